What follows belongs to an exercise in optimizing a design on an open flow for small area; a production flow would make more cautious choices.
At most, simulation tests tie the RTL to the original design; equivalence was not proved.
Order is by start time. A run may have started before the one above it ended, and the first run may already hold edits.
Some runs may be left out. An edit can pass the tests and still lose a function that they never use.
Only the layout flow was run in run 4; the RTL was not checked for function there.
Power and IR drop assume default switching activity.

`flow/config.mk`:
```
export PLATFORM = sky130hd
export DESIGN_NAME = writeback_regfile
export DESIGN_NICKNAME = writeback_regfile
export VERILOG_FILES = /design/flow/design.v
export SDC_FILE = /design/flow/constraint.sdc
export NUM_CORES = 4
export LEC_CHECK = 0
export CAP_MARGIN = 20
export CORE_MARGIN = 2
export CORE_UTILIZATION = 30
export SLEW_MARGIN = 20
```
`flow/constraint.sdc`:
```
create_clock -name core_clock -period 7.0 [get_ports {clock}]
set_input_delay 1.4000 -clock core_clock [delete_from_list [all_inputs] [get_ports {clock}]]
set_output_delay 1.4000 -clock core_clock [all_outputs]
set_load 0.01 [all_outputs]
```
`flow/run.sh`:
```
#!/bin/bash
# synth_recipe.tcl (not shown) runs the flow's synth.tcl, then flattens the netlist and writes it again
# the make line also repeats each setting of config.mk as NAME=value (left out here)
make -C /OpenROAD-flow-scripts/flow DESIGN_CONFIG=/design/flow/config.mk WORK_HOME=/design/flow/orfs CLKGATE_MAP_FILE= SYNTH_SCRIPT=/design/flow/synth_recipe.tcl finish
```
`flow/design.v`:
```
package writeback_regfile_pkg;
    localparam int WB_XLEN   = 32;
    localparam int REG_NUM   = 32;
    localparam int REG_IDX_W = $clog2(REG_NUM);
    localparam logic [1:0] RES_ALU = 2'b00;
    localparam logic [1:0] RES_MEM = 2'b01;
    localparam logic [1:0] RES_PC4 = 2'b10;
    localparam logic [1:0] RES_IMM = 2'b11;
endpackage
module wb_result_mux
#(
    parameter int W = writeback_regfile_pkg::WB_XLEN
) (
    input  logic [1:0]   ResultSrc,
    input  logic [W-1:0] ALUResult,
    input  logic [W-1:0] ReadData,
    input  logic [W-1:0] PCPlus4,
    input  logic [W-1:0] ExtImm,
    output logic [W-1:0] Result
);
    always_comb begin
        Result = ALUResult;
        case (ResultSrc)
            writeback_regfile_pkg::RES_ALU: Result = ALUResult;
            writeback_regfile_pkg::RES_MEM: Result = ReadData;
            writeback_regfile_pkg::RES_PC4: Result = PCPlus4;
            writeback_regfile_pkg::RES_IMM: Result = ExtImm;
            default: Result = ALUResult;
        endcase
    end
endmodule
module writeback_regfile
#(
    parameter int XLEN  = writeback_regfile_pkg::WB_XLEN,
    parameter int NREG  = writeback_regfile_pkg::REG_NUM,
    parameter int CNT_W = 32
) (
    input  logic                    clock,
    input  logic                    reset,
    input  logic                    RegWrite,
    input  logic [1:0]              ResultSrc,
    input  logic [$clog2(NREG)-1:0] RegAdrWrite,
    input  logic [XLEN-1:0]         ALUResult,
    input  logic [XLEN-1:0]         ReadData,
    input  logic [XLEN-1:0]         PCPlus4,
    input  logic [XLEN-1:0]         ExtImm,
    input  logic [$clog2(NREG)-1:0] Rs1Adr,
    input  logic [$clog2(NREG)-1:0] Rs2Adr,
    output logic [XLEN-1:0]         Rs1Data,
    output logic [XLEN-1:0]         Rs2Data,
    output logic [XLEN-1:0]         Result,
    output logic [CNT_W-1:0]        WbCount
);
    localparam int AW = $clog2(NREG);
    logic [XLEN-1:0]  regs_r [NREG];
    logic [CNT_W-1:0] wb_count_r;
    logic [XLEN-1:0]  result_s;
    logic             commit_s;
    logic [XLEN-1:0]  rs1_data_s;
    logic [XLEN-1:0]  rs2_data_s;
    wb_result_mux #(.W(XLEN)) u_result_mux (
        .ResultSrc (ResultSrc),
        .ALUResult (ALUResult),
        .ReadData  (ReadData),
        .PCPlus4   (PCPlus4),
        .ExtImm    (ExtImm),
        .Result    (result_s)
    );
    assign commit_s = RegWrite && !reset && (RegAdrWrite != {AW{1'b0}});
    always_ff @(posedge clock) begin
        if (reset) begin
            for (int i = 0; i < NREG; i++) begin
                regs_r[i] <= {XLEN{1'b0}};
            end
        end else if (commit_s) begin
            regs_r[RegAdrWrite] <= result_s;
        end
    end
    always_ff @(posedge clock) begin
        if (reset) begin
            wb_count_r <= {CNT_W{1'b0}};
        end else if (commit_s) begin
            wb_count_r <= wb_count_r + {{(CNT_W-1){1'b0}}, 1'b1};
        end else begin
            wb_count_r <= wb_count_r;
        end
    end
    always_comb begin
        rs1_data_s = {XLEN{1'b0}};
        rs2_data_s = {XLEN{1'b0}};
        if (Rs1Adr == {AW{1'b0}}) begin
            rs1_data_s = {XLEN{1'b0}};
        end else if (commit_s && (Rs1Adr == RegAdrWrite)) begin
            rs1_data_s = result_s;
        end else begin
            rs1_data_s = regs_r[Rs1Adr];
        end
        if (Rs2Adr == {AW{1'b0}}) begin
            rs2_data_s = {XLEN{1'b0}};
        end else if (commit_s && (Rs2Adr == RegAdrWrite)) begin
            rs2_data_s = result_s;
        end else begin
            rs2_data_s = regs_r[Rs2Adr];
        end
    end
    assign Rs1Data = rs1_data_s;
    assign Rs2Data = rs2_data_s;
    assign Result  = result_s;
    assign WbCount = wb_count_r;
endmodule
```
==> results of run 1 <==
==> placed cells by master, fill, tap and decap left out, drive strengths merged, types with 17 or more instances in the layout <==
cell type,instances
mux2i,426
nor2,1023
o21ai,79
nand3,24
mux2,38
buf,226
a22oi,21
nand2b,49
clkdlybuf4s50,260
nand4,27
or2,19
a221oi,141
clkinv,53
edfxtp,1024
o22ai,17
o211ai,17
mux4,388
a21oi,67
conb,32
clkbuf,130
inv,45
nand2,122
dfxtp,32
==> worst min-delay path by stage <==
stage | to | start | slack [ns] | depth (start not counted)
after global placement | wb_count_r[31]$_SDFFE_PP0P_ | wb_count_r[31]$_SDFFE_PP0P_ | 0.47 | 2
after detailed placement | wb_count_r[30]$_SDFFE_PP0P_ | wb_count_r[30]$_SDFFE_PP0P_ | 0.49 | 2
final | wb_count_r[30]$_SDFFE_PP0P_ | wb_count_r[30]$_SDFFE_PP0P_ | 0.50 | 2
after global routing | wb_count_r[30]$_SDFFE_PP0P_ | wb_count_r[30]$_SDFFE_PP0P_ | 0.52 | 2
after floorplan | wb_count_r[31]$_SDFFE_PP0P_ | wb_count_r[31]$_SDFFE_PP0P_ | 0.50 | 2
after CTS | wb_count_r[30]$_SDFFE_PP0P_ | wb_count_r[30]$_SDFFE_PP0P_ | 0.50 | 2
==> stage by stage <==
| step | cell area [um^2] | setup slack [ns] | instances | hold WS, ns |
|---|---|---|---|---|
| after floorplan | 56680 | 2.562 | 4248 | 0.5023 |
| after global placement | 62580 | 0.2856 | 6787 | 0.4698 |
| after detailed placement | 62620 | 0.2987 | 6787 | 0.4920 |
| after CTS | 66340 | 0.3032 | 6992 | 0.5025 |
| after global routing | 66350 | 0.3647 | 6994 | 0.5193 |
| final | 66350 | 0.4492 | 6995 | 0.5006 |
==> cell families after synthesis <==
group / Yosys count
buffers and inverters: 484
other: 1
and+or+nand+nor: 1341
adders and majority gates: 1
muxes: 852
xor gates and xnor gates: 23
AOI/OAI and AO/OA: 459
DFF: 1056
==> worst max-delay path, stage by stage <==
cell and delay [ns]:
clkdlybuf4s50_1 0.67, nor3_2 0.32, a21o_1 0.21, or4_1 0.65, buf_4 0.25, nand2_1 0.23
o22ai_1 0.68, clkdlybuf4s50_1 0.70
==> per-layer routing <==
metal  part of all wire [%]  up-vias  track usage [%]
met5                  0.019        -                0
met4                    6.1        6            12.37
met3                     13      634            6.032
met2                     44     3370            35.36
met1                     37    21670            32.03
li1                       -    16490                -
==> sequential cells by signal, indices dropped and copies added (netlist names) <==
register	flops
wb_count_r	32
regs_r	1024
==> area by class of cell <==
cell class,instances,area (um^2)
fillers,18010,121300
well taps,2495,3122
multi-input cells,2708,23310
clock inverters,75,912.1
diodes,3,7.507
inverters,42,162.7
repair buffers,486,4638
clock buffers,130,2806
flip-flops and latches,1056,31390
==> power by group <==
part | internal [W] | switching [W] | leakage [nW] | total (W)
Sequential | 0.00727 | 0.000173 | 10.0 | 0.00745
Clock | 0.00348 | 0.00272 | 1.81 | 0.00620
Combinational | 0.00100 | 0.00161 | 11.9 | 0.00261
==> out/qor.tcl, run 1 <==
set qor(finalClockSkew_ns) 0.01014
set qor(utilization_pct) 35.37
set qor(antenna_violations_before_repair) 12
set qor(finalSetupViolations) 0
set qor(clock_tree_from_tritoncts) {done}
set qor(initial_standard_cell_utilization_of_the_core_pct) 30.15
set qor(maximum_number_of_pins_on_one_net_before_global_route_repair) 69
set qor(synth.area.top_cells) {edfxtp_1 54%, mux4_2 15%, mux2i_1 7.5%}
set qor(post_cts.repair.setup_buffers) 0
set qor(dieArea_um2) 192000
set qor(power_per_cell_area_nw_per_um2) 245.1
set qor(synth_cell_area_um2) 56560
set qor(critical_path_arrival_ns) 5.15
set qor(synth_fa_ha_area_share_pct) 0.02212
set qor(hold_class) {reg -> reg}
set qor(async_flop_share_pct) 0
set qor(nets) 4552
set qor(dr.pass1.iters) 8
set qor(detailedRoute.firstIterationViolations) 7180
set qor(setup.worst_path.start_class) {input pin}
set qor(yosysUniqueCellTypes) 72
set qor(rsz0062_at_grt) {no}
set qor(grt_pass1_vias) 40540
set qor(max_freq_ghz) 0.1527
set qor(critPathLaunch) {RegAdrWrite[2]}
set qor(xor_xnor_share_of_the_synthesized_area_pct) 0.3561
set qor(ctsLongestPathBuffers) 3
set qor(post-dp-hpwl_um) 143600
set qor(htree_num_levels) 3
set qor(p_leak_nw) 23.67
set qor(route.vias.total) 42170
set qor(die_h_um) 438.2
set qor(synth_enable_flop_cells) 1024
set qor(worst_r2r_startpoint) {wb_count_r[1]$_SDFFE_PP0P_}
set qor(route.final.wire_length_um) 234500
set qor(clock-root-buffer) {clkbuf_16}
set qor(pin_count) 276
set qor(ys_seq_area_share_pct) 55.50
set qor(area_of_the_placeable_core_um2) 187600
set qor(worstSetupEndpoint) {Rs1Data[2]}
set qor(finalWorstPathRequiredPeriod_ns) 6.551
set qor(worstSetupEndpointType) {output port}
set qor(ir_drop_mv) 0.2296
set qor(maxCapViolCount) 0
set qor(cts_sinks) 1056
set qor(required_ns) 5.60
set qor(number_of_nets_with_antenna_violations_after_routing) 0
set qor(finalHoldViolCount) 0
set qor(detail_route.vias_per_cell) 6.029
set qor(dominant_combinational_cell_family_by_area_after_synthesis) {multiplexers}
set qor(postSynthCellCount) 4217
set qor(portBuffers) 275
set qor(finalCritPeriodShare_pct) 93.58
set qor(synth_top_area_share_pct) 54.36
set qor(syn-mean-instance-area_um2) 13.41
set qor(finalPower_w) 0.01626
set qor(residual_drc) 0
set qor(dominant_cell_type_by_area_after_synthesis) {edfxtp_1}
set qor(timing.final.max_slew_violations) 0
set qor(cts_repair_resize_count) 0
set qor(synth_compound_area_share_pct) 6.103
set qor(criticalPathCategory) {in -> out}
set qor(cts_inserted_buffers) 109
set qor(synthesis.yosys.warnings) 2
set qor(synthMostInstantiatedCell) {edfxtp_1}
set qor(outcome) {finished clean}
set qor(grtUsageTotal_pct) 23.80
set qor(post_synth_mux_area_share_pct) 23.75
set qor(synth_common_cells) {1024 x edfxtp_1, 1022 x nor2_1, 426 x mux2i_1}
set qor(first_pass_grt_wire_length_um) 322500
set qor(place.gp.congestion) 0.9125
set qor(worstSkewPairLatency_ns) 0.71
set qor(synthSimpleGateAreaFrac_pct) 9.844
set qor(area_growth_syn_to_layout_pct) 17.30
set qor(total_global_routing_overflow) 0
set qor(fraction_of_final_layout_cells_with_drive_strength_greater_than_1_pct) 21.39
set qor(cts_hold_buf) 0
set qor(top_reg_cell_synth) {edfxtp_1}
set qor(finalSetupTns_ns) 0
set qor(synth_register_bits) 1056
set qor(wl_per_cell_um) 33.53
set qor(relSlewSlack_pct) 18.13
set qor(ff2ff_path_depth) 5
set qor(crit_path_max_fanout) 10
set qor(tightestPinTransition_ns) 1.228
set qor(die_width_um) 438.2
set qor(std_cell_rows) 159
set qor(cts.clk_slew.worst_paths_ns) 0.06
set qor(r2r_end) {wb_count_r[31]$_SDFFE_PP0P_}
set qor(reg2reg_slack_ns) 4.46
==> run 2, diff against run 1 <==
--- a/flow/design.v
+++ b/flow/design.v
@@ -31,2 +31,41 @@
 endmodule
+module wb_rf_row #(
+    parameter int W = 32
+) (
+    input  logic         clock,
+    input  logic         hold,
+    input  logic         we,
+    input  logic [W-1:0] d,
+    output logic [W-1:0] q
+);
+    always_ff @(posedge clock) begin
+        q <= (q & {W{hold}}) | (d & {W{we}});
+    end
+endmodule
+module wb_aoi222 (
+    input  logic [2:0] d,
+    input  logic [2:0] s,
+    output logic       y_n
+);
+    assign y_n = !((d[0] & s[0]) | (d[1] & s[1]) | (d[2] & s[2]));
+endmodule
+module wb_aoi22 (
+    input  logic [1:0] d,
+    input  logic [1:0] s,
+    output logic       y_n
+);
+    assign y_n = !((d[0] & s[0]) | (d[1] & s[1]));
+endmodule
+module wb_rd_bit (
+    input  logic [31:0] d,
+    input  logic [31:0] s,
+    output logic        y
+);
+    logic [10:0] t_n;
+    for (genvar k = 0; k < 10; k++) begin : g_t
+        wb_aoi222 u_t (.d(d[3*k+2:3*k]), .s(s[3*k+2:3*k]), .y_n(t_n[k]));
+    end
+    wb_aoi22 u_t10 (.d(d[31:30]), .s(s[31:30]), .y_n(t_n[10]));
+    assign y = !(&t_n[3:0]) | !(&t_n[7:4]) | !(&t_n[10:8]);
+endmodule
 module writeback_regfile
@@ -58,4 +97,8 @@
     logic             commit_s;
-    logic [XLEN-1:0]  rs1_data_s;
-    logic [XLEN-1:0]  rs2_data_s;
+    logic [NREG-1:1]  we_s;
+    logic [NREG-1:1]  hold_s;
+    logic             byp1_s;
+    logic             byp2_s;
+    logic [NREG-1:0]  sel1_s;
+    logic [NREG-1:0]  sel2_s;
     wb_result_mux #(.W(XLEN)) u_result_mux (
@@ -69,40 +112,38 @@
     assign commit_s = RegWrite && !reset && (RegAdrWrite != {AW{1'b0}});
-    always_ff @(posedge clock) begin
-        if (reset) begin
-            for (int i = 0; i < NREG; i++) begin
-                regs_r[i] <= {XLEN{1'b0}};
-            end
-        end else if (commit_s) begin
-            regs_r[RegAdrWrite] <= result_s;
+    assign regs_r[0] = result_s;
+    for (genvar i = 1; i < NREG; i++) begin : g_reg
+        assign we_s[i]   = commit_s && (RegAdrWrite == AW'(i));
+        assign hold_s[i] = !reset && !we_s[i];
+        wb_rf_row #(.W(XLEN)) u_row (
+            .clock (clock),
+            .hold  (hold_s[i]),
+            .we    (we_s[i]),
+            .d     (result_s),
+            .q     (regs_r[i])
+        );
+    end
+    logic [CNT_W:0] carry_s;
+    assign carry_s[0] = commit_s;
+    for (genvar b = 0; b < CNT_W; b++) begin : g_cnt
+        assign carry_s[b+1] = carry_s[b] & wb_count_r[b];
+        always_ff @(posedge clock) begin
+            wb_count_r[b] <= !reset & (wb_count_r[b] ^ carry_s[b]);
         end
     end
-    always_ff @(posedge clock) begin
-        if (reset) begin
-            wb_count_r <= {CNT_W{1'b0}};
-        end else if (commit_s) begin
-            wb_count_r <= wb_count_r + {{(CNT_W-1){1'b0}}, 1'b1};
-        end else begin
-            wb_count_r <= wb_count_r;
+    assign byp1_s = commit_s && (Rs1Adr == RegAdrWrite);
+    assign byp2_s = commit_s && (Rs2Adr == RegAdrWrite);
+    assign sel1_s[0] = byp1_s;
+    assign sel2_s[0] = byp2_s;
+    for (genvar i = 1; i < NREG; i++) begin : g_sel
+        assign sel1_s[i] = !byp1_s && (Rs1Adr == AW'(i));
+        assign sel2_s[i] = !byp2_s && (Rs2Adr == AW'(i));
+    end
+    for (genvar b = 0; b < XLEN; b++) begin : g_rd
+        logic [NREG-1:0] col;
+        for (genvar i = 0; i < NREG; i++) begin : g_col
+            assign col[i] = regs_r[i][b];
         end
+        wb_rd_bit u_rd1 (.d(col), .s(sel1_s), .y(Rs1Data[b]));
+        wb_rd_bit u_rd2 (.d(col), .s(sel2_s), .y(Rs2Data[b]));
     end
-    always_comb begin
-        rs1_data_s = {XLEN{1'b0}};
-        rs2_data_s = {XLEN{1'b0}};
-        if (Rs1Adr == {AW{1'b0}}) begin
-            rs1_data_s = {XLEN{1'b0}};
-        end else if (commit_s && (Rs1Adr == RegAdrWrite)) begin
-            rs1_data_s = result_s;
-        end else begin
-            rs1_data_s = regs_r[Rs1Adr];
-        end
-        if (Rs2Adr == {AW{1'b0}}) begin
-            rs2_data_s = {XLEN{1'b0}};
-        end else if (commit_s && (Rs2Adr == RegAdrWrite)) begin
-            rs2_data_s = result_s;
-        end else begin
-            rs2_data_s = regs_r[Rs2Adr];
-        end
-    end
-    assign Rs1Data = rs1_data_s;
-    assign Rs2Data = rs2_data_s;
     assign Result  = result_s;
--- a/flow/config.mk
+++ b/flow/config.mk
@@ -11 +11,2 @@
 export SLEW_MARGIN = 20
+export SYNTH_HIERARCHICAL = 1
==> out/qor.tcl, run 2 <==
set qor(grt_pass1_vias) 38940 ;# -4.0%
set qor(post-dp-hpwl_um) 126200 ;# -12%
set qor(hold_ws_ns) 0.5109 ;# +0.01026 ns
set qor(dr.pass1.iters) 12 ;# +4
set qor(combined_area_of_the_multi_input_logic_cells_um2) 21460 ;# -7.9%
set qor(place.gp.congestion) 0.9725 ;# +6.6%
set qor(outcome) {complete, but fails checks}
set qor(dieArea_um2) 145900 ;# -24%
set qor(synth_register_bits) 1024 ;# -3.0%
set qor(nets) 4132 ;# -9.2%
set qor(dominant_cell_type_by_area_after_synthesis) {dfxtp_1}
set qor(finalSetupViolations) 1 ;# +1
set qor(power.clock.fraction_pct) 46.1 ;# +8.0 points
set qor(synth_top_area_share_pct) 47.82 ;# -6.5 points
set qor(cp_slowest_cell) {clkdlybuf4s50_1}
set qor(yosysUniqueCellTypes) 38 ;# -47%
set qor(residual_drc) 0 ;# unchanged
set qor(cts_inserted_buffers) 105 ;# -3.7%
set qor(finalClockSkew_ns) 0.03691 ;# +0.02677 ns
set qor(worstSetupEndpointType) {output port}
set qor(async_flop_share_pct) 0 ;# unchanged
set qor(reg_top3) {g.u_row.q: 992 flops, wb_count_r: 32 flops}
set qor(global_route.peak_usage_layer) {met2}
set qor(grtUsageTotal_pct) 25.31 ;# +1.5 points
set qor(total_global_routing_overflow) 0 ;# unchanged
set qor(portBuffers) 275 ;# unchanged
set qor(required_ns) 5.60 ;# about the same
set qor(rsz0062_at_grt) {no}
set qor(internal-power_w) 0.009688 ;# -18%
set qor(sw_frac_of_total_pct) 25.37 ;# -2.3 points
set qor(timing.final.max_slew_violations) 0 ;# unchanged
set qor(fraction_of_final_layout_cells_with_drive_strength_greater_than_1_pct) 20.09 ;# -1.3 points
set qor(relSlewSlack_pct) 11.89 ;# -6.2 points
set qor(finalSetupTns_ns) -0.008506 ;# -0.008506 ns
set qor(combPwrFrac_pct) 8.3 ;# -7.8 points
set qor(area_growth_syn_to_layout_pct) 26.33
set qor(number_of_flip_flops_under_the_largest_register_name) 992 ;# -3.1%
set qor(hold_class) {reg -> reg}
set qor(synth.area.top_cells) {dfxtp_1 48%, a22o_1 19%, a222oi_1 15%}
set qor(utilization_pct) 38.21 ;# +2.8 points
set qor(wl_per_cell_um) 32.84 ;# -2.1%
set qor(detail_route.vias_per_cell) 6.911 ;# +15%
set qor(syn-mean-instance-area_um2) 12.29 ;# -8.3%
set qor(clock_tree_from_tritoncts) {done}
set qor(synthMostInstantiatedCell) {dfxtp_1}
set qor(max_freq_ghz) 0.1427 ;# -6.5%
set qor(setup_ws_ns) -0.008506 ;# -0.4577 ns
set qor(largest_register) {g.u_row.q}
set qor(switch_pwr_w) 0.003293 ;# -27%
set qor(layout.cells.most_common_list) {1024 x dfxtp_1, 930 x a22o_1, 640 x a222oi_1, 268 x clkdlybuf4s50_1, 228 x buf_4}
set qor(antenna_violations_before_repair) 7 ;# -5
set qor(cts_sinks) 1024 ;# -3.0%
set qor(cts.clk_slew.worst_paths_ns) 0.06 ;# about the same
set qor(postSynthCellCount) 3487 ;# -17%
set qor(crit_path_max_fanout) 9 ;# -1
set qor(std_cell_rows) 138 ;# -13%
set qor(finalWorstPathRequiredPeriod_ns) 7.009 ;# +0.4577 ns
set qor(failed_layout_checks) {setup timing}
set qor(top_reg_cell_synth) {dfxtp_1}
set qor(initial_standard_cell_utilization_of_the_core_pct) 30.24 ;# +0.093 points
set qor(cts_hold_buf) 0 ;# unchanged
set qor(power_per_cell_area_nw_per_um2) 239.7 ;# -2.2%
set qor(preCtsSetupSlack_ns) -0.9882 ;# -1.287 ns
set qor(fill_cells) 13600 ;# -24%
set qor(clock-root-buffer) {clkbuf_16}
set qor(groute.layer.met1.usage_pct) 34.02 ;# +2.0 points
set qor(cp_cell_sequence) {clkdlybuf4s50_1, xnor2_1, nand3_1, nor4_4, buf_12, buf_12, nor4_4, buf_4, buf_4, a222oi_1, nand4_1, or3_1, clkdlybuf4s50_1}
set qor(p_leak_nw) 19.16 ;# -19%
set qor(die_h_um) 382.0 ;# -13%
set qor(first_pass_grt_wire_length_um) 277900 ;# -14%
set qor(area_of_the_placeable_core_um2) 141800 ;# -24%
set qor(criticalPathCategory) {in -> out}
set qor(use_met2_pct) 36.66 ;# +1.3 points
set qor(ctsLongestPathBuffers) 3 ;# unchanged
set qor(synth_enable_flop_cells) 0 ;# -100%
set qor(route.final.wire_length_um) 194700 ;# -17%
set qor(synth_cell_area_um2) 42870 ;# -24%
set qor(pin_count) 276 ;# unchanged
set qor(htree_num_levels) 3 ;# unchanged
set qor(pwr-share-seq_pct) 45.6 ;# -0.2 points
set qor(grtUsageMet3_pct) 6.922 ;# +0.89 points
set qor(setup.worst_path.start_class) {input pin}
set qor(synth_common_cells) {1024 x dfxtp_1, 930 x a22o_1, 640 x a222oi_1}
set qor(critical_path_arrival_ns) 5.61 ;# +0.46 ns
set qor(finalPower_w) 0.01298 ;# -20%
set qor(finalCritPeriodShare_pct) 100.1 ;# +6.5 points
set qor(cpPeakStageDelay_ns) 0.74 ;# +0.04 ns
set qor(ys_seq_area_share_pct) 47.82 ;# -7.7 points
set qor(maxCapViolCount) 0 ;# unchanged
set qor(maximum_number_of_pins_on_one_net_before_global_route_repair) 45 ;# -35%
set qor(finalHoldViolCount) 0 ;# unchanged
set qor(number_of_nets_with_antenna_violations_after_routing) 0 ;# unchanged
set qor(detailedRoute.firstIterationViolations) 10420 ;# +45%
set qor(route.vias.total) 40980 ;# -2.8%
set qor(tightestPinTransition_ns) 1.316 ;# +0.08794 ns
set qor(die_width_um) 382.0 ;# -13%
set qor(worstSkewPairLatency_ns) 0.72 ;# about the same
set qor(layout.cells.most_common) {dfxtp_1}
set qor(synthesis.yosys.warnings) 11 ;# +9
set qor(ir_drop_mv) 0.1878 ;# -18%
set qor(layout.area.seq_um2) 20500 ;# -35%
run 2: cell count changes after synthesis, moves of 103 or more:
cell / before / now
a222oi_1: 0 / 640
buf_6: 39 / 187
a22o_1: 2 / 930
nor2_1: 1022 / 60
mux2i_1: 426 / 0
dfxtp_1: 32 / 1024
nand2_1: 122 / 13
nand4_1: 27 / 130
mux4_2: 387 / 30
edfxtp_1: 1024 / 0
a221oi_1: 130 / 0
clkbuf_1: 256 / 19
run 2: final cells by class:
type | instances | share of cell area, %
multi-input cells | 2234 | 39.62
flip-flops and latches | 1024 | 37.85
repair buffers | 587 | 11.42
clock buffers | 156 | 5.724
well taps | 1890 | 4.366
clock inverters | 35 | 1.010
diodes | 2 | 0.009240
inverters | 1 | 0.006930
run 2: power groups by stage:
stage	Sequential (W)	Clock [W]	Combinational [W]
global placement	0.00604	0	0.00102
floorplan	0.00603	0	0.000483
detailed placement	0.00604	0	0.00103
CTS	0.00591	0.00602	0.00103
finish	0.00591	0.00599	0.00108
global route	0.00592	0.00628	0.00110
run 2: cells by family after synthesis:
group,Yosys count,synth area share (%)
compound gates,1705,37.41
xor+xnor,11,0.2247
fa+ha+maj,31,0.9047
buf+inv,229,5.446
flops,1024,47.82
mux,32,1.699
simple gates,455,6.496
run 2: metrics by stage:
stage	instances	area [um^2]
5_1_grt	5927	54160
2_1_floorplan	3487	43300
6_report	5929	54160
4_1_cts	5911	53790
3_3_place_gp	5715	50010
3_5_place_dp	5720	50140
run 2: modules after synthesis (local to each module, per instance), excerpt:
module / area, um^2 / copies in the design / cells inside / flip-flops and latches
wb_aoi22: 12.51 / 64 / 1 / 0
wb_rd_bit: 23.77 / 64 / 4 / 0
writeback_regfile: 2610 / 1 / 318 / 32
wb_aoi222: 10.01 / 640 / 1 / 0
run 2: worst paths after layout:
| path | startpoint | to | slack [ns] | cells after the start |
|---|---|---|---|---|
| setup reg to reg | wb_count_r[0]$_DFF_P_ | wb_count_r[31]$_DFF_P_ | 1.52 | 33 |
| hold / removal | g_reg[7].u_row.q[11]$_DFF_P_ | g_reg[7].u_row.q[11]$_DFF_P_ | 0.51 | 1 |
| hold reg to reg | g_reg[7].u_row.q[11]$_DFF_P_ | g_reg[7].u_row.q[11]$_DFF_P_ | 0.51 | 1 |
| setup / recovery | Rs1Adr[0] | Rs1Data[2] | -0.009 | 13 |
run 2: critical path, delay by kind of cell:
| family | cells | cell delay, ns |
|---|---|---|
| buf+inv | 6 | 2.06 |
| simple gates | 5 | 1.55 |
| compound gates | 1 | 0.40 |
| xor+xnor | 1 | 0.17 |
run 2: timing repair:
action | in CTS | in global routing
pin swaps | 1 | 13
gates cloned | 0 | 0
endpoints found under the setup margin | 53 | 35
gates resized for setup | 1 | 11
setup buffers | 0 | 4
run 2: routing by layer:
layer	up-vias	share of wire, %
met5	-	0.082
met4	8	5.8
met3	531	13
met2	3350	42
met1	20380	39
li1	16710	-
==> run 3, diff against run 2 <==
--- a/flow/config.mk
+++ b/flow/config.mk
@@ -9,3 +9,4 @@
 export CORE_MARGIN = 2
-export CORE_UTILIZATION = 30
+export CORE_UTILIZATION = 50
+export CTS_BUF_LIST = sky130_fd_sc_hd__clkbuf_4 sky130_fd_sc_hd__clkbuf_8
 export SLEW_MARGIN = 20
==> out/qor.tcl, run 3 <==
set qor(outcome) {complete, but fails checks}
set qor(failed_layout_checks) {setup timing}
set qor(ff2ff_path_depth) 33 ;# unchanged
set qor(clock_tree_from_tritoncts) {done}
set qor(pwr-share-seq_pct) 46.0 ;# +0.4 points
set qor(maxCapViolCount) 0 ;# unchanged
set qor(r2r_end) {wb_count_r[31]$_DFF_P_}
set qor(hp-start) {g_reg[22].u_row.q[14]$_DFF_P_}
set qor(worst_r2r_startpoint) {wb_count_r[0]$_DFF_P_}
set qor(synth_enable_flop_cells) 0 ;# unchanged
set qor(whs_endpoint) {g_reg[22].u_row.q[14]$_DFF_P_}
set qor(hold_class) {reg -> reg}
set qor(synth_top_area_share_pct) 47.82 ;# unchanged
set qor(finalHoldViolCount) 0 ;# unchanged
set qor(synthesis.yosys.warnings) 11 ;# unchanged
set qor(fraction_of_final_layout_cells_with_drive_strength_greater_than_1_pct) 22.84 ;# +2.7 points
set qor(dp.cells) 4980 ;# -13%
set qor(die_h_um) 296.8 ;# -22%
set qor(tightestPinTransition_ns) 1.316 ;# -0.0005083 ns
set qor(synth_fa_ha_area_share_pct) 0.9047 ;# unchanged
set qor(sw_frac_of_total_pct) 25.92 ;# +0.55 points
set qor(syn-mean-instance-area_um2) 12.29 ;# unchanged
set qor(top_reg_cell_synth) {dfxtp_1}
set qor(cts_inserted_buffers) 169 ;# +61%
set qor(cts_hold_buf) 0 ;# unchanged
set qor(dieArea_um2) 88100 ;# -40%
set qor(reg2reg_slack_ns) 1.47 ;# -0.05 ns
set qor(post_synth_mux_area_share_pct) 1.699 ;# unchanged
set qor(setup_ws_ns) -0.03776 ;# -0.02925 ns
set qor(nets) 4204 ;# +1.7%
set qor(post-dp-hpwl_um) 126700 ;# +0.35%
set qor(std_cell_rows) 107 ;# -22%
set qor(grt_pass1_vias) 41570 ;# +6.8%
set qor(internal-power_w) 0.009526 ;# -1.7%
set qor(ir_drop_mv) 0.1969 ;# +4.8%
set qor(postSynthCellCount) 3487 ;# unchanged
set qor(initial_standard_cell_utilization_of_the_core_pct) 50.43 ;# +20 points
set qor(grtUsageTotal_pct) 43.33 ;# +18 points
set qor(layout.cell_area.non_filler_um2) 53220 ;# -1.7%
set qor(hold_ws_ns) 0.5138 ;# +0.002963 ns
set qor(die_width_um) 296.8 ;# -22%
set qor(place.gp.congestion) 1.005 ;# +3.3%
set qor(finalWorstPathRequiredPeriod_ns) 7.038 ;# +0.02925 ns
set qor(timing.final.max_slew_violations) 0 ;# unchanged
set qor(largest_register) {g.u_row.q}
set qor(wl_per_cell_um) 37.84 ;# +15%
set qor(synth_register_bits) 1024 ;# unchanged
set qor(p_leak_nw) 19.35 ;# +1.0%
set qor(synth.area.top_cells) {dfxtp_1 48%, a22o_1 19%, a222oi_1 15%}
set qor(required_ns) 5.60 ;# about the same
set qor(dominant_combinational_cell_family_by_area_after_synthesis) {compound AO/OA/AOI/OAI gates}
set qor(synthSimpleGateAreaFrac_pct) 6.496 ;# unchanged
set qor(max_freq_ghz) 0.1421 ;# -0.42%
set qor(finalCritPeriodShare_pct) 100.5 ;# +0.42 points
set qor(reg_top3) {g.u_row.q: 992 flops, wb_count_r: 32 flops}
set qor(combPwrFrac_pct) 8.3 ;# about the same
set qor(number_of_nets_with_antenna_violations_after_routing) 0 ;# unchanged
set qor(antenna_violations_before_repair) 8 ;# +1
set qor(yosysUniqueCellTypes) 38 ;# unchanged
set qor(area_growth_syn_to_layout_pct) 24.14
set qor(crit_path_max_fanout) 21 ;# +12
set qor(portBuffers) 275 ;# unchanged
set qor(switch_pwr_w) 0.003333 ;# +1.2%
set qor(critical_path_arrival_ns) 5.64 ;# +0.03 ns
set qor(htree_num_levels) 4 ;# +1
set qor(synth_common_cells) {1024 x dfxtp_1, 930 x a22o_1, 640 x a222oi_1}
set qor(detail_route.vias_per_cell) 8.086 ;# +17%
set qor(synth_compound_area_share_pct) 37.41 ;# unchanged
set qor(ys_seq_area_share_pct) 47.82 ;# unchanged
set qor(area_of_the_placeable_core_um2) 85010 ;# -40%
set qor(layout.cells.most_common) {dfxtp_1}
set qor(clock-root-buffer) {clkbuf_8}
set qor(final_cells) 5311 ;# -10%
set qor(rsz0062_at_grt) {no}
set qor(cts_repair_resize_count) 0 ;# -1
set qor(setup.worst_path.start_class) {input pin}
set qor(power_per_cell_area_nw_per_um2) 241.6 ;# +0.82%
set qor(route.final.wire_length_um) 200900 ;# +3.2%
set qor(synth_cell_area_um2) 42870 ;# unchanged
set qor(power.clock.fraction_pct) 45.7 ;# -0.4 points
set qor(synthMostInstantiatedCell) {dfxtp_1}
set qor(number_of_flip_flops_under_the_largest_register_name) 992 ;# unchanged
set qor(first_pass_grt_wire_length_um) 285000 ;# +2.5%
set qor(preCtsSetupSlack_ns) -0.7853 ;# +0.2029 ns
set qor(dominant_cell_type_by_area_after_synthesis) {dfxtp_1}
set qor(maximum_number_of_pins_on_one_net_before_global_route_repair) 49 ;# +8.9%
set qor(worstSkewPairLatency_ns) 0.86 ;# +0.14 ns
set qor(xor_xnor_share_of_the_synthesized_area_pct) 0.2247 ;# unchanged
set qor(ctsLongestPathBuffers) 3 ;# unchanged
set qor(pin_count) 276 ;# unchanged
set qor(worstSetupEndpointType) {output port}
set qor(route.vias.total) 42950 ;# +4.8%
set qor(finalClockSkew_ns) 0.03550 ;# -0.001410 ns
set qor(finalSetupViolations) 3 ;# +2
set qor(residual_drc) 0 ;# unchanged
set qor(holdPathStages) 1 ;# unchanged
set qor(cts.clk_slew.worst_paths_ns) 0.07 ;# about the same
set qor(layout.cells.most_common_list) {1024 x dfxtp_1, 930 x a22o_1, 640 x a222oi_1, 270 x clkdlybuf4s50_1, 241 x buf_4}
set qor(detailedRoute.firstIterationViolations) 10700 ;# +2.7%
set qor(place_area_um2) 49200 ;# -1.9%
set qor(criticalPathCategory) {in -> out}
set qor(dr.pass1.iters) 15 ;# +3
set qor(async_flop_share_pct) 0 ;# unchanged
set qor(relSlewSlack_pct) 11.93 ;# +0.034 points
set qor(cts_sinks) 1024 ;# unchanged
set qor(total_global_routing_overflow) 0 ;# unchanged
-- run 3: cell counts after synthesis --
No cell type changed its count.
-- run 3: cells by family after synthesis --
kind of cell,Yosys count
compound gates,1705
flops,1024
simple gates,455
buf+inv,229
mux,32
fa+ha+maj,31
xor+xnor,11
-- run 3: power by group through the flow --
stage | clock, W | combinational, W | sequential, W
floorplan | 0 | 0.000483 | 0.00603
global placement | 0 | 0.000992 | 0.00604
detailed placement | 0 | 0.00102 | 0.00604
CTS | 0.00588 | 0.00102 | 0.00592
global route | 0.00615 | 0.00107 | 0.00592
finish | 0.00587 | 0.00107 | 0.00592
-- run 3: critical path, stage by stage --
cell and delay (ns):
clkdlybuf4s50_1 0.42, buf_4 0.18, o41ai_4 0.36, buf_4 0.22, nor4_4 0.06, buf_4 0.15, buf_12 0.17, nor4b_4 1.13
buf_12 0.30, a222oi_1 0.13, nand4_1 0.16, or3_1 0.29, clkdlybuf4s50_1 0.62
-- run 3: layer usage --
metal / up-vias / track usage, % / wire [um]
li1: 16870 / - / -
met1: 21040 / 54.99 / 70910
met3: 866 / 10.68 / 27350
met4: 4 / 33.60 / 17230
met2: 4161 / 63.16 / 85440
met5: - / 0 / 27
-- run 3: worst max path at each step --
stage / start / endpoint / slack (ns) / depth (start not counted)
4_1_cts: RegAdrWrite[0] / Rs1Data[0] / 0.004 / 12
5_1_grt: RegAdrWrite[0] / Rs1Data[0] / 0.004 / 13
2_1_floorplan: RegAdrWrite[1] / wb_count_r[30]$_DFF_P_ / -0.34 / 37
6_report: RegAdrWrite[3] / Rs1Data[31] / -0.04 / 13
3_5_place_dp: RegAdrWrite[0] / wb_count_r[31]$_DFF_P_ / -0.79 / 37
3_3_place_gp: RegAdrWrite[1] / wb_count_r[31]$_DFF_P_ / -0.79 / 37
-- run 3: per-stage QoR --
stage / setup TNS (ns) / power (W) / util (%)
finish: -0.07589 / 0.01286 / 62.60
global route: 0 / 0.01315 / 62.58
CTS: 0 / 0.01281 / 62.34
detailed placement: -3.108 / 0.007061 / 57.87
global placement: -4.675 / 0.007030 / 57.72
floorplan: -0.9179 / 0.006515 / -
-- run 3: repair_timing --
item                                    CTS  global route
endpoints found under the setup margin    2            26
cloned                                    0             0
setup buffers                             0            11
pin swaps                                 4             8
-- run 3: cell type report --
type                    count  area [um^2]
fillers                  6689        31790
multi-input cells        2234        21330
flip-flops and latches   1024        20500
repair buffers            595         6138
clock buffers             266         3417
well taps                1144         1431
clock inverters            40        377.9
diodes                      7        17.52
inverters                   1        3.754
-- run 3: Yosys stat by module (local to each module, per instance), a selection --
module             area (um^2)  flops+latches
wb_aoi22                 12.51              0
writeback_regfile         2610             32
wb_aoi222                10.01              0
wb_rd_bit                23.77              0
==> run 4, diff against run 3 <==
--- a/flow/design.v
+++ b/flow/design.v
@@ -38,6 +38,8 @@
     input  logic [W-1:0] d,
-    output logic [W-1:0] q
+    output logic [W-1:0] nxt
 );
+    logic [W-1:0] q;
+    assign nxt = (q & {W{hold}}) | (d & {W{we}});
     always_ff @(posedge clock) begin
-        q <= (q & {W{hold}}) | (d & {W{we}});
+        q <= nxt;
     end
@@ -51,12 +53,5 @@
 endmodule
-module wb_aoi22 (
-    input  logic [1:0] d,
-    input  logic [1:0] s,
-    output logic       y_n
-);
-    assign y_n = !((d[0] & s[0]) | (d[1] & s[1]));
-endmodule
 module wb_rd_bit (
-    input  logic [31:0] d,
-    input  logic [31:0] s,
+    input  logic [31:1] d,
+    input  logic [31:1] s,
     output logic        y
@@ -65,5 +60,5 @@
     for (genvar k = 0; k < 10; k++) begin : g_t
-        wb_aoi222 u_t (.d(d[3*k+2:3*k]), .s(s[3*k+2:3*k]), .y_n(t_n[k]));
+        wb_aoi222 u_t (.d(d[3*k+3:3*k+1]), .s(s[3*k+3:3*k+1]), .y_n(t_n[k]));
     end
-    wb_aoi22 u_t10 (.d(d[31:30]), .s(s[31:30]), .y_n(t_n[10]));
+    assign t_n[10] = !(d[31] & s[31]);
     assign y = !(&t_n[3:0]) | !(&t_n[7:4]) | !(&t_n[10:8]);
@@ -93,3 +88,3 @@
     localparam int AW = $clog2(NREG);
-    logic [XLEN-1:0]  regs_r [NREG];
+    logic [XLEN-1:0]  regs_nxt [1:NREG-1];
     logic [CNT_W-1:0] wb_count_r;
@@ -99,6 +94,4 @@
     logic [NREG-1:1]  hold_s;
-    logic             byp1_s;
-    logic             byp2_s;
-    logic [NREG-1:0]  sel1_s;
-    logic [NREG-1:0]  sel2_s;
+    logic [NREG-1:1]  sel1_s;
+    logic [NREG-1:1]  sel2_s;
     wb_result_mux #(.W(XLEN)) u_result_mux (
@@ -112,3 +105,2 @@
     assign commit_s = RegWrite && !reset && (RegAdrWrite != {AW{1'b0}});
-    assign regs_r[0] = result_s;
     for (genvar i = 1; i < NREG; i++) begin : g_reg
@@ -121,3 +113,3 @@
             .d     (result_s),
-            .q     (regs_r[i])
+            .nxt   (regs_nxt[i])
         );
@@ -132,14 +124,10 @@
     end
-    assign byp1_s = commit_s && (Rs1Adr == RegAdrWrite);
-    assign byp2_s = commit_s && (Rs2Adr == RegAdrWrite);
-    assign sel1_s[0] = byp1_s;
-    assign sel2_s[0] = byp2_s;
     for (genvar i = 1; i < NREG; i++) begin : g_sel
-        assign sel1_s[i] = !byp1_s && (Rs1Adr == AW'(i));
-        assign sel2_s[i] = !byp2_s && (Rs2Adr == AW'(i));
+        assign sel1_s[i] = (Rs1Adr == AW'(i));
+        assign sel2_s[i] = (Rs2Adr == AW'(i));
     end
     for (genvar b = 0; b < XLEN; b++) begin : g_rd
-        logic [NREG-1:0] col;
-        for (genvar i = 0; i < NREG; i++) begin : g_col
-            assign col[i] = regs_r[i][b];
+        logic [NREG-1:1] col;
+        for (genvar i = 1; i < NREG; i++) begin : g_col
+            assign col[i] = regs_nxt[i][b];
         end
==> flow/flow/run.sh (new file) <==
#!/bin/bash
# Standard ORFS layout with changes that only affect how the layout is built:
# small port buffers, a clock tree without dummy loads, a setup margin, and
# gate downsizing on paths with slack after global routing.
set -euo pipefail
export BUFFER_PORTS_ARGS="-buffer_cell sky130_fd_sc_hd__buf_1"
export CTS_ARGS="-sink_clustering_enable -repair_clock_nets -dont_use_dummy_load"
export RECOVER_POWER=100
bash standard.sh finish > make_finish.log 2>&1
==> flow/standard.sh (new file) <==
#!/bin/bash
# synth_recipe.tcl (not shown) runs the flow's synth.tcl, then flattens the netlist and writes it again
# the make line also repeats each setting of config.mk as NAME=value (left out here)
make -C /OpenROAD-flow-scripts/flow DESIGN_CONFIG=/design/flow/config.mk WORK_HOME=/design/flow/orfs CLKGATE_MAP_FILE= SYNTH_SCRIPT=/design/flow/synth_recipe.tcl "${@:-finish}"
--- a/flow/config.mk
+++ b/flow/config.mk
@@ -9,4 +9,4 @@
 export CORE_MARGIN = 2
-export CORE_UTILIZATION = 50
-export CTS_BUF_LIST = sky130_fd_sc_hd__clkbuf_4 sky130_fd_sc_hd__clkbuf_8
+export CORE_UTILIZATION = 40
+export SETUP_SLACK_MARGIN = 0.15
 export SLEW_MARGIN = 20
removed: flow/run.sh
==> out/qor.tcl, run 4 <==
set qor(route.final.wire_length_um) 185700 ;# -7.6%
set qor(ctsLongestPathBuffers) 3 ;# unchanged
set qor(cpPeakStageDelay_ns) 1.37 ;# +0.24 ns
set qor(syn-mean-instance-area_um2) 12.34 ;# +0.34%
set qor(wl_per_cell_um) 36.25 ;# -4.2%
set qor(cp_cell_sequence) {clkbuf_4, buf_4, nand4bb_1, nor2_1, buf_4, a22o_1, a222oi_1, nand4_1, a2111o_1, buf_1}
set qor(required_ns) 5.60 ;# about the same
set qor(synth_enable_flop_cells) 0 ;# unchanged
set qor(antenna_violations_before_repair) 10 ;# +2
set qor(async_flop_share_pct) 0 ;# unchanged
set qor(crit_path_max_fanout) 36 ;# +71%
set qor(layout.cells.most_common_list) {1024 x dfxtp_1, 930 x a22o_1, 640 x a222oi_1, 272 x buf_1, 128 x nand4_1}
set qor(p_leak_nw) 17.19 ;# -11%
set qor(cts_inserted_buffers) 105 ;# -38%
set qor(maxCapViolCount) 2 ;# +2
set qor(hold_class) {reg -> reg}
set qor(residual_drc) 0 ;# unchanged
set qor(utilization_pct) 46.20 ;# -16 points
set qor(setup.worst_path.start_class) {input pin}
set qor(relSlewSlack_pct) -35.13 ;# -47 points
set qor(critical_path_arrival_ns) 5.28 ;# -0.36 ns
set qor(timing.final.max_slew_violations) 43 ;# +43
set qor(dr.pass1.iters) 14 ;# -1
set qor(outcome) {complete, but fails checks}
set qor(postSynthCellCount) 3409 ;# -2.2%
set qor(finalSetupTns_ns) 0 ;# +0.07589 ns
set qor(largest_register) {g.u_row.q}
set qor(max_freq_ghz) 0.1496 ;# +5.3%
set qor(hold_ws_ns) 0.4907 ;# -0.02317 ns
set qor(top_reg_cell_synth) {dfxtp_1}
set qor(finalHoldViolCount) 0 ;# unchanged
set qor(ir_drop_mv) 0.1846 ;# -6.2%
set qor(detail_route.vias_per_cell) 7.728 ;# -4.4%
set qor(layout.cells.most_common) {dfxtp_1}
set qor(std_cell_rows) 118 ;# +10%
set qor(synthMostInstantiatedCell) {dfxtp_1}
set qor(dieArea_um2) 107700 ;# +22%
set qor(route.vias.total) 39580 ;# -7.8%
set qor(total_global_routing_overflow) 0 ;# unchanged
set qor(synthesis.yosys.warnings) 10 ;# -1
set qor(preCtsSetupSlack_ns) 0.04426 ;# +0.8296 ns
set qor(ys_seq_area_share_pct) 48.75 ;# +0.93 points
set qor(setup_ws_ns) 0.3176 ;# +0.3554 ns
set qor(htree_num_levels) 3 ;# -1
set qor(grtUsageTotal_pct) 32.73 ;# -11 points
set qor(nets) 3920 ;# -6.8%
set qor(finalSetupViolations) 0 ;# -3
set qor(post-dp-hpwl_um) 106900 ;# -16%
set qor(reg_top3) {g.u_row.q: 992 flops, wb_count_r: 32 flops}
set qor(rsz0062_at_grt) {no}
set qor(fraction_of_final_layout_cells_with_drive_strength_greater_than_1_pct) 13.24 ;# -9.6 points
set qor(critical_path.top_delay_family) {simple AND/OR/NAND/NOR gates}
set qor(number_of_nets_with_antenna_violations_after_routing) 0 ;# unchanged
set qor(criticalPathCategory) {in -> out}
set qor(area_of_the_placeable_core_um2) 103900 ;# +22%
set qor(cts_hold_buf) 0 ;# unchanged
set qor(cts_repair_resize_count) 0 ;# unchanged
set qor(power_per_cell_area_nw_per_um2) 242.4 ;# +0.32%
set qor(synth_top_area_share_pct) 48.75 ;# +0.93 points
set qor(detailedRoute.firstIterationViolations) 10400 ;# -2.8%
set qor(synth.area.top_cells) {dfxtp_1 49%, a22o_1 19%, a222oi_1 15%}
set qor(synth_register_bits) 1024 ;# unchanged
set qor(tightestPinTransition_ns) 2.027 ;# +0.7114 ns
set qor(portBuffers) 275 ;# unchanged
set qor(synth_common_cells) {1024 x dfxtp_1, 930 x a22o_1, 640 x a222oi_1}
set qor(cp.buffers_inverters) 4 ;# -3
set qor(first_pass_grt_wire_length_um) 263200 ;# -7.6%
set qor(synth_cell_area_um2) 42050 ;# -1.9%
set qor(place.gp.congestion) 0.9340 ;# -7.0%
set qor(cp_slowest_cell) {nor2_1}
set qor(die_h_um) 328.2 ;# +11%
set qor(dominant_cell_type_by_area_after_synthesis) {dfxtp_1}
set qor(number_of_flip_flops_under_the_largest_register_name) 992 ;# unchanged
set qor(post_cts.repair.setup_buffers) 0 ;# unchanged
set qor(worstSkewPairLatency_ns) 0.64 ;# -0.22 ns
set qor(die_width_um) 328.2 ;# +11%
set qor(finalClockSkew_ns) 0.008909 ;# -0.02659 ns
set qor(finalWorstPathRequiredPeriod_ns) 6.682 ;# -0.3554 ns
set qor(cts_sinks) 1024 ;# unchanged
set qor(grt_pass1_vias) 37370 ;# -10%
set qor(failed_layout_checks) {capacitance limit, slew limit}
set qor(cpMostUsedCell) {buf_4}
set qor(initial_standard_cell_utilization_of_the_core_pct) 40.46 ;# -10 points
set qor(cts.clk_slew.worst_paths_ns) 0.05 ;# -0.02 ns
set qor(finalCritPeriodShare_pct) 95.46 ;# -5.1 points
set qor(clock-root-buffer) {clkbuf_16}
set qor(worstSetupEndpointType) {output port}
set qor(finalPower_w) 0.01164 ;# -9.5%
set qor(maximum_number_of_pins_on_one_net_before_global_route_repair) 39 ;# -20%
set qor(pin_count) 276 ;# unchanged
set qor(yosysUniqueCellTypes) 42 ;# +11%
set qor(area_growth_syn_to_layout_pct) 14.19
set qor(clock_tree_from_tritoncts) {done}
==> run 4: per-layer routing <==
layer	global-route usage, %	up-vias	wire (um)
li1	-	16090	-
met1	43.28	19430	71190
met2	48.86	3376	79220
met3	10.25	684	26140
met4	14.58	6	9020
met5	0	-	103
==> run 4: layout make-up <==
cell class                      instances  area (um^2)
Antenna cell                            3        7.507
Clock buffer                          105         2628
Tap cell                             1380         1727
Multi-Input combinational cell       2164        20370
Timing Repair Buffer                  446         2786
Fill cell                            9534        55920
Sequential cell                      1024        20500
==> run 4: cell families after synthesis <==
| kind of cell | after synthesis | share of synthesized area [%] |
|---|---|---|
| simple gates | 372 | 4.838 |
| flops | 1024 | 48.75 |
| buf+inv | 221 | 5.528 |
| compound gates | 1728 | 38.21 |
| fa+ha+maj | 31 | 0.9223 |
| xor+xnor | 1 | 0.02083 |
| mux | 32 | 1.732 |
==> run 4: metrics by stage <==
stage | area, um^2 | std cells
detailed placement | 45670 | 5014
global route | 48020 | 5121
finish | 48020 | 5122
global placement | 45630 | 5012
CTS | 48300 | 5119
floorplan | 42460 | 3409
==> run 4: where the power goes <==
part / internal, W / total (W) / switching, W
sequential: 0.00588 / 0.00589 / 0.0000130
combinational: 0.000198 / 0.000903 / 0.000705
clock: 0.00261 / 0.00485 / 0.00224
==> run 4: modules after synthesis, one instance, submodules excluded, excerpt <==
module,flops+latches,cell area [um^2],cells inside
wb_aoi222,0,10.01,1
wb_rd_bit,0,27.53,4
writeback_regfile,32,2352,304
==> run 4: final timing paths <==
path | from | slack (ns) | endpoint | cells after the start
worst max-delay path | reset | 0.32 | Rs1Data[5] | 10
worst min-delay path | g_reg[12].u_row.q[29]$_DFF_P_ | 0.49 | g_reg[12].u_row.q[29]$_DFF_P_ | 1
worst max register to register | wb_count_r[0]$_DFF_P_ | 1.37 | wb_count_r[31]$_DFF_P_ | 33
worst min register to register | g_reg[12].u_row.q[29]$_DFF_P_ | 0.49 | g_reg[12].u_row.q[29]$_DFF_P_ | 1
==> run 5, diff against run 4 <==
--- a/flow/design.v
+++ b/flow/design.v
@@ -9,2 +9,9 @@
 endpackage
+module wb_result_bit (
+    input  logic [3:0] d,
+    input  logic [3:0] s,
+    output logic       y
+);
+    assign y = |(d & s);
+endmodule
 module wb_result_mux
@@ -20,11 +27,13 @@
 );
-    always_comb begin
-        Result = ALUResult;
-        case (ResultSrc)
-            writeback_regfile_pkg::RES_ALU: Result = ALUResult;
-            writeback_regfile_pkg::RES_MEM: Result = ReadData;
-            writeback_regfile_pkg::RES_PC4: Result = PCPlus4;
-            writeback_regfile_pkg::RES_IMM: Result = ExtImm;
-            default: Result = ALUResult;
-        endcase
+    logic [3:0] sel;
+    assign sel[0] = (ResultSrc == writeback_regfile_pkg::RES_ALU);
+    assign sel[1] = (ResultSrc == writeback_regfile_pkg::RES_MEM);
+    assign sel[2] = (ResultSrc == writeback_regfile_pkg::RES_PC4);
+    assign sel[3] = (ResultSrc == writeback_regfile_pkg::RES_IMM);
+    for (genvar b = 0; b < W; b++) begin : g_bit
+        wb_result_bit u_bit (
+            .d ({ExtImm[b], PCPlus4[b], ReadData[b], ALUResult[b]}),
+            .s (sel),
+            .y (Result[b])
+        );
     end
@@ -64,2 +73,16 @@
     assign y = !(&t_n[3:0]) | !(&t_n[7:4]) | !(&t_n[10:8]);
+endmodule
+module wb_inc_grp (
+    input  logic [3:0] q,
+    input  logic       cin,
+    output logic [3:0] s,
+    output logic       ones
+);
+    logic [4:0] c;
+    assign c[0] = cin;
+    for (genvar j = 0; j < 4; j++) begin : g_bit
+        assign s[j]   = q[j] ^ c[j];
+        assign c[j+1] = q[j] & c[j];
+    end
+    assign ones = &q;
 endmodule
@@ -116,10 +139,23 @@
     end
-    logic [CNT_W:0] carry_s;
-    assign carry_s[0] = commit_s;
-    for (genvar b = 0; b < CNT_W; b++) begin : g_cnt
-        assign carry_s[b+1] = carry_s[b] & wb_count_r[b];
-        always_ff @(posedge clock) begin
-            wb_count_r[b] <= !reset & (wb_count_r[b] ^ carry_s[b]);
-        end
+    localparam int NGRP = CNT_W / 4;
+    logic [CNT_W-1:0] cnt_r;
+    logic [CNT_W-1:0] cnt_s;
+    logic             pend_r;
+    logic [NGRP:0]    gcarry_s;
+    logic [NGRP-1:0]  gones_s;
+    assign gcarry_s[0] = pend_r;
+    for (genvar k = 0; k < NGRP; k++) begin : g_cnt
+        wb_inc_grp u_grp (
+            .q    (cnt_r[4*k+3:4*k]),
+            .cin  (gcarry_s[k]),
+            .s    (cnt_s[4*k+3:4*k]),
+            .ones (gones_s[k])
+        );
+        assign gcarry_s[k+1] = gcarry_s[k] & gones_s[k];
     end
+    always_ff @(posedge clock) begin
+        pend_r <= commit_s;
+        cnt_r  <= cnt_s & {CNT_W{!reset}};
+    end
+    assign wb_count_r = cnt_s;
     for (genvar i = 1; i < NREG; i++) begin : g_sel
==> flow/flow/run.sh (replaced) <==
#!/bin/bash
# Standard ORFS layout with changes that only affect how the layout is built:
# small port buffers and a clock tree with larger sink clusters and no dummy
# loads. All ORFS logs stay under orfs/logs; make's own output goes to
# make_finish.log here.
set -euo pipefail
export BUFFER_PORTS_ARGS="-buffer_cell sky130_fd_sc_hd__buf_1"
export CTS_ARGS="-sink_clustering_enable -repair_clock_nets -dont_use_dummy_load -sink_clustering_size 25 -sink_clustering_max_diameter 100"
bash standard.sh finish > make_finish.log 2>&1
--- a/flow/config.mk
+++ b/flow/config.mk
@@ -10,3 +10,3 @@
 export CORE_UTILIZATION = 40
-export SETUP_SLACK_MARGIN = 0.15
+export SETUP_SLACK_MARGIN = 0.1
 export SLEW_MARGIN = 20
==> out/qor.tcl, run 5 <==
set qor(outcome) {finished clean}
set qor(die_h_um) 327.8 ;# -0.13%
set qor(dieArea_um2) 107500 ;# -0.26%
set qor(power_per_cell_area_nw_per_um2) 215.2 ;# -11%
set qor(pin_count) 276 ;# unchanged
set qor(finalHoldViolCount) 0 ;# unchanged
set qor(first_pass_grt_wire_length_um) 266700 ;# +1.3%
set qor(ir_drop_mv) 0.1491 ;# -19%
set qor(finalClockSkew_ns) 0.008743 ;# -0.0001658 ns
set qor(synth_cell_area_um2) 41940 ;# -0.26%
set qor(criticalPathCategory) {in -> out}
set qor(wl_per_cell_um) 36.40 ;# +0.41%
set qor(layout.cells.most_common) {dfxtp_1}
set qor(worstSkewPairLatency_ns) 0.64 ;# about the same
set qor(hold_ws_ns) 0.4982 ;# +0.007483 ns
set qor(cts_sinks) 1025 ;# +0.098%
set qor(fill_cells) 9619 ;# +0.89%
set qor(cp.buffers_inverters) 3 ;# -1
set qor(cp_slowest_cell) {and2b_1}
set qor(syn-mean-instance-area_um2) 12.09 ;# -2.0%
set qor(route.vias.total) 39760 ;# +0.44%
set qor(finalCritPeriodShare_pct) 93.71 ;# -1.8 points
set qor(antenna_violations_before_repair) 4 ;# -6
set qor(synthesis.yosys.warnings) 9 ;# -1
set qor(timing.final.max_slew_violations) 0 ;# -100%
set qor(residual_drc) 0 ;# unchanged
set qor(nets) 3961 ;# +1.0%
set qor(std_cell_rows) 118 ;# unchanged
set qor(number_of_flip_flops_under_the_largest_register_name) 992 ;# unchanged
set qor(route.final.wire_length_um) 188100 ;# +1.3%
set qor(hold_class) {reg -> reg}
set qor(area_growth_syn_to_layout_pct) 10.36
set qor(critical_path.top_delay_family) {compound AO/OA/AOI/OAI gates}
set qor(cts_repair_resize_count) 0 ;# unchanged
set qor(clock-root-buffer) {clkbuf_16}
set qor(detailedRoute.firstIterationViolations) 9675 ;# -7.0%
set qor(required_ns) 5.60 ;# about the same
set qor(finalWorstPathRequiredPeriod_ns) 6.560 ;# -0.1225 ns
set qor(cts.clk_slew.worst_paths_ns) 0.10 ;# +0.05 ns
set qor(ctsLongestPathBuffers) 3 ;# unchanged
set qor(setup.worst_path.start_class) {input pin}
set qor(cts_inserted_buffers) 47 ;# -55%
set qor(grt_pass1_vias) 37710 ;# +0.90%
set qor(portBuffers) 275 ;# unchanged
set qor(cp_cell_sequence) {buf_1, and2b_1, a31oi_4, buf_4, a22o_1, a222oi_1, nand4_1, a2111o_1, buf_1}
set qor(p_leak_nw) 16.91 ;# -1.6%
set qor(maximum_number_of_pins_on_one_net_before_global_route_repair) 40 ;# +2.6%
set qor(critical_path_arrival_ns) 5.16 ;# -0.12 ns
set qor(finalSetupTns_ns) 0 ;# unchanged
set qor(layout.cells.most_common_list) {1025 x dfxtp_1, 930 x a22o_1, 640 x a222oi_1, 274 x buf_1, 195 x buf_4}
set qor(number_of_nets_with_antenna_violations_after_routing) 0 ;# unchanged
set qor(total_global_routing_overflow) 0 ;# unchanged
set qor(layout.cell_area.non_filler_um2) 46290 ;# -3.6%
set qor(detail_route.vias_per_cell) 7.693 ;# -0.46%
set qor(cpPeakStageDelay_ns) 0.86 ;# -0.51 ns
set qor(place_area_um2) 45080 ;# -1.3%
set qor(max_freq_ghz) 0.1524 ;# +1.9%
set qor(rsz0062_at_grt) {no}
set qor(largest_register) {g.u_row.q}
set qor(post_cts.repair.setup_buffers) 0 ;# unchanged
set qor(htree_num_levels) 2 ;# -1
set qor(finalSetupViolations) 0 ;# unchanged
set qor(postSynthCellCount) 3469 ;# +1.8%
set qor(reg_top3) {g.u_row.q: 992 flops, cnt_r: 32 flops, pend_r: 1 flops}
set qor(grtUsageTotal_pct) 33.08 ;# +0.35 points
set qor(dr.pass1.iters) 22 ;# +8
set qor(maxCapViolCount) 0 ;# -2
set qor(cts_hold_buf) 0 ;# unchanged
set qor(crit_path_max_fanout) 21 ;# -42%
set qor(cpMostUsedCell) {buf_1}
set qor(tightestPinTransition_ns) 1.270 ;# -0.7567 ns
set qor(worstSetupEndpointType) {output port}
set qor(area_of_the_placeable_core_um2) 103800 ;# -0.14%
set qor(relSlewSlack_pct) 15.32 ;# +50 points
set qor(initial_standard_cell_utilization_of_the_core_pct) 40.41 ;# -0.050 points
set qor(post-dp-hpwl_um) 115200 ;# +7.7%
set qor(fraction_of_final_layout_cells_with_drive_strength_greater_than_1_pct) 11.70 ;# -1.5 points
set qor(place.gp.congestion) 0.9369 ;# +0.31%
set qor(die_width_um) 327.8 ;# -0.13%
set qor(clock_tree_from_tritoncts) {done}
-- run 5: worst reg2reg max path, stage by stage, from the launching register on --
cell and delay [ns]:
dfxtp_1 0.33, and4_1 0.21, and4_1 0.26, and4_1 0.23
ha_1 0.18, ha_1 0.18, ha_1 0.18, xor2_1 0.16
nor2b_1 0.13
-- run 5: path summary, 6_finish.rpt --
kind / depth (start not counted) / start / slack [ns] / to
max: 9 / RegAdrWrite[1] / 0.44 / Rs1Data[25]
min: 1 / g_reg[29].u_row.q[29]$_DFF_P_ / 0.50 / g_reg[29].u_row.q[29]$_DFF_P_
max reg2reg: 8 / cnt_r[7]$_DFF_P_ / 5.03 / cnt_r[27]$_DFF_P_
min reg2reg: 1 / g_reg[29].u_row.q[29]$_DFF_P_ / 0.50 / g_reg[29].u_row.q[29]$_DFF_P_
-- run 5: cell type report --
type / instances / area [um^2] / area share (%)
clock buffer: 47 / 1176 / 2.541
multi-input combinational: 2230 / 20070 / 43.37
sequential: 1025 / 20520 / 44.33
tap: 1380 / 1727 / 3.730
inverter: 2 / 7.507 / 0.01622
timing repair buffer: 483 / 2783 / 6.012
antenna: 1 / 2.502 / 0.005406
-- run 5: metrics by stage --
stage	instances	total power, W	setup WS (ns)	utilization (%)
3_5_place_dp	5119	0.006917	0.5874	43.43
3_3_place_gp	5117	0.006910	0.6492	43.38
2_1_floorplan	3469	0.006463	1.595	-
6_report	5168	0.009962	0.4401	44.60
5_1_grt	5167	0.01019	0.3335	44.59
4_1_cts	5166	0.009934	0.5927	44.57
-- run 5: report_power, final --
group,internal [W],switching (W),total [W]
Sequential,0.00587,0.0000118,0.00588
Combinational,0.000207,0.000735,0.000941
Clock,0.00121,0.00193,0.00314
Total,0.00728,0.00268,0.00996
-- run 5: per-layer routing --
| layer | up-vias | wire length [um] | GRT usage, % |
|---|---|---|---|
| met4 | 8 | 8864 | 14.19 |
| li1 | 16260 | - | - |
| met5 | - | 95 | 0.3993 |
| met2 | 3287 | 80350 | 49.68 |
| met3 | 657 | 26010 | 10.37 |
| met1 | 19540 | 72790 | 43.64 |
==> run 6, diff against run 5 <==
==> flow/flow/run.sh (replaced) <==
#!/bin/bash
# Standard ORFS layout with changes that only affect how the layout is built:
# small port buffers, a clock tree with larger sink clusters and no dummy
# loads, and gate downsizing on paths with slack after global routing,
# followed by a second slew/capacitance repair (flow/post_grt.tcl).
set -euo pipefail
export BUFFER_PORTS_ARGS="-buffer_cell sky130_fd_sc_hd__buf_1"
export CTS_ARGS="-sink_clustering_enable -repair_clock_nets -dont_use_dummy_load -sink_clustering_size 25 -sink_clustering_max_diameter 100"
export RECOVER_POWER=100
export POST_GLOBAL_ROUTE_TCL="$PWD/flow/post_grt.tcl"
bash standard.sh finish > make_finish.log 2>&1
==> flow/flow/post_grt.tcl (new file) <==
# Power recovery may downsize drivers past the slew and capacitance limits:
# repair those again and legalise, then reroute the touched nets.
log_cmd global_route -start_incremental
repair_design_helper
log_cmd detailed_placement
log_cmd global_route -end_incremental
log_cmd estimate_parasitics -global_routing
report_worst_slack -max
report_check_types -max_slew -max_capacitance -violators
==> out/qor.tcl, run 6 <==
set qor(clock-root-buffer) {clkbuf_16}
set qor(total_global_routing_overflow) 0 ;# unchanged
set qor(critPathLaunch) {reset}
set qor(outcome) {finished clean}
set qor(worstSkewPairLatency_ns) 0.64 ;# about the same
set qor(maximum_number_of_pins_on_one_net_before_global_route_repair) 40 ;# unchanged
set qor(maxCapViolCount) 0 ;# unchanged
set qor(antenna_violations_before_repair) 4 ;# unchanged
set qor(residual_drc) 0 ;# unchanged
set qor(groute.layer.met1.usage_pct) 43.64 ;# unchanged
set qor(dr.pass1.iters) 14 ;# -36%
set qor(cts_sinks) 1025 ;# unchanged
set qor(worstSetupEndpointType) {output port}
set qor(grtUsageTotal_pct) 33.08 ;# unchanged
set qor(dieArea_um2) 107500 ;# unchanged
set qor(nets) 3967 ;# +0.15%
set qor(route.vias.total) 39800 ;# +0.11%
set qor(wl_per_cell_um) 36.31 ;# -0.25%
set qor(hold_class) {reg -> reg}
set qor(finalHoldViolCount) 0 ;# unchanged
set qor(fraction_of_final_layout_cells_with_drive_strength_greater_than_1_pct) 10.36 ;# -1.3 points
set qor(number_of_nets_with_antenna_violations_after_routing) 0 ;# unchanged
set qor(setup.worst_path.start_class) {input pin}
set qor(clock_tree_from_tritoncts) {done}
set qor(first_pass_grt_wire_length_um) 266700 ;# unchanged
set qor(area_of_the_placeable_core_um2) 103800 ;# unchanged
set qor(htree_num_levels) 2 ;# unchanged
set qor(cts_inserted_buffers) 47 ;# unchanged
set qor(finalWorstPathRequiredPeriod_ns) 6.843 ;# +0.2836 ns
set qor(max_freq_ghz) 0.1461 ;# -4.1%
set qor(crit_path_max_fanout) 25 ;# +19%
set qor(detail_route.vias_per_cell) 7.689 ;# about the same
set qor(finalClockSkew_ns) 0.006486 ;# -0.002257 ns
set qor(use_met2_pct) 49.68 ;# unchanged
set qor(synthesis.yosys.warnings) 9 ;# unchanged
set qor(synth_cell_area_um2) 41940 ;# unchanged
set qor(number_of_flip_flops_under_the_largest_register_name) 992 ;# unchanged
set qor(portBuffers) 275 ;# unchanged
set qor(route.final.wire_length_um) 187900 ;# about the same
set qor(finalCritPeriodShare_pct) 97.76 ;# +4.1 points
set qor(hp-start) {g_reg[3].u_row.q[29]$_DFF_P_}
set qor(pin_count) 276 ;# unchanged
set qor(relSlewSlack_pct) 17.19 ;# +1.9 points
set qor(hold_ws_ns) 0.4998 ;# +0.001668 ns
set qor(finalSetupViolations) 0 ;# unchanged
set qor(post_cts.repair.setup_buffers) 0 ;# unchanged
set qor(syn-mean-instance-area_um2) 12.09 ;# unchanged
set qor(detailedRoute.firstIterationViolations) 9952 ;# +2.9%
set qor(initial_standard_cell_utilization_of_the_core_pct) 40.41 ;# unchanged
set qor(p_leak_nw) 16.76 ;# -0.90%
set qor(ir_drop_mv) 0.1478 ;# -0.87%
set qor(finalSetupTns_ns) 0 ;# unchanged
set qor(cp_slowest_cell) {and3b_4}
set qor(grt_pass1_vias) 37710 ;# unchanged
set qor(cts_hold_buf) 0 ;# unchanged
set qor(ctsLongestPathBuffers) 3 ;# unchanged
set qor(fill_cells) 9648 ;# +0.30%
set qor(largest_register) {g.u_row.q}
set qor(required_ns) 5.60 ;# about the same
set qor(postSynthCellCount) 3469 ;# unchanged
set qor(timing.final.max_slew_violations) 0 ;# unchanged
set qor(cts.clk_slew.worst_paths_ns) 0.08 ;# -0.02 ns
set qor(layout.cells.most_common) {dfxtp_1}
set qor(layout.cells.most_common_list) {1025 x dfxtp_1, 930 x a22o_1, 640 x a222oi_1, 273 x buf_1, 142 x buf_4}
set qor(critical_path_arrival_ns) 5.44 ;# +0.28 ns
set qor(post-dp-hpwl_um) 115200 ;# unchanged
set qor(die_width_um) 327.8 ;# unchanged
set qor(grtUsageMet3_pct) 10.37 ;# unchanged
set qor(cpPeakStageDelay_ns) 0.84 ;# -0.02 ns
set qor(criticalPathCategory) {in -> out}
set qor(place.gp.congestion) 0.9369 ;# unchanged
set qor(cpMostUsedCell) {clkbuf_1}
set qor(die_h_um) 327.8 ;# unchanged
set qor(cp_cell_sequence) {clkbuf_1, and3b_4, a31oi_4, clkbuf_1, a22o_1, a222oi_1, nand4_1, a2111o_1, buf_1}
set qor(cts_repair_resize_count) 0 ;# unchanged
set qor(global_route.peak_usage_layer) {met2}
set qor(power_per_cell_area_nw_per_um2) 215.3 ;# about the same
set qor(std_cell_rows) 118 ;# unchanged
set qor(tightestPinTransition_ns) 1.242 ;# -0.02808 ns
set qor(reg_top3) {g.u_row.q: 992 flops, cnt_r: 32 flops, pend_r: 1 flops}
set qor(worst_r2r_startpoint) {cnt_r[7]$_DFF_P_}
set qor(area_growth_syn_to_layout_pct) 10.15
==> run 6: cell types whose count changed in the layout (fill, tap and decap cells not counted), moves of 2 or more <==
| cell | previous run | this run |
|---|---|---|
| clkbuf_1 | 0 | 54 |
| diode_2 | 1 | 3 |
| buf_4 | 195 | 142 |
| and3_1 | 10 | 13 |
| and3_2 | 25 | 22 |
| buf_12 | 10 | 14 |
==> run 6: critical path: cells and delay by family <==
family	cells	cell delay, ns
buffers and inverters	3	1.06
AO/OA/AOI/OAI	4	1.66
AND/OR/NAND/NOR	2	1.25
==> run 6: worst paths after layout <==
path / end / slack (ns) / cells past startpoint
min reg2reg: g_reg[3].u_row.q[29]$_DFF_P_ / 0.50 / 1
min: g_reg[3].u_row.q[29]$_DFF_P_ / 0.50 / 1
max: Rs2Data[4] / 0.16 / 9
max reg2reg: cnt_r[27]$_DFF_P_ / 5.02 / 8
==> run 6: final cells by class <==
type                    instances  area [um^2]  share of cell area (%)
diodes                          3        7.507                 0.01625
clock buffers                  47         1176                   2.546
inverters                       2        7.507                 0.01625
multi-input cells            2230        20060                   43.42
flip-flops and latches       1025        20520                   44.42
well taps                    1380         1727                   3.738
repair buffers                489         2700                   5.845
==> run 6: routing by layer <==
layer	vias to the layer above	share of wire (%)
met5	-	0.051
met4	8	4.5
met3	621	14
met2	3256	43
met1	19620	39
li1	16300	-
==> run 6: report_power, final <==
group          leakage, nW  internal [W]  switching [W]
clock network        0.579       0.00121        0.00193
registers             8.26       0.00587      0.0000118
logic                 7.92      0.000189       0.000734
==> run 6: metrics by stage <==
stage | utilization (%) | worst slack (ns) | power (W) | instances | instance area, um^2
3_5_place_dp | 43.43 | 0.5874 | 0.006917 | 5119 | 45080
2_1_floorplan | - | 1.595 | 0.006463 | 3469 | 41940
6_report | 44.51 | 0.1565 | 0.009945 | 5176 | 46200
4_1_cts | 44.57 | 0.5927 | 0.009934 | 5166 | 46260
3_3_place_gp | 43.38 | 0.6492 | 0.006910 | 5117 | 45030
==> run 7, diff against run 6 <==
--- a/flow/flow/run.sh
+++ b/flow/flow/run.sh
@@ -4,3 +4,4 @@
 # loads, and gate downsizing on paths with slack after global routing,
-# followed by a second slew/capacitance repair (flow/post_grt.tcl).
+# followed by a second slew/capacitance repair (flow/post_grt.tcl). Synthesis gate
+# sizes are reset to the smallest drive before placement (flow/post_floorplan.tcl).
 set -euo pipefail
@@ -10,2 +11,3 @@
 export POST_GLOBAL_ROUTE_TCL="$PWD/flow/post_grt.tcl"
+export POST_FLOORPLAN_TCL="$PWD/flow/post_floorplan.tcl"
 bash standard.sh finish > make_finish.log 2>&1
==> flow/flow/post_floorplan.tcl (new file) <==
# Area recovery: start every combinational gate at its smallest drive
# strength (synthesis sized gates without wires). The flow's later
# repair_design and repair_timing upsize the ones that need it.
set db [ord::get_db]
set n 0
foreach inst [[ord::get_db_block] getInsts] {
  set m [[$inst getMaster] getName]
  if {![regexp {^(sky130_fd_sc_hd__[a-z0-9]+)_([0-9]+)$} $m -> base sz]} { continue }
  if {$sz <= 1} { continue }
  if {[regexp {__(df|edf|sdf|dl|clk|conb|tap|fill|decap|diode|buf)} $base]} { continue }
  foreach cand [list ${base}_1 ${base}_0] {
    set nm [$db findMaster $cand]
    if {$nm ne "NULL" && $nm ne ""} {
      $inst swapMaster $nm
      incr n
      break
    }
  }
}
puts "post_floorplan: downsized $n gates"
==> out/qor.tcl, run 7 <==
set qor(std_cell_rows) 118 ;# unchanged
set qor(critical_path_arrival_ns) 5.45 ;# about the same
set qor(cts_sinks) 1025 ;# unchanged
set qor(crit_path_max_fanout) 18 ;# -28%
set qor(dieArea_um2) 107500 ;# unchanged
set qor(critical_path.top_delay_family) {compound AO/OA/AOI/OAI gates}
set qor(layout.cells.most_common_list) {1025 x dfxtp_1, 992 x a22o_1, 640 x a222oi_1, 271 x buf_1, 151 x buf_4}
set qor(r2r_end) {cnt_r[27]$_DFF_P_}
set qor(preCtsSetupSlack_ns) 0.5807 ;# -0.006695 ns
set qor(area_of_the_placeable_core_um2) 103800 ;# unchanged
set qor(detail_route.vias_per_cell) 7.630 ;# -0.77%
set qor(power.clock.fraction_pct) 31.5 ;# about the same
set qor(portBuffers) 275 ;# unchanged
set qor(critPathLaunch) {RegAdrWrite[2]}
set qor(finalSetupViolations) 0 ;# unchanged
set qor(worstSkewPairLatency_ns) 0.64 ;# about the same
set qor(htree_num_levels) 2 ;# unchanged
set qor(syn-mean-instance-area_um2) 12.09 ;# unchanged
set qor(p_leak_nw) 16.77 ;# about the same
set qor(die_width_um) 327.8 ;# unchanged
set qor(first_pass_grt_wire_length_um) 257200 ;# -3.5%
set qor(timing.final.max_slew_violations) 0 ;# unchanged
set qor(postSynthCellCount) 3469 ;# unchanged
set qor(antenna_violations_before_repair) 0 ;# -4
set qor(dr.pass1.iters) 15 ;# +1
set qor(max_freq_ghz) 0.1460 ;# about the same
set qor(clock_tree_from_tritoncts) {done}
set qor(reg_top3) {g.u_row.q: 992 flops, cnt_r: 32 flops, pend_r: 1 flops}
set qor(largest_register) {g.u_row.q}
set qor(layout.cells.most_common) {dfxtp_1}
set qor(post-dp-hpwl_um) 116400 ;# +1.0%
set qor(nets) 3967 ;# unchanged
set qor(ff2ff_path_depth) 8 ;# unchanged
set qor(fraction_of_final_layout_cells_with_drive_strength_greater_than_1_pct) 8.911 ;# -1.5 points
set qor(cpMostUsedCell) {buf_1}
set qor(cp_cell_sequence) {buf_1, and2_0, a31oi_4, clkbuf_2, a22o_1, a222oi_1, nand4_1, a2111o_1, buf_1}
set qor(place_area_um2) 45000 ;# -0.17%
set qor(cp.buffers_inverters) 3 ;# unchanged
set qor(whs_endpoint) {g_reg[1].u_row.q[28]$_DFF_P_}
set qor(cpPeakStageDelay_ns) 0.92 ;# +0.08 ns
set qor(cts_inserted_buffers) 47 ;# unchanged
set qor(number_of_flip_flops_under_the_largest_register_name) 992 ;# unchanged
set qor(synth_cell_area_um2) 41940 ;# unchanged
set qor(total_global_routing_overflow) 0 ;# unchanged
set qor(required_ns) 5.60 ;# about the same
set qor(route.final.wire_length_um) 180600 ;# -3.9%
set qor(clock-root-buffer) {clkbuf_16}
set qor(layout.cell_area.non_filler_um2) 46130 ;# -0.15%
set qor(ctsLongestPathBuffers) 3 ;# unchanged
set qor(finalClockSkew_ns) 0.009577 ;# +0.003091 ns
set qor(reg2reg_slack_ns) 4.99 ;# -0.03 ns
set qor(internal-power_w) 0.007276 ;# +0.14%
set qor(setup_ws_ns) 0.1506 ;# -0.005945 ns
set qor(cp_slowest_cell) {and2_0}
set qor(outcome) {finished clean}
set qor(finalSetupTns_ns) 0 ;# unchanged
set qor(route.vias.total) 39470 ;# -0.83%
set qor(fill_cells) 9635 ;# -0.13%
set qor(number_of_nets_with_antenna_violations_after_routing) 0 ;# unchanged
set qor(hp-start) {g_reg[1].u_row.q[28]$_DFF_P_}
set qor(place.gp.congestion) 0.9263 ;# -1.1%
set qor(residual_drc) 0 ;# unchanged
set qor(initial_standard_cell_utilization_of_the_core_pct) 40.41 ;# unchanged
set qor(wl_per_cell_um) 34.90 ;# -3.9%
set qor(worstSetupEndpointType) {output port}
set qor(relSlewSlack_pct) 10.94 ;# -6.3 points
set qor(tightestPinTransition_ns) 1.336 ;# +0.09382 ns
set qor(switch_pwr_w) 0.002652 ;# -1.0%
set qor(maxCapViolCount) 0 ;# unchanged
set qor(post_cts.repair.setup_buffers) 0 ;# unchanged
set qor(utilization_pct) 44.44 ;# -0.069 points
set qor(detailedRoute.firstIterationViolations) 10020 ;# +0.64%
set qor(die_h_um) 327.8 ;# unchanged
set qor(setup.worst_path.start_class) {input pin}
set qor(grtUsageTotal_pct) 31.65 ;# -1.4 points
set qor(cts.clk_slew.worst_paths_ns) 0.05 ;# -0.03 ns
set qor(cts_hold_buf) 0 ;# unchanged
set qor(pwr-share-seq_pct) 59.2 ;# about the same
set qor(combPwrFrac_pct) 9.3 ;# about the same
set qor(synthesis.yosys.warnings) 9 ;# unchanged
set qor(sw_frac_of_total_pct) 26.71 ;# -0.23 points
set qor(holdPathStages) 1 ;# unchanged
set qor(maximum_number_of_pins_on_one_net_before_global_route_repair) 34 ;# -15%
set qor(criticalPathCategory) {in -> out}
set qor(cts_repair_resize_count) 0 ;# unchanged
set qor(finalWorstPathRequiredPeriod_ns) 6.849 ;# +0.005945 ns
set qor(grt_pass1_vias) 35970 ;# -4.6%
set qor(finalHoldViolCount) 0 ;# unchanged
set qor(ir_drop_mv) 0.1536 ;# +3.9%
set qor(worst_r2r_startpoint) {cnt_r[7]$_DFF_P_}
set qor(n_antenna_cell) 0 ;# -3
set qor(area_growth_syn_to_layout_pct) 9.975
set qor(power_per_cell_area_nw_per_um2) 215.2 ;# about the same
set qor(hold_class) {reg -> reg}
set qor(finalCritPeriodShare_pct) 97.85 ;# about the same
set qor(pin_count) 276 ;# unchanged
run 7: cell count changes in the layout (fill, tap and decap cells not counted), moves of 3 or more:
cell      before  now
a22o_1       930  992
a22o_2        62    0
buf_4        142  151
clkbuf_1      54   45
clkbuf_2       1    4
diode_2        3    0
run 7: cell type report:
class	instances	area (um^2)	area share, %
Timing Repair Buffer	489	2745	5.951
Sequential cell	1025	20520	44.49
Inverter	2	7.507	0.01628
Clock buffer	47	1176	2.550
Tap cell	1380	1727	3.743
Multi-Input combinational cell	2230	19950	43.25
run 7: power groups by stage:
stage	Sequential, W	Combinational [W]	Clock (W)
2_1_floorplan	0.00601	0.000452	0
3_3_place_gp	0.00601	0.000895	0
3_5_place_dp	0.00601	0.000900	0
4_1_cts	0.00588	0.000901	0.00313
6_report	0.00588	0.000921	0.00313
run 7: how the worst max path moves through the flow:
stage / endpoint / cells after the start
after floorplan: Rs2Data[29] / 7
after global placement: Rs1Data[7] / 10
after detailed placement: Rs1Data[18] / 9
after CTS: Rs1Data[18] / 9
final: Rs2Data[18] / 9
run 7: stage by stage:
step,hold slack (ns),total power (W),cells
2_1_floorplan,0.4583,0.006463,3469
3_3_place_gp,0.4844,0.006909,5118
3_5_place_dp,0.4890,0.006914,5120
4_1_cts,0.5092,0.009913,5167
6_report,0.5161,0.009928,5173
run 7: routing by layer:
layer | GRT usage, % | share of wire [%] | up-vias
li1 | - | - | 16260
met1 | 43.96 | 40 | 19570
met2 | 46.59 | 42 | 3216
met3 | 9.988 | 15 | 426
met4 | 9.822 | 3.6 | 0
met5 | 0 | 0 | -
==> run 8, diff against run 7 <==
--- a/flow/config.mk
+++ b/flow/config.mk
@@ -9,3 +9,3 @@
 export CORE_MARGIN = 2
-export CORE_UTILIZATION = 40
+export CORE_UTILIZATION = 55
 export SETUP_SLACK_MARGIN = 0.1
==> out/qor.tcl, run 8 <==
set qor(outcome) {finished clean}
set qor(setup_ws_ns) 0.1808 ;# +0.03022 ns
set qor(worstSkewPairLatency_ns) 0.64 ;# about the same
set qor(hold_ws_ns) 0.5115 ;# -0.004626 ns
set qor(nets) 3967 ;# unchanged
set qor(portBuffers) 275 ;# unchanged
set qor(synth_cell_area_um2) 41940 ;# unchanged
set qor(postSynthCellCount) 3469 ;# unchanged
set qor(number_of_flip_flops_under_the_largest_register_name) 992 ;# unchanged
set qor(antenna_violations_before_repair) 14 ;# +14
set qor(timing.final.max_slew_violations) 0 ;# unchanged
set qor(pin_count) 276 ;# unchanged
set qor(preCtsSetupSlack_ns) 0.5008 ;# -0.07982 ns
set qor(htree_num_levels) 2 ;# unchanged
set qor(place.gp.congestion) 1.011 ;# +9.1%
set qor(cts_hold_buf) 0 ;# unchanged
set qor(detailedRoute.firstIterationViolations) 12220 ;# +22%
set qor(grt_pass1_vias) 39360 ;# +9.4%
set qor(grtUsageTotal_pct) 44.50 ;# +13 points
set qor(relSlewSlack_pct) 17.98 ;# +7.0 points
set qor(cts_sinks) 1025 ;# unchanged
set qor(largest_register) {g.u_row.q}
set qor(wl_per_cell_um) 38.63 ;# +11%
set qor(die_h_um) 280.2 ;# -15%
set qor(whs_endpoint) {g_reg[23].u_row.q[23]$_DFF_P_}
set qor(crit_path_max_fanout) 31 ;# +13
set qor(initial_standard_cell_utilization_of_the_core_pct) 55.41 ;# +15 points
set qor(tightestPinTransition_ns) 1.230 ;# -0.1056 ns
set qor(synthesis.yosys.warnings) 9 ;# unchanged
set qor(area_growth_syn_to_layout_pct) 8.305
set qor(criticalPathCategory) {in -> out}
set qor(dr.pass1.iters) 14 ;# -1
set qor(worstSetupEndpointType) {output port}
set qor(dieArea_um2) 78480 ;# -27%
set qor(route.vias.total) 41020 ;# +3.9%
set qor(clock_tree_from_tritoncts) {done}
set qor(ff2ff_path_depth) 8 ;# unchanged
set qor(detail_route.vias_per_cell) 8.590 ;# +13%
set qor(layout.cells.most_common) {dfxtp_1}
set qor(maxCapViolCount) 0 ;# unchanged
set qor(finalSetupTns_ns) 0 ;# unchanged
set qor(finalCritPeriodShare_pct) 97.42 ;# -0.43 points
set qor(p_leak_nw) 16.77 ;# about the same
set qor(post-dp-hpwl_um) 110300 ;# -5.2%
set qor(die_width_um) 280.2 ;# -15%
set qor(cts_inserted_buffers) 47 ;# unchanged
set qor(max_freq_ghz) 0.1466 ;# +0.44%
set qor(ctsLongestPathBuffers) 3 ;# unchanged
set qor(finalPower_w) 0.009901 ;# -0.26%
set qor(critical_path_arrival_ns) 5.42 ;# -0.03 ns
set qor(worst_r2r_startpoint) {cnt_r[6]$_DFF_P_}
set qor(finalSetupViolations) 0 ;# unchanged
set qor(power_per_cell_area_nw_per_um2) 218.0 ;# +1.3%
set qor(cts.clk_slew.worst_paths_ns) 0.03 ;# -0.02 ns
set qor(area_of_the_placeable_core_um2) 75700 ;# -27%
set qor(route.final.wire_length_um) 184500 ;# +2.2%
set qor(holdPathStages) 1 ;# unchanged
set qor(ir_drop_mv) 0.1657 ;# +7.9%
set qor(fraction_of_final_layout_cells_with_drive_strength_greater_than_1_pct) 8.753 ;# -0.16 points
set qor(cts_repair_resize_count) 0 ;# unchanged
set qor(total_global_routing_overflow) 0 ;# unchanged
set qor(syn-mean-instance-area_um2) 12.09 ;# unchanged
set qor(required_ns) 5.60 ;# about the same
set qor(number_of_nets_with_antenna_violations_after_routing) 0 ;# unchanged
set qor(hp-start) {g_reg[23].u_row.q[23]$_DFF_P_}
set qor(reg_top3) {g.u_row.q: 992 flops, cnt_r: 32 flops, pend_r: 1 flops}
set qor(finalWorstPathRequiredPeriod_ns) 6.819 ;# -0.03022 ns
set qor(first_pass_grt_wire_length_um) 261900 ;# +1.8%
set qor(hold_class) {reg -> reg}
set qor(reg2reg_slack_ns) 4.99 ;# about the same
set qor(clock-root-buffer) {clkbuf_16}
set qor(std_cell_rows) 101 ;# -14%
set qor(finalHoldViolCount) 0 ;# unchanged
set qor(fill_cells) 6209 ;# -36%
set qor(setup.worst_path.start_class) {input pin}
set qor(r2r_end) {cnt_r[27]$_DFF_P_}
set qor(post_cts.repair.setup_buffers) 0 ;# unchanged
set qor(maximum_number_of_pins_on_one_net_before_global_route_repair) 48 ;# +41%
set qor(residual_drc) 0 ;# unchanged
set qor(layout.cells.most_common_list) {1025 x dfxtp_1, 992 x a22o_1, 640 x a222oi_1, 271 x buf_1, 172 x buf_4}
set qor(finalClockSkew_ns) 0.009473 ;# -0.0001038 ns
run 8: changes by cell type in the layout (fill, tap and decap cells not counted), moves of 4 or more:
cell,previous run,this run
buf_4,151,172
diode_2,0,4
buf_12,12,8
clkbuf_1,45,34
nor2_2,5,18
and3_1,15,33
buf_16,6,0
and3_2,20,2
nor2_4,38,25
run 8: how the worst max path moves through the flow:
| stage | end | from | slack (ns) | cells past startpoint |
|---|---|---|---|---|
| finish | Rs2Data[15] | RegAdrWrite[4] | 0.18 | 9 |
| floorplan | Rs2Data[29] | ResultSrc[0] | 1.60 | 7 |
| detailed placement | Rs1Data[5] | RegAdrWrite[4] | 0.50 | 9 |
| global placement | Rs1Data[5] | RegAdrWrite[4] | 0.67 | 9 |
| CTS | Rs1Data[5] | RegAdrWrite[4] | 0.45 | 9 |
run 8: where the power goes:
group | internal [W] | total (W) | switching (W) | leakage [nW]
sequential | 0.00587 | 0.00588 | 0.0000122 | 8.26
combinational | 0.000183 | 0.000902 | 0.000719 | 7.93
clock | 0.00121 | 0.00312 | 0.00191 | 0.579
total | 0.00726 | 0.00990 | 0.00264 | 16.8
run 8: routing by layer:
layer	vias up	global-route usage (%)	wire length [um]
met5	-	0	94
met4	16	24.72	11550
met3	903	15.66	28780
met2	3923	66.00	77730
met1	19890	56.36	66310
li1	16280	-	-
run 8: metrics by stage:
| stage | cells | util, % | cell area, um^2 |
|---|---|---|---|
| 6_report | 4775 | 60.01 | 45430 |
| 4_1_cts | 4768 | 60.13 | 45520 |
| 3_5_place_dp | 4721 | 58.58 | 44340 |
| 3_3_place_gp | 4721 | 58.58 | 44340 |
| 2_1_floorplan | 3469 | - | 41940 |
run 8: area by class of cell:
cell class | count | area (um^2) | area share [%]
multi-input combinational | 2230 | 19870 | 43.73
inverter | 2 | 7.507 | 0.01653
clock buffer | 47 | 1176 | 2.589
tap | 978 | 1224 | 2.694
antenna | 4 | 10.01 | 0.02203
timing repair buffer | 489 | 2623 | 5.773
sequential | 1025 | 20520 | 45.17
run 8: worst max-delay path: stages:
cell      delay, ns
clkbuf_1       0.27
and3b_2        0.97
and3_1         1.03
clkbuf_1       0.66
a22o_1         0.29
a222oi_1       0.13
nand4_1        0.31
a2111o_1       0.17
buf_1          0.15
==> run 9, diff against run 8 <==
--- a/flow/config.mk
+++ b/flow/config.mk
@@ -9,3 +9,3 @@
 export CORE_MARGIN = 2
-export CORE_UTILIZATION = 55
+export CORE_UTILIZATION = 62
 export SETUP_SLACK_MARGIN = 0.1
==> out/qor.tcl, run 9 <==
set qor(timing.final.max_slew_violations) 0 ;# unchanged
set qor(relSlewSlack_pct) 11.91 ;# -6.1 points
set qor(holdPathStages) 1 ;# unchanged
set qor(route.vias.total) 41380 ;# +0.88%
set qor(reg2reg_slack_ns) 4.96 ;# -0.03 ns
set qor(finalCritPeriodShare_pct) 97.46 ;# about the same
set qor(cts_sinks) 1025 ;# unchanged
set qor(detail_route.vias_per_cell) 8.885 ;# +3.4%
set qor(fraction_of_final_layout_cells_with_drive_strength_greater_than_1_pct) 8.699 ;# -0.054 points
set qor(cts_hold_buf) 0 ;# unchanged
set qor(residual_drc) 0 ;# unchanged
set qor(area_growth_syn_to_layout_pct) 7.759
set qor(finalClockSkew_ns) 0.002508 ;# -0.006965 ns
set qor(ff2ff_path_depth) 8 ;# unchanged
set qor(critPathLaunch) {RegAdrWrite[4]}
set qor(detailedRoute.firstIterationViolations) 11260 ;# -7.8%
set qor(nets) 3956 ;# -0.28%
set qor(total_global_routing_overflow) 0 ;# unchanged
set qor(place.gp.congestion) 1.013 ;# +0.16%
set qor(largest_register) {g.u_row.q}
set qor(syn-mean-instance-area_um2) 12.09 ;# unchanged
set qor(number_of_nets_with_antenna_violations_after_routing) 0 ;# unchanged
set qor(ctsLongestPathBuffers) 3 ;# unchanged
set qor(hp-start) {g_reg[16].u_row.q[29]$_DFF_P_}
set qor(setup.worst_path.start_class) {input pin}
set qor(worstSetupEndpoint) {Rs2Data[4]}
set qor(antenna_violations_before_repair) 8 ;# -6
set qor(post-dp-hpwl_um) 102300 ;# -7.3%
set qor(synthesis.yosys.warnings) 9 ;# unchanged
set qor(initial_standard_cell_utilization_of_the_core_pct) 62.56 ;# +7.2 points
set qor(outcome) {finished clean}
set qor(cts_repair_resize_count) 0 ;# unchanged
set qor(maximum_number_of_pins_on_one_net_before_global_route_repair) 52 ;# +8.3%
set qor(clock_tree_from_tritoncts) {done}
set qor(wl_per_cell_um) 38.35 ;# -0.72%
set qor(maxCapViolCount) 0 ;# unchanged
set qor(synth_cell_area_um2) 41940 ;# unchanged
set qor(hold_class) {reg -> reg}
set qor(criticalPathCategory) {in -> out}
set qor(clock-root-buffer) {clkbuf_16}
set qor(required_ns) 5.60 ;# about the same
set qor(finalSetupViolations) 0 ;# unchanged
set qor(layout.cells.most_common) {dfxtp_1}
set qor(number_of_flip_flops_under_the_largest_register_name) 992 ;# unchanged
set qor(portBuffers) 275 ;# unchanged
set qor(finalHoldViolCount) 0 ;# unchanged
set qor(worst_r2r_startpoint) {cnt_r[7]$_DFF_P_}
set qor(layout.cells.most_common_list) {1025 x dfxtp_1, 992 x a22o_1, 640 x a222oi_1, 272 x buf_1, 154 x buf_4}
set qor(post_cts.repair.setup_buffers) 0 ;# unchanged
set qor(dr.pass1.iters) 14 ;# unchanged
set qor(fill_cells) 5163 ;# -17%
set qor(grtUsageTotal_pct) 48.28 ;# +3.8 points
set qor(die_h_um) 264.1 ;# -5.7%
set qor(power_per_cell_area_nw_per_um2) 218.1 ;# about the same
set qor(cts_inserted_buffers) 47 ;# unchanged
set qor(area_of_the_placeable_core_um2) 67040 ;# -11%
set qor(worstSetupEndpointType) {output port}
set qor(finalSetupTns_ns) 0 ;# unchanged
set qor(hold_ws_ns) 0.5144 ;# +0.002899 ns
set qor(critical_path_arrival_ns) 5.42 ;# about the same
set qor(worstSkewPairLatency_ns) 0.64 ;# about the same
set qor(dieArea_um2) 69750 ;# -11%
set qor(die_width_um) 264.1 ;# -5.7%
set qor(p_leak_nw) 16.79 ;# +0.11%
set qor(reg_top3) {g.u_row.q: 992 flops, cnt_r: 32 flops, pend_r: 1 flops}
set qor(crit_path_max_fanout) 23 ;# -26%
set qor(cts.clk_slew.worst_paths_ns) 0.07 ;# +0.04 ns
set qor(route.final.wire_length_um) 178600 ;# -3.2%
set qor(htree_num_levels) 2 ;# unchanged
set qor(tightestPinTransition_ns) 1.321 ;# +0.09096 ns
set qor(pin_count) 276 ;# unchanged
set qor(grt_pass1_vias) 40700 ;# +3.4%
set qor(postSynthCellCount) 3469 ;# unchanged
set qor(std_cell_rows) 95 ;# -5.9%
set qor(max_freq_ghz) 0.1466 ;# about the same
set qor(finalWorstPathRequiredPeriod_ns) 6.822 ;# +0.003234 ns
set qor(r2r_end) {cnt_r[27]$_DFF_P_}
set qor(ir_drop_mv) 0.1848 ;# +12%
set qor(first_pass_grt_wire_length_um) 257300 ;# -1.8%
## run 9: worst min-delay path by stage
stage                                          endpoint  slack [ns]
after floorplan           g_reg[10].u_row.q[29]$_DFF_P_        0.46
after global placement    g_reg[13].u_row.q[29]$_DFF_P_        0.48
after detailed placement  g_reg[28].u_row.q[29]$_DFF_P_        0.49
after CTS                 g_reg[22].u_row.q[26]$_DFF_P_        0.51
final                     g_reg[16].u_row.q[29]$_DFF_P_        0.51
## run 9: area by class of cell
type / count / area [um^2] / share of cell area, %
sequential: 1025 / 20520 / 45.40
multi-input combinational: 2230 / 19730 / 43.64
timing repair buffer: 478 / 2671 / 5.910
clock buffer: 47 / 1176 / 2.602
tap: 873 / 1092 / 2.417
inverter: 2 / 7.507 / 0.01661
antenna: 2 / 5.005 / 0.01107
## run 9: report_power, final
group	switching (W)	internal, W	leakage [nW]
Sequential	0.0000124	0.00587	8.26
Clock	0.00187	0.00120	0.579
Combinational	0.000706	0.000192	7.95
## run 9: routing by layer
metal	global-route usage (%)	vias to the layer above	wire length, um
li1	-	16240	-
met1	59.37	19960	61230
met3	18.98	1015	30190
met5	1.247	-	190
met2	71.31	4156	74730
met4	28.85	12	12260
## run 9: metrics by stage
| stage | area (um^2) | power, W | util (%) | std cells | setup slack, ns |
|---|---|---|---|---|---|
| 2_1_floorplan | 41940 | 0.006463 | - | 3469 | 1.595 |
| 3_3_place_gp | 43870 | 0.006817 | 65.45 | 4594 | 0.8212 |
| 3_5_place_dp | 43930 | 0.006846 | 65.53 | 4596 | 0.6846 |
| 4_1_cts | 45110 | 0.009761 | 67.28 | 4643 | 0.6764 |
| 6_report | 45200 | 0.009858 | 67.42 | 4657 | 0.1776 |
## run 9: worst max-delay path, cell delays in order
cell	delay, ns
clkbuf_1	0.26
and3b_2	0.74
a31oi_4	0.43
clkbuf_1	0.66
a22o_1	0.43
a222oi_1	0.35
nand4_1	0.47
a2111o_1	0.50
buf_1	0.15

afterwards: timing with drivers on the ports:
How much do the figures lean on ideal ports? The routed layouts below were timed once more, with nothing changed but the port constraints.
Step 1 sets driving cells, clkbuf_16 on the clock port and buf_2 on the other inputs (assumed; they add their load-dependent delay and slew).
Step 2 times the ports against the registers' clock, not the clock port: input delays grow and output delays shrink by t, the midpoint of the rising clock arrivals with the driver on.
a / b / c = no drivers / after step 1 / after step 2; a / b = the first two.
run | t (ns) | setup slack, ns | worst setup path after step 2 | worst register clock-pin slew, ns | cell pins on the clock port's net
run 1 | 0.833 | 0.449 / 0.374 / 0.374 | input to output | 0.07 / 0.07 | 1
run 2 | 0.782 | -0.009 / -0.034 / -0.552 | input to register | 0.07 / 0.07 | 1
run 3 | 0.926 | -0.038 / -0.064 / -0.699 | input to register | 0.07 / 0.07 | 1
run 4 | 0.734 | 0.318 / 0.283 / -0.234 | input to register | 0.06 / 0.06 | 1
run 5 | 0.706 | 0.440 / 0.411 / 0.411 | input to output | 0.11 / 0.11 | 1
run 6 | 0.708 | 0.157 / 0.130 / 0.130 | input to output | 0.11 / 0.11 | 1
run 7 | 0.704 | 0.151 / 0.117 / 0.117 | input to output | 0.11 / 0.11 | 1
run 8 | 0.693 | 0.181 / 0.154 / 0.154 | input to output | 0.11 / 0.11 | 1
run 9 | 0.705 | 0.178 / 0.150 / 0.150 | input to output | 0.11 / 0.11 | 1
For run 3, which loses most, drivers alone change the setup slack by -0.026 ns; drivers and shift together by -0.661 ns.
